Context: an optimization exercise on an open-source flow, tuned for small area and a short achievable clock period. The choices shown serve that exercise and are no tape-out recipe.
In this exercise RTL edits were held to simulation tests only and were not proved equivalent to the original.
The runs stand in the order in which they began. Some may have run side by side, so a run need not build on the results above it, and the first need not be the original design.
The series may have gaps, and a smaller design here may also do less where the tests do not look.
No activity file was given, so power comes from the tool's default toggle rates.

--- design/flow/config.mk ---
export PLATFORM = sky130hd
export DESIGN_NAME = memory_module_param
export DESIGN_NICKNAME = memory_module_param
export VERILOG_FILES = /design/flow/design.v
export SDC_FILE = /design/flow/constraint.sdc
export NUM_CORES = 4
export LEC_CHECK = 0
export CAP_MARGIN = 20
export CORE_MARGIN = 2
export CORE_UTILIZATION = 40
export SLEW_MARGIN = 20
--- design/flow/constraint.sdc ---
create_clock -name core_clock -period 4.0 [get_ports {clock}]
set_input_delay 0.8000 -clock core_clock [delete_from_list [all_inputs] [get_ports {clock}]]
set_output_delay 0.8000 -clock core_clock [all_outputs]
set_load 0.01 [all_outputs]
--- design/flow/design.v ---
package mem_pkg;
  localparam int unsigned DEF_DATA_WIDTH = 32;
  localparam int unsigned DEF_DEPTH      = 64;
  localparam int unsigned DEF_ADDR_WIDTH = 6;
  typedef enum logic [0:0] {
    CLEAR = 1'b0,
    READY = 1'b1
  } state_e;
  function automatic logic byte_parity(input logic [7:0] b);
    byte_parity = ^b;
  endfunction
endpackage
module mem_clear_seq
#(
  parameter int unsigned DEPTH      = mem_pkg::DEF_DEPTH,
  parameter int unsigned ADDR_WIDTH = mem_pkg::DEF_ADDR_WIDTH
) (
  input  logic                  clock,
  input  logic                  reset,
  output logic                  busy,
  output logic                  clrWe,
  output logic [ADDR_WIDTH-1:0] clrAddr
);
  mem_pkg::state_e                state_q, state_d;
  logic [ADDR_WIDTH-1:0] ptr_q, ptr_d;
  logic                  busy_q;
  always_ff @(posedge clock or negedge reset) begin
    if (!reset) begin
      state_q <= mem_pkg::CLEAR;
      ptr_q   <= '0;
      busy_q  <= 1'b1;
    end else begin
      state_q <= state_d;
      ptr_q   <= ptr_d;
      busy_q  <= (state_d == mem_pkg::CLEAR);
    end
  end
  always_comb begin
    state_d = state_q;
    ptr_d   = ptr_q;
    case (state_q)
      mem_pkg::CLEAR: begin
        if (ptr_q == ADDR_WIDTH'(DEPTH - 1)) begin
          state_d = mem_pkg::READY;
          ptr_d   = '0;
        end else begin
          ptr_d = ptr_q + ADDR_WIDTH'(1);
        end
      end
      mem_pkg::READY:   state_d = mem_pkg::READY;
      default: state_d = mem_pkg::CLEAR;
    endcase
  end
  assign busy    = busy_q;
  assign clrWe   = busy_q;
  assign clrAddr = ptr_q;
endmodule
module memory_module_param
#(
  parameter int unsigned DATA_WIDTH = mem_pkg::DEF_DATA_WIDTH,
  parameter int unsigned DEPTH      = mem_pkg::DEF_DEPTH,
  parameter int unsigned ADDR_WIDTH = mem_pkg::DEF_ADDR_WIDTH
) (
  input  logic                    clock,
  input  logic                    reset,
  input  logic [DATA_WIDTH-1:0]   data,
  input  logic [ADDR_WIDTH-1:0]   address,
  input  logic                    rE,
  input  logic                    wE,
  input  logic [DATA_WIDTH/8-1:0] byteEn,
  output logic [DATA_WIDTH-1:0]   dataOut,
  output logic                    dataValid,
  output logic                    busy
);
  localparam int unsigned NB = DATA_WIDTH / 8;
  logic                  clrWe;
  logic [ADDR_WIDTH-1:0] clrAddr;
  logic [DATA_WIDTH-1:0] mem_q [DEPTH];
  logic                  in_range_c;
  logic                  wr_en_c;
  logic [ADDR_WIDTH-1:0] wr_addr_c;
  logic [NB-1:0]         wr_mask_c;
  logic [DATA_WIDTH-1:0] wr_data_c;
  logic [DATA_WIDTH-1:0] wr_word_c;
  logic                  rd_fire_c;
  logic [DATA_WIDTH-1:0] rd_data_c;
  logic [DATA_WIDTH-1:0] dataOut_q;
  logic                  dataValid_q;
  mem_clear_seq #(
    .DEPTH     (DEPTH),
    .ADDR_WIDTH(ADDR_WIDTH)
  ) u_clear_seq (
    .clock  (clock),
    .reset  (reset),
    .busy   (busy),
    .clrWe  (clrWe),
    .clrAddr(clrAddr)
  );
  assign in_range_c = (32'(address) < DEPTH);
  assign rd_fire_c  = rE & ~clrWe;
  assign rd_data_c  = in_range_c ? mem_q[address] : '0;
  always_comb begin
    wr_en_c   = 1'b0;
    wr_addr_c = address;
    wr_mask_c = byteEn;
    wr_data_c = data;
    if (clrWe) begin
      wr_en_c   = 1'b1;
      wr_addr_c = clrAddr;
      wr_mask_c = '1;
      wr_data_c = '0;
    end else if (wE && in_range_c) begin
      wr_en_c = 1'b1;
    end
  end
  always_comb begin
    wr_word_c = mem_q[wr_addr_c];
    for (int i = 0; i < NB; i++) begin
      if (wr_mask_c[i]) wr_word_c[8*i +: 8] = wr_data_c[8*i +: 8];
    end
  end
  always_ff @(posedge clock) begin
    if (wr_en_c) mem_q[wr_addr_c] <= wr_word_c;
  end
  always_ff @(posedge clock or negedge reset) begin
    if (!reset) begin
      dataOut_q   <= '0;
      dataValid_q <= 1'b0;
    end else begin
      dataValid_q <= rd_fire_c;
      if (rd_fire_c) dataOut_q <= rd_data_c;
    end
  end
  assign dataOut   = dataOut_q;
  assign dataValid = dataValid_q;
endmodule
--- design/flow/run.sh ---
#!/bin/bash
# synth_recipe.tcl (not shown) runs the flow's synth.tcl, then flattens the netlist and writes it again
# the make line also repeats each setting of config.mk as NAME=value (left out here)
make -C /OpenROAD-flow-scripts/flow DESIGN_CONFIG=/design/flow/config.mk WORK_HOME=/design/flow/orfs CLKGATE_MAP_FILE= SYNTH_SCRIPT=/design/flow/synth_recipe.tcl finish
==> impl_metrics.ini, run 1 <==
[outcome]
status = finished clean

[route]
num_vias = 40800
drtIter0Drc = 4714
drcViolationCount = 0
wirelength_um = 204000
ant_nets = 0
avgViaCountPerCell = 5.61
wl_per_cell_um = 28.1
dr.pass1.iters = 5

[pwr]
peakVddDrop_v = 0.000362
p_sw_frac = 0.203
pwr-share-comb = 0.030
p_int_w = 0.0351
p_leak_nw = 27.2
p_total_w = 0.0441
seqPwrFrac = 0.540
switchingPower_w = 0.00896
power_density_nw_per_um2 = 467
p_clk_frac = 0.430

[cells_and_area]
areaGrowthSynthToFinish_pct = 16.9
fin_area_um2 = 94400
fin_cells = 7271
drive_gt1_frac = 0.260
nets = 4490

[place]
place_hpwl_um = 131000
io_buffers = 79
gp_congestion = 0.840
place_area_um2 = 87800
dp.cells = 6893
post-place-ws_ns = -0.100

[worst_setup_path]
cp_data_required_time_ns = 3.20
criticalPathCategory = reg -> out
cpPeakStageDelay_ns = 0.84
crit_end = busy
reg2reg_depth = 6
regToRegSetupSlack_ns = 0.46
crit_slowest_cell = dfstp_4
crit_cells = 2
cp-start-kind = register
r2r-end = mem_q[49][0]
cp-end-kind = primary output
cp_cell_sequence = buf_4, clkdlybuf4s50_1
critPathTopFamily = buffers and inverters
crit_fanout = 20
cp-startpoint = u_clear_seq.busy_q
cp_num_buf_inv = 2
crit_arrival_ns = 2.81
rr_startpoint = u_clear_seq.busy_q

[worst_hold_path]
min_path_type = in -> async

[clock_network]
tritoncts = built
postCtsHoldBufs = 1
numCtsBuffers = 202
clkSinkCount = 2089
cts_root_buf = clkbuf_16
cts_setup_buffers = 0
cts_buffer_depth = 3
post_cts_resized = 0
cts.clk_slew.worst_paths_ns = 0.06
cts_htree_levels = 4
clock_latency_ns = 0.83

[timing]
finalHoldViolCount = 0
min_period_ns = 3.61
finalClockSkew_ns = 0.0367
finalCritPeriodShare = 0.901
finalSetupViolations = 0
fmax_mhz = 277
grt_setup_unrepaired = no
hold_slack_ns = 0.467
maxSlewViolCount = 0
slew_headroom = 0.215
setup_ws_ns = 0.395
tightestPinTransition_ns = 1.18

[synth]
synth-seq-area-share = 0.774
synth.avg_cell_area_um2 = 20.4
ys_ff_latch = 2089
synth_top_area_share = 0.762
yosysMostFrequentCell = edfxtp_1
ys_top_cells_by_count = edfxtp_1 (2048), mux4_2 (384), mux2i_1 (292)
syn_inst = 3952
synth_area_um2 = 80800
yosysWarnings = 2
synth.area.top_cells = edfxtp_1 (76%), mux4_2 (11%), mux2i_1 (3.6%)
synthDistinctLibCells = 45
synth_edf_count = 2048
async_reset_ff_frac = 0.0196
synth_top_area_cell = edfxtp_1
ys.flop_type = edfxtp_1
syn_nets = 3999

[grt]
grt_pass1_vias = 40900
grt_pass1_wl_um = 294000
track_usage = 0.198
grt_max_degree = 71
antenna_found_initial = 3
grt-ovfl-total = 0

[run]
cap_violations = 0

[die]
die_height_um = 453
start_util = 0.403
row_count = 164
die_w_um = 453
dieArea_um2 = 205000
coreArea_um2 = 200000
io_pins = 80
-- sequential cells by signal, summed over array words and instances (netlist names) --
register / flops
dataValid_q: 1
u_clear_seq.state_q: 1
u_clear_seq.ptr_q: 6
u_clear_seq.busy_q: 1
mem_q: 2048
dataOut_q: 32
-- cell usage in the layout (no fill, tap or decap), types with 3 or more instances in the layout --
cell type,count
a211oi_1,62
a21o_1,4
a21oi_1,37
a221o_1,32
a22oi_1,160
buf_12,31
buf_4,420
bufinv_16,20
clkbuf_1,40
clkbuf_16,205
clkbuf_8,8
clkdlybuf4s50_1,75
clkinv_1,38
clkinv_2,39
clkinv_4,4
clkinv_8,3
clkinvlp_4,8
dfrtp_1,40
edfxtp_1,2048
inv_1,3
inv_6,7
mux2_2,3
mux2i_1,291
mux4_2,384
nand2_1,50
nand2_2,5
nand3_1,90
nand3b_1,3
nand4_1,33
nor2_1,211
nor2_4,3
nor2b_1,34
nor2b_4,35
nor3_1,49
o21ai_0,5
o22ai_1,64
or3_1,32
-- how the worst min path moves through the flow --
stage / from / end / cells past startpoint
after floorplan: u_clear_seq.ptr_q[5] / u_clear_seq.ptr_q[5] / 1
after global placement: u_clear_seq.ptr_q[5] / u_clear_seq.ptr_q[5] / 1
after detailed placement: u_clear_seq.ptr_q[5] / u_clear_seq.ptr_q[5] / 1
after CTS: reset / dataValid_q / 2
after global routing: reset / dataValid_q / 2
final: reset / dataValid_q / 2
-- stage by stage --
step,util,setup TNS (ns)
CTS,0.471,0
finish,0.472,0
detailed placement,0.438,-1.25
floorplan,-,0
global placement,0.438,-0.260
global route,0.472,0
-- final cells by class --
type                    instances  area [um^2]
clock buffers                 252         5380
diodes                          1         2.50
flip-flops and latches       2089        62500
fillers                     16600       106000
clock inverters               123         1230
repair buffers                533         4640
inverters                       4         15.0
well taps                    2656         3320
multi-input cells            1613        17300
-- power groups by stage --
stage | sequential, W | clock (W) | combinational, W
CTS | 0.0238 | 0.0193 | 0.00135
floorplan | 0.0242 | 0 | 0.000783
global placement | 0.0243 | 0 | 0.00134
finish | 0.0238 | 0.0190 | 0.00133
global route | 0.0238 | 0.0201 | 0.00139
detailed placement | 0.0242 | 0 | 0.00134
-- cells by family (layout without fill, tap and decap cells) --
logic type               count (synthesis)  after routing  share of synthesized area
AO/OA/AOI/OAI                          370            370                     0.0333
XOR/XNOR                                 2              2                   0.000217
adder cells (fa/ha/maj)                  1              1                   0.000155
buffers and inverters                  250            912                     0.0152
flip-flops                            2089           2089                      0.774
multiplexers                           679            679                      0.144
other                                    0              1                          0
AND/OR/NAND/NOR                        561            561                     0.0332
-- metal layers --
layer	GRT usage	vias up	wire length [um]
met5	0	-	0
met4	0.0561	0	5520
met3	0.0298	280	11700
met2	0.331	1374	102000
met1	0.270	21700	84600
li1	-	17400	-
==> run 2: changes to the inputs <==
==> design/flow/design.v (replaced) <==
package mem_pkg;
  localparam int unsigned DEF_DATA_WIDTH = 32;
  localparam int unsigned DEF_DEPTH      = 64;
  localparam int unsigned DEF_ADDR_WIDTH = 6;
  typedef enum logic [0:0] {
    CLEAR = 1'b0,
    READY = 1'b1
  } state_e;
  function automatic logic byte_parity(input logic [7:0] b);
    byte_parity = ^b;
  endfunction
endpackage
module mem_clear_seq
#(
  parameter int unsigned DEPTH      = mem_pkg::DEF_DEPTH,
  parameter int unsigned ADDR_WIDTH = mem_pkg::DEF_ADDR_WIDTH
) (
  input  logic clock,
  input  logic reset,
  output logic busy,
  output logic clr
);
  logic [ADDR_WIDTH-1:0] cnt_q;
  logic                  last_c;
  logic                  busy_q;
  logic                  done_q;
  assign last_c = (cnt_q == ADDR_WIDTH'(DEPTH - 1));
  always_ff @(posedge clock or negedge reset) begin
    if (!reset) begin
      cnt_q  <= '0;
      busy_q <= 1'b1;
      done_q <= 1'b0;
    end else begin
      cnt_q <= cnt_q + ADDR_WIDTH'(1);
      if (last_c) begin
        busy_q <= 1'b0;
        done_q <= 1'b1;
      end
    end
  end
  assign busy = busy_q;
  assign clr  = ~done_q;
endmodule
module memory_module_param
#(
  parameter int unsigned DATA_WIDTH = mem_pkg::DEF_DATA_WIDTH,
  parameter int unsigned DEPTH      = mem_pkg::DEF_DEPTH,
  parameter int unsigned ADDR_WIDTH = mem_pkg::DEF_ADDR_WIDTH
) (
  input  logic                    clock,
  input  logic                    reset,
  input  logic [DATA_WIDTH-1:0]   data,
  input  logic [ADDR_WIDTH-1:0]   address,
  input  logic                    rE,
  input  logic                    wE,
  input  logic [DATA_WIDTH/8-1:0] byteEn,
  output logic [DATA_WIDTH-1:0]   dataOut,
  output logic                    dataValid,
  output logic                    busy
);
  localparam int unsigned NB = DATA_WIDTH / 8;
  logic                  busy_c;
  logic                  clr_c;
  logic [DATA_WIDTH-1:0] mem_q [DEPTH];
  logic [DATA_WIDTH-1:0] dataOut_q;
  logic                  dataValid_q;
  mem_clear_seq #(
    .DEPTH     (DEPTH),
    .ADDR_WIDTH(ADDR_WIDTH)
  ) u_clear_seq (
    .clock(clock),
    .reset(reset),
    .busy (busy_c),
    .clr  (clr_c)
  );
  logic [NB-1:0]         wen_c [DEPTH];
  logic [DATA_WIDTH-1:0] wdata_c;
  always_comb begin
    for (int w = 0; w < DEPTH; w++) begin
      for (int b = 0; b < NB; b++) begin
        wen_c[w][b] = clr_c | (wE & (address == ADDR_WIDTH'(w)) & byteEn[b]);
      end
    end
    wdata_c = clr_c ? '0 : data;
  end
  always_ff @(posedge clock) begin
    for (int w = 0; w < DEPTH; w++) begin
      for (int b = 0; b < NB; b++) begin
        if (wen_c[w][b]) mem_q[w][8*b +: 8] <= wdata_c[8*b +: 8];
      end
    end
  end
  always_ff @(posedge clock) begin
    dataOut_q <= mem_q[address];
  end
  always_ff @(posedge clock or negedge reset) begin
    if (!reset) dataValid_q <= 1'b0;
    else        dataValid_q <= rE & ~clr_c;
  end
  assign dataOut   = dataOut_q;
  assign dataValid = dataValid_q;
  assign busy      = busy_c;
endmodule
==> run 2 against run 1 <==
Synthesized area shrank 3.1%. Critical path depth grew 9. Register-to-register slack gained 0.46 ns. Non-clock buffer count grew 196. Core utilization grew 1.4 points. Clock skew is essentially flat. Worst hold slack lost 0.27 ns. Synthesized cell count grew 19%. Clock power grew 4%. Critical endpoint is now dataOut_q[12]. Largest power group unchanged. Highest routed layer is now met5.
==> impl_metrics.ini, run 2 <==
[route]
wl_per_cell_um = 42.6
maxUsedRoutingLayer = met5
routed-wl-met2_um = 147000
met1_length_um = 117000
drtIter0Drc = 11600
ant_nets = 0
wirelength_um = 343000
dr.pass1.iters = 7
dr_wl_met3_um = 52900
avgViaCountPerCell = 6.78
drcViolationCount = 0
num_vias = 54600

[synth]
ys_top_cells_by_count = edfxtp_1 (2048), a22oi_1 (738), nand2_1 (424)
synth_area_um2 = 78200
synth_edf_count = 2048
yosysMostFrequentCell = edfxtp_1
synth_top_area_cell = edfxtp_1
yosysWarnings = 4
synthDistinctLibCells = 67
synth_top_area_share = 0.786
syn_nets = 4752
ys.flop_type = edfxtp_1
syn_inst = 4705
synth-seq-area-share = 0.797
async_reset_ff_frac = 0.00431
synth.avg_cell_area_um2 = 16.6
synth.area.top_cells = edfxtp_1 (79%), a22oi_1 (7.1%), nand2_1 (2.0%)
ys_ff_latch = 2089

[pwr]
power_density_nw_per_um2 = 466
switchingPower_w = 0.00914
p_total_w = 0.0441
p_clk_frac = 0.447
p_sw_frac = 0.207
p_int_w = 0.0349
p_leak_nw = 37.2
pwr-share-comb = 0.017
seqPwrFrac = 0.537
peakVddDrop_v = 0.000433

[timing]
maxSlewViolCount = 0
min_period_ns = 3.60
fin_setup_tns_ns = 0
finalHoldViolCount = 0
tightestPinTransition_ns = 1.24
slew_headroom = 0.172
finalCritPeriodShare = 0.900
grt_setup_unrepaired = no
finalClockSkew_ns = 0.0364
fmax_mhz = 278
finalSetupViolations = 0

[worst_setup_path]
cp-end-kind = register
cp-startpoint = address[1]
rr_startpoint = u_clear_seq.done_q
regToRegSetupSlack_ns = 0.92
cp_data_required_time_ns = 4.73
crit_fanout = 26
crit_end = dataOut_q[12]
cp-start-kind = input pin
criticalPathCategory = in -> reg
reg2reg_depth = 2
r2r-end = mem_q[12][20]
crit_arrival_ns = 4.33

[place]
gp_congestion = 1.04
dp.cells = 7642
place_hpwl_um = 224000
io_buffers = 79
place_area_um2 = 87700

[clock_network]
cts_setup_buffers = 0
cts_htree_levels = 4
clock_latency_ns = 0.90
postCtsHoldBufs = 0
cts_root_buf = clkbuf_16
cts.clk_slew.worst_paths_ns = 0.07
cts_buffer_depth = 3
post_cts_resized = 0
numCtsBuffers = 205
tritoncts = built
clkSinkCount = 2089

[outcome]
status = finished clean

[cells_and_area]
fillers = 16300
areaGrowthSynthToFinish_pct = 20.8
reg.largest.list = mem_q: 2048 flops, dataOut_q: 32 flops, u_clear_seq.cnt_q: 6 flops
drive_gt1_frac = 0.200
layout_commonest_cell = edfxtp_1
utilization = 0.486
fin_area_um2 = 94500
largest_register_ffs = 2048
top_register = mem_q
nets = 5355
fin_cells = 8045
layout_common_cells = edfxtp_1 (2048), a22oi_1 (738), buf_4 (529)

[die]
dieArea_um2 = 199000
die_w_um = 446
row_count = 162
io_pins = 80
start_util = 0.402
coreArea_um2 = 195000
die_height_um = 446

[grt]
track_usage = 0.339
grt_pass1_vias = 50000
grt_max_degree = 65
grt-ovfl-total = 0
grt_pass1_wl_um = 450000
antenna_found_initial = 23

[run]
cap_violations = 0

[worst_hold_path]
min_path_type = in -> async
==> run 2: cell count changes after synthesis, sizes merged, moves of 64 or more <==
cell | previous run | this run
mux4 | 384 | 0
nor2 | 214 | 114
nand2 | 55 | 424
and3 | 2 | 160
a22o | 1 | 65
mux2i | 292 | 24
nand4 | 33 | 132
nand3 | 91 | 236
a22oi | 160 | 738
clkbuf | 123 | 201
==> run 2: power groups by stage <==
stage | combinational (W) | clock [W] | sequential [W]
4_1_cts | 0.000693 | 0.0196 | 0.0237
2_1_floorplan | 0.000240 | 0 | 0.0241
3_3_place_gp | 0.000689 | 0 | 0.0241
3_5_place_dp | 0.000692 | 0 | 0.0241
6_report | 0.000735 | 0.0197 | 0.0237
5_1_grt | 0.000714 | 0.0205 | 0.0236
==> run 2: metal layers <==
metal	GRT usage	up-vias
li1	-	20400
met1	0.439	27500
met2	0.495	5448
met3	0.109	1155
met4	0.208	14
met5	0	-
==> run 2: worst min path at each step <==
stage,startpoint,endpoint,slack (ns),cells after the start
after global routing,reset,u_clear_seq.cnt_q[4],0.23,1
after floorplan,u_clear_seq.cnt_q[5],u_clear_seq.cnt_q[5],0.44,1
after detailed placement,mem_q[0][2],dataOut_q[2],0.45,1
after global placement,mem_q[0][2],dataOut_q[2],0.44,1
after CTS,reset,u_clear_seq.cnt_q[4],0.17,1
final,reset,u_clear_seq.cnt_q[4],0.19,1
==> run 2: logic make-up (layout without fill, tap and decap cells) <==
group,Yosys count,in the layout,share of synthesized area
compound gates,994,994,0.0976
xor+xnor,4,4,0.000448
flops,2089,2089,0.797
mux,36,36,0.00480
buf+inv,334,1113,0.0185
fa+ha+maj,1,1,0.000160
simple gates,1247,1247,0.0813
other cells,0,19,0
==> run 2: final cells by class <==
cell class,count,area [um^2],area share
multi-input combinational,2282,15000,0.159
clock buffer,275,5590,0.0591
clock inverter,108,1200,0.0127
timing repair buffer,729,7130,0.0754
tap,2542,3180,0.0337
sequential,2089,62400,0.660
antenna,19,47.5,0.000503
inverter,1,3.75,0.0000397
==> run 2: critical path, cell delays in order <==
cell	delay, ns
buf_2	0.40
buf_4	0.24
nand4b_2	0.33
nor2_4	0.08
buf_12	0.20
a2111oi_0	0.92
buf_4	0.23
nand3_1	0.19
nor4_1	0.56
buf_4	0.22
a31oi_1	0.11
==> run 2: metrics by stage <==
stage | hold WS, ns | setup WS (ns)
global placement | 0.444 | -0.605
floorplan | 0.438 | 0.859
detailed placement | 0.447 | -0.396
global route | 0.225 | 0.421
finish | 0.192 | 0.400
CTS | 0.175 | 0.515
==> run 3: changes to the inputs <==
--- a/design/flow/design.v
+++ b/design/flow/design.v
@@ -73,25 +73,71 @@
     .busy (busy_c),
     .clr  (clr_c)
   );
-  logic [NB-1:0]         wen_c [DEPTH];
-  logic [DATA_WIDTH-1:0] wdata_c;
+  logic [7:0]  pa_c, pb_c;
+  logic [63:0] sel_n_c;
+  logic [63:0] sel_c;
   always_comb begin
-    for (int w = 0; w < DEPTH; w++) begin
-      for (int b = 0; b < NB; b++) begin
-        wen_c[w][b] = clr_c | (wE & (address == ADDR_WIDTH'(w)) & byteEn[b]);
+    for (int k = 0; k < 8; k++) begin
+      pa_c[k] = (address[2:0] == 3'(k));
+      pb_c[k] = (address[5:3] == 3'(k));
+    end
+  end
+  for (genvar w = 0; w < 64; w++) begin : g_sel
+    mem_nand2 u_seln (.a(pa_c[w%8]), .b(pb_c[w/8]), .y(sel_n_c[w]));
+    mem_inv   u_sel  (.a(sel_n_c[w]), .y(sel_c[w]));
+  end
+  logic [NB-1:0] be_c;
+  logic [NB-1:0] be_n_c;
+  always_comb begin
+    for (int b = 0; b < NB; b++) begin
+      be_c[b]   = wE & byteEn[b] & ~clr_c;
+      be_n_c[b] = ~be_c[b];
+    end
+  end
+  for (genvar w = 0; w < 64; w++) begin : g_word
+    for (genvar b = 0; b < NB; b++) begin : g_byte
+      logic wen_c, hold_c;
+      mem_nor2  u_wen  (.a(sel_n_c[w]), .b(be_n_c[b]), .y(wen_c));
+      assign hold_c = ~((sel_c[w] & be_c[b]) | clr_c);
+      for (genvar j = 0; j < 8; j++) begin : g_bit
+        logic d_c;
+        mem_bit_sel u_sel (
+          .a1(wen_c),
+          .a2(data[8*b+j]),
+          .b1(hold_c),
+          .b2(mem_q[w][8*b+j]),
+          .y (d_c)
+        );
+        always_ff @(posedge clock) mem_q[w][8*b+j] <= d_c;
       end
     end
-    wdata_c = clr_c ? '0 : data;
+  end
+  logic [DATA_WIDTH-1:0] rd_c;
+  for (genvar i = 0; i < DATA_WIDTH; i++) begin : g_rd
+    logic [21:0] p_n;
+    logic [5:0]  q_c;
+    logic [1:0]  r_n;
+    for (genvar g = 0; g < 21; g++) begin : g_grp
+      mem_rd_aoi u_aoi (
+        .a1(sel_c[3*g]),   .a2(mem_q[3*g][i]),
+        .b1(sel_c[3*g+1]), .b2(mem_q[3*g+1][i]),
+        .c1(sel_c[3*g+2]), .c2(mem_q[3*g+2][i]),
+        .y (p_n[g])
+      );
+    end
+    mem_nand2 u_p63 (.a(sel_c[63]), .b(mem_q[63][i]), .y(p_n[21]));
+    mem_nand4 u_q0 (.a(p_n[0]),  .b(p_n[1]),  .c(p_n[2]),  .d(p_n[3]),  .y(q_c[0]));
+    mem_nand4 u_q1 (.a(p_n[4]),  .b(p_n[5]),  .c(p_n[6]),  .d(p_n[7]),  .y(q_c[1]));
+    mem_nand4 u_q2 (.a(p_n[8]),  .b(p_n[9]),  .c(p_n[10]), .d(p_n[11]), .y(q_c[2]));
+    mem_nand4 u_q3 (.a(p_n[12]), .b(p_n[13]), .c(p_n[14]), .d(p_n[15]), .y(q_c[3]));
+    mem_nand3 u_q4 (.a(p_n[16]), .b(p_n[17]), .c(p_n[18]), .y(q_c[4]));
+    mem_nand3 u_q5 (.a(p_n[19]), .b(p_n[20]), .c(p_n[21]), .y(q_c[5]));
+    assign r_n[0] = ~(q_c[0] | q_c[1] | q_c[2]);
+    assign r_n[1] = ~(q_c[3] | q_c[4] | q_c[5]);
+    mem_nand2 u_rd (.a(r_n[0]), .b(r_n[1]), .y(rd_c[i]));
   end
   always_ff @(posedge clock) begin
-    for (int w = 0; w < DEPTH; w++) begin
-      for (int b = 0; b < NB; b++) begin
-        if (wen_c[w][b]) mem_q[w][8*b +: 8] <= wdata_c[8*b +: 8];
-      end
-    end
-  end
-  always_ff @(posedge clock) begin
-    dataOut_q <= mem_q[address];
+    dataOut_q <= rd_c;
   end
   always_ff @(posedge clock or negedge reset) begin
     if (!reset) dataValid_q <= 1'b0;
@@ -101,3 +147,57 @@
   assign dataValid = dataValid_q;
   assign busy      = busy_c;
 endmodule
+module mem_bit_sel (
+  input  logic a1, a2, b1, b2,
+  output logic y
+);
+  assign y = (a1 & a2) | (b1 & b2);
+endmodule
+module mem_rd_aoi (
+  input  logic a1, a2, b1, b2, c1, c2,
+  output logic y
+);
+  assign y = ~((a1 & a2) | (b1 & b2) | (c1 & c2));
+endmodule
+module mem_a21oi (
+  input  logic a1, a2, b1,
+  output logic y
+);
+  assign y = ~((a1 & a2) | b1);
+endmodule
+module mem_inv (
+  input  logic a,
+  output logic y
+);
+  assign y = ~a;
+endmodule
+module mem_nand2 (
+  input  logic a, b,
+  output logic y
+);
+  assign y = ~(a & b);
+endmodule
+module mem_nand3 (
+  input  logic a, b, c,
+  output logic y
+);
+  assign y = ~(a & b & c);
+endmodule
+module mem_nand4 (
+  input  logic a, b, c, d,
+  output logic y
+);
+  assign y = ~(a & b & c & d);
+endmodule
+module mem_nor2 (
+  input  logic a, b,
+  output logic y
+);
+  assign y = ~(a | b);
+endmodule
+module mem_nor3 (
+  input  logic a, b, c,
+  output logic y
+);
+  assign y = ~(a | b | c);
+endmodule
--- a/design/flow/config.mk
+++ b/design/flow/config.mk
@@ -8,4 +8,12 @@
 export CAP_MARGIN = 20
 export CORE_MARGIN = 2
 export CORE_UTILIZATION = 40
+export CTS_BUF_LIST = sky130_fd_sc_hd__clkbuf_8
+export CTS_CLUSTER_DIAMETER = 60
+export CTS_CLUSTER_SIZE = 16
+export GPL_TIMING_DRIVEN = 0
+export PLACE_DENSITY = 0.5
+export SETUP_SLACK_MARGIN = 1.6
 export SLEW_MARGIN = 20
+export SYNTH_HIERARCHICAL = 1
+export SYNTH_MINIMUM_KEEP_SIZE = 0
==> run 3 against run 2 <==
Fmax rose by 31%. Wire length down 1.3%. Via count rose by 19%. Cell count is 16% higher. Power fell by 22%. Critical endpoint is now dataOut_q[19].
==> impl_metrics.ini, run 3 <==
[timing]
maxSlewViolCount = 0
finalCritPeriodShare = 0.689
slew_headroom = 0.283
fin_setup_tns_ns = 0
tightestPinTransition_ns = 1.08
grt_setup_unrepaired = yes
fmax_mhz = 363
setup_ws_ns = 1.24
finalClockSkew_ns = 0.0528
min_period_ns = 2.76
finalSetupViolations = 0
finalHoldViolCount = 0

[synth]
synth_edf_count = 0
synth.avg_cell_area_um2 = 12.3
syn_nets = 5938
synth_top_area_cell = dfxtp_1
ys_ff_latch = 2089
syn_inst = 5891
synth.area.top_cells = dfxtp_1 (58%), a22o_1 (25%), a222oi_1 (9.3%)
yosysMostFrequentCell = dfxtp_1
yosysWarnings = 10
synthDistinctLibCells = 26
synth_top_area_share = 0.577
synth_area_um2 = 72200
async_reset_ff_frac = 0.00431
synth-seq-area-share = 0.580
ys_top_cells_by_count = dfxtp_1 (2080), a22o_1 (2048), a222oi_1 (672)
ys.flop_type = dfxtp_1

[place]
post-place-ws_ns = -2.61
io_buffers = 74
place_hpwl_um = 197000
gp_congestion = 0.859
place_area_um2 = 77600
dp.cells = 8385

[cells_and_area]
fin_cells = 9315
layout_common_cells = dfxtp_1 (2080), a22o_1 (2048), a222oi_1 (672)
fin_area_um2 = 88700
layout_commonest_cell = dfxtp_1
top_register = mem_q
largest_register_ffs = 2048
areaGrowthSynthToFinish_pct = 22.8
reg.largest.list = mem_q: 2048 flops, dataOut_q: 32 flops, u_clear_seq.cnt_q: 6 flops
nets = 6882
drive_gt1_frac = 0.201

[die]
coreArea_um2 = 179000
die_w_um = 429
start_util = 0.403
row_count = 155
io_pins = 80
dieArea_um2 = 184000
die_height_um = 429

[worst_setup_path]
crit_arrival_ns = 3.55
cp-start-kind = input pin
cp_data_required_time_ns = 4.80
crit_fanout = 8
cp-end-kind = register
criticalPathCategory = in -> reg

[pwr]
power_density_nw_per_um2 = 388
peakVddDrop_v = 0.000259
p_leak_nw = 32.9

[grt]
grt_pass1_vias = 60700
grt_max_degree = 50
grt_pass1_wl_um = 464000
track_usage = 0.347
grt-ovfl-total = 0
antenna_found_initial = 14

[clock_network]
cts.clk_slew.worst_paths_ns = 0.10
clkSinkCount = 2089
numCtsBuffers = 165
cts_htree_levels = 4
cts_root_buf = clkbuf_8
tritoncts = built
postCtsHoldBufs = 0
cts_buffer_depth = 3
clock_latency_ns = 1.01

[route]
wirelength_um = 338000
avgViaCountPerCell = 6.97
wl_per_cell_um = 36.3
drtIter0Drc = 10400
num_vias = 65000
ant_nets = 0
drcViolationCount = 0
dr.pass1.iters = 10

[run]
cap_violations = 0

[outcome]
status = finished clean

[worst_hold_path]
min_path_type = in -> async
==> run 3: cell count changes after synthesis, sizes merged, moves of 169 or more <==
cell / delta
a31oi: +241
nand3: -169
a22oi: -738
a222oi: +660
a22o: +1983
nand2: -294
dfxtp: +2048
edfxtp: -2048
clkbuf: -191
==> run 3: cell families (layout without fill, tap and decap cells) <==
logic type / Yosys count / after routing / synth area share
DFF: 2089 / 2089 / 0.580
AOI/OAI and AO/OA: 2976 / 2976 / 0.364
adders and majority gates: 1 / 1 / 0.000173
xor gates and xnor gates: 4 / 4 / 0.000485
other: 0 / 33 / 0
and+or+nand+nor: 669 / 669 / 0.0427
buffers and inverters: 152 / 1188 / 0.0131
==> run 3: final timing paths <==
kind / end / depth (start not counted) / slack, ns / start
setup / recovery: dataOut_q[19] / 9 / 1.24 / address[5]
hold / removal: u_clear_seq.cnt_q[2] / 1 / 0.11 / reset
setup reg to reg: mem_q[53][27] / 5 / 1.52 / u_clear_seq.done_q
hold reg to reg: u_clear_seq.done_q / 2 / 0.46 / u_clear_seq.done_q
max in group asynchronous: u_clear_seq.busy_q / 1 / 3.56 / reset
min in group core_clock: mem_q[56][9] / 2 / 0.28 / data[9]
==> run 3: per-layer routing <==
layer	vias up	global-route usage	wire length (um)
met2	4118	0.527	148000
met1	32600	0.460	134000
met4	6	0.188	21400
met3	777	0.0740	33800
met5	-	0	69
li1	27400	-	-
==> run 3: through the flow <==
step | power (W) | hold slack, ns | utilization
after CTS | 0.0344 | 0.0373 | 0.485
after detailed placement | 0.0223 | 0.444 | 0.433
after floorplan | 0.0215 | 0.426 | -
final | 0.0344 | 0.110 | 0.495
after global placement | 0.0222 | 0.450 | 0.426
after global routing | 0.0353 | 0.0985 | 0.495
==> run 3: layout make-up <==
cell class	instances	area, um^2
multi-input combinational	3650	31300
antenna	33	82.6
buffer	86	736
fill	16100	90300
timing repair buffer	729	7780
timing repair inverter	48	360
clock buffer	180	2480
tap	2355	2950
inverter	66	483
clock inverter	79	672
sequential	2089	41900
==> run 3: where the power goes <==
| group | internal (W) | total [W] | switching (W) |
|---|---|---|---|
| clock network | 0.00467 | 0.0122 | 0.00756 |
| logic | 0.000365 | 0.00138 | 0.00101 |
| registers | 0.0208 | 0.0208 | 0 |
| total | 0.0258 | 0.0344 | 0.00857 |
==> run 3: what timing repair did <==
item                        CTS  global route
gates resized for setup     484           169
setup endpoints to repair  2114           599
setup buffers               459           125
pin swaps                   202           182
cloned                       49             5
==> run 3: critical path, cell delays in order <==
cell and delay, ns:
buf_12 0.12, and3b_4 0.27, buf_12 0.14, nand2_8 0.09, clkinvlp_4 0.19, a222oi_1 0.70
nand4_1 0.46, nor3_4 0.53, nand2_4 0.20
==> run 3: Yosys stat by module (local to each module, per instance), a selection <==
module	times used	flops+latches	area [um^2]
memory_module_param	1	2081	44400
mem_rd_aoi	672	0	10.0
mem_bit_sel	2048	0	8.76
mem_nand4	128	0	6.26
mem_nand3	64	0	5.00
mem_inv	64	0	3.75
mem_nand2	128	0	3.75
mem_nor2	256	0	3.75
==> run 4: changes to the inputs <==
--- a/design/flow/design.v
+++ b/design/flow/design.v
@@ -114,27 +114,19 @@
   end
   logic [DATA_WIDTH-1:0] rd_c;
   for (genvar i = 0; i < DATA_WIDTH; i++) begin : g_rd
-    logic [21:0] p_n;
-    logic [5:0]  q_c;
-    logic [1:0]  r_n;
-    for (genvar g = 0; g < 21; g++) begin : g_grp
-      mem_rd_aoi u_aoi (
-        .a1(sel_c[3*g]),   .a2(mem_q[3*g][i]),
-        .b1(sel_c[3*g+1]), .b2(mem_q[3*g+1][i]),
-        .c1(sel_c[3*g+2]), .c2(mem_q[3*g+2][i]),
-        .y (p_n[g])
-      );
+    logic [31:0] p_n;
+    logic [7:0]  q_c;
+    logic [3:0]  r_n;
+    for (genvar g = 0; g < 32; g++) begin : g_grp
+      assign p_n[g] = ~((sel_c[2*g] & mem_q[2*g][i]) | (sel_c[2*g+1] & mem_q[2*g+1][i]));
     end
-    mem_nand2 u_p63 (.a(sel_c[63]), .b(mem_q[63][i]), .y(p_n[21]));
-    mem_nand4 u_q0 (.a(p_n[0]),  .b(p_n[1]),  .c(p_n[2]),  .d(p_n[3]),  .y(q_c[0]));
-    mem_nand4 u_q1 (.a(p_n[4]),  .b(p_n[5]),  .c(p_n[6]),  .d(p_n[7]),  .y(q_c[1]));
-    mem_nand4 u_q2 (.a(p_n[8]),  .b(p_n[9]),  .c(p_n[10]), .d(p_n[11]), .y(q_c[2]));
-    mem_nand4 u_q3 (.a(p_n[12]), .b(p_n[13]), .c(p_n[14]), .d(p_n[15]), .y(q_c[3]));
-    mem_nand3 u_q4 (.a(p_n[16]), .b(p_n[17]), .c(p_n[18]), .y(q_c[4]));
-    mem_nand3 u_q5 (.a(p_n[19]), .b(p_n[20]), .c(p_n[21]), .y(q_c[5]));
-    assign r_n[0] = ~(q_c[0] | q_c[1] | q_c[2]);
-    assign r_n[1] = ~(q_c[3] | q_c[4] | q_c[5]);
-    mem_nand2 u_rd (.a(r_n[0]), .b(r_n[1]), .y(rd_c[i]));
+    for (genvar k = 0; k < 8; k++) begin : g_q
+      mem_nand4 u_q (.a(p_n[4*k]), .b(p_n[4*k+1]), .c(p_n[4*k+2]), .d(p_n[4*k+3]), .y(q_c[k]));
+    end
+    for (genvar k = 0; k < 4; k++) begin : g_r
+      mem_nor2 u_r (.a(q_c[2*k]), .b(q_c[2*k+1]), .y(r_n[k]));
+    end
+    mem_nand4 u_rd (.a(r_n[0]), .b(r_n[1]), .c(r_n[2]), .d(r_n[3]), .y(rd_c[i]));
   end
   always_ff @(posedge clock) begin
     dataOut_q <= rd_c;
@@ -152,12 +144,6 @@
   output logic y
 );
   assign y = (a1 & a2) | (b1 & b2);
-endmodule
-module mem_rd_aoi (
-  input  logic a1, a2, b1, b2, c1, c2,
-  output logic y
-);
-  assign y = ~((a1 & a2) | (b1 & b2) | (c1 & c2));
 endmodule
 module mem_a21oi (
   input  logic a1, a2, b1,
@@ -177,12 +163,6 @@
 );
   assign y = ~(a & b);
 endmodule
-module mem_nand3 (
-  input  logic a, b, c,
-  output logic y
-);
-  assign y = ~(a & b & c);
-endmodule
 module mem_nand4 (
   input  logic a, b, c, d,
   output logic y
@@ -195,9 +175,3 @@
 );
   assign y = ~(a | b);
 endmodule
-module mem_nor3 (
-  input  logic a, b, c,
-  output logic y
-);
-  assign y = ~(a | b | c);
-endmodule
--- a/design/flow/config.mk
+++ b/design/flow/config.mk
@@ -8,12 +8,13 @@
 export CAP_MARGIN = 20
 export CORE_MARGIN = 2
 export CORE_UTILIZATION = 40
-export CTS_BUF_LIST = sky130_fd_sc_hd__clkbuf_8
+export CTS_BUF_LIST = sky130_fd_sc_hd__clkbuf_16
 export CTS_CLUSTER_DIAMETER = 60
-export CTS_CLUSTER_SIZE = 16
+export CTS_CLUSTER_SIZE = 24
 export GPL_TIMING_DRIVEN = 0
 export PLACE_DENSITY = 0.5
-export SETUP_SLACK_MARGIN = 1.6
+export SETUP_SLACK_MARGIN = 1.9
 export SLEW_MARGIN = 20
 export SYNTH_HIERARCHICAL = 1
 export SYNTH_MINIMUM_KEEP_SIZE = 0
+export TNS_END_PERCENT = 20
==> run 4 against run 3 <==
Critical endpoint is now dataOut_q[18]. Largest power group unchanged. Count of clock-buffer cells in the layout fell by 16. Die area is 3.8% higher. Combinational power fell by 9%. Clock power up 43%. Register-to-register slack improved by 0.21 ns. Sequential cell count unchanged. Worst setup slack improved by 0.040 ns. Critical path type unchanged.
==> impl_metrics.ini, run 4 <==
[cells_and_area]
nets = 7094
reg.largest.list = mem_q: 2048 flops, dataOut_q: 32 flops, u_clear_seq.cnt_q: 6 flops
utilization = 0.490
fin_area_um2 = 91100
drive_gt1_frac = 0.190
layout_commonest_cell = dfxtp_1
areaGrowthSynthToFinish_pct = 21.5
largest_register_ffs = 2048
top_register = mem_q
layout_common_cells = dfxtp_1 (2068), a22o_1 (2048), a22oi_1 (839)

[synth]
yosysWarnings = 10
syn_nets = 6642
synthDistinctLibCells = 27
synth_fa_ha_area_frac = 0.000167
syn_inst = 6595
ys.flop_type = dfxtp_1
synth-xor-area-share = 0.000467
synth_comb_area_leader = compound AO/OA/AOI/OAI gates
synth_area_um2 = 75000
ys_ff_latch = 2089
yosysMostFrequentCell = dfxtp_1
ys_top_cells_by_count = dfxtp_1 (2080), a22o_1 (2048), a22oi_1 (1024)
synth.area.top_cells = dfxtp_1 (56%), a22o_1 (24%), a22oi_1 (10%)
synthMuxAreaShare = 0
synth_top_area_share = 0.555
async_reset_ff_frac = 0.00431
synth-simple-area-share = 0.0491
synth-compound-area-share = 0.363
synth_edf_count = 0
synth.avg_cell_area_um2 = 11.4
synth-seq-area-share = 0.558
synth_top_area_cell = dfxtp_1

[grt]
grt_max_degree = 49
track_usage = 0.305
grt_pass1_vias = 60400
grt_pass1_wl_um = 434000
antenna_found_initial = 9
grt-ovfl-total = 0

[place]
gp_congestion = 0.879
io_buffers = 74
place_hpwl_um = 216000
place_area_um2 = 79900
post-place-ws_ns = -1.47

[clock_network]
cts.clk_slew.worst_paths_ns = 0.08
cts_buffer_depth = 3
cts_htree_levels = 4
cts_root_buf = clkbuf_16
clock_latency_ns = 0.85
tritoncts = built
clkSinkCount = 2089
numCtsBuffers = 158
postCtsHoldBufs = 0

[timing]
fin_setup_tns_ns = 0
maxSlewViolCount = 0
fmax_mhz = 368
finalHoldViolCount = 0
tightestPinTransition_ns = 1.12
hold_slack_ns = 0.326
finalCritPeriodShare = 0.679
finalClockSkew_ns = 0.0263
slew_headroom = 0.250
setup_ws_ns = 1.29
finalSetupViolations = 0
min_period_ns = 2.71
grt_setup_unrepaired = yes

[worst_hold_path]
min_path_type = in -> async

[worst_setup_path]
cp-end-kind = register
crit_arrival_ns = 3.34
cp_data_required_time_ns = 4.63
reg2reg_depth = 9
criticalPathCategory = in -> reg
crit_fanout = 8
cp-start-kind = input pin

[route]
avgViaCountPerCell = 6.55
drtIter0Drc = 6667
met1_length_um = 135000
num_vias = 63400
wirelength_um = 305000
dr_wl_met3_um = 21200
routed-wl-met2_um = 137000
ant_nets = 0
dr.pass1.iters = 6
wl_per_cell_um = 31.5
maxUsedRoutingLayer = met5
drcViolationCount = 0

[pwr]
power_density_nw_per_um2 = 434
peakVddDrop_v = 0.000356
p_leak_nw = 34.0

[die]
io_pins = 80
dieArea_um2 = 191000
die_height_um = 437
die_w_um = 437
coreArea_um2 = 186000
row_count = 158
start_util = 0.404

[run]
cap_violations = 0

[outcome]
status = finished clean
## run 4: cell types whose count changed after synthesis, sizes merged
cell	delta
a222oi	-672
a22oi	+1024
buf	+256
nand2	-64
nand3	-64
nand4	+160
nor2	+128
nor3	-64
## run 4: per-layer routing
layer,vias up,track usage
met3,501,0.0475
met4,4,0.109
met2,2783,0.475
met5,-,0
li1,28000,-
met1,32100,0.427
## run 4: repair_timing
item,CTS,global route
gates cloned,1,5
pin swaps,147,169
gates resized for setup,651,552
setup endpoints to repair,2114,2097
hold endpoints to repair,0,0
setup buffers,85,66
## run 4: critical path, stage by stage
cell,delay [ns]
buf_16,0.15
and3b_4,0.38
nand2_8,0.13
inv_4,0.03
buf_6,0.13
buf_8,0.13
buf_4,0.13
a22oi_1,0.27
nand4_1,0.56
nor2_1,0.30
nand4_1,0.27
## run 4: final timing paths
path,end,start,slack [ns]
min in group core_clock,mem_q[28][24],data[24],0.45
hold reg to reg,u_clear_seq.done_q,u_clear_seq.done_q,0.47
max in group asynchronous,u_clear_seq.cnt_q[1],reset,3.29
hold / removal,u_clear_seq.done_q,reset,0.33
setup reg to reg,mem_q[29][25],u_clear_seq.done_q,1.73
setup / recovery,dataOut_q[18],address[3],1.29
## run 4: metrics by stage
stage / power [W] / cells
5_1_grt: 0.0406 / 9660
2_1_floorplan: 0.0215 / 6595
6_report: 0.0395 / 9666
4_1_cts: 0.0397 / 9589
3_5_place_dp: 0.0223 / 9210
3_3_place_gp: 0.0222 / 9149
## run 4: cell type report
type,instances,area (um^2)
fillers,16800,94700
flip-flops and latches,2089,41900
multi-input cells,4098,33900
clock buffers,164,4100
repair buffers,292,3420
well taps,2480,3100
plain buffers,342,2950
clock inverters,129,1490
inverters,66,258
diodes,6,15.0
## run 4: logic make-up (layout without fill, tap and decap cells)
| kind of cell | after synthesis | count (layout) |
|---|---|---|
| buf+inv | 408 | 993 |
| compound gates | 3328 | 3328 |
| fa+ha+maj | 1 | 1 |
| flops | 2089 | 2089 |
| simple gates | 765 | 765 |
| other cells | 0 | 6 |
| xor+xnor | 4 | 4 |
## run 4: power by group
| part | leakage [nW] | switching (W) | internal, W | total [W] |
|---|---|---|---|---|
| clock network | 2.71 | 0.00872 | 0.00876 | 0.0175 |
| logic | 14.4 | 0.000973 | 0.000292 | 0.00126 |
| registers | 16.9 | 0 | 0.0208 | 0.0208 |
## run 4: Yosys stat by module, one instance, submodules excluded, excerpt
module,times used,cells,flip-flops and latches
memory_module_param,1,3724,2081
mem_nor2,384,1,0
mem_inv,64,1,0
mem_nand4,288,1,0
mem_bit_sel,2048,1,0
mem_nand2,64,1,0
==> run 5: changes to the inputs <==
--- a/design/flow/config.mk
+++ b/design/flow/config.mk
@@ -13,8 +13,8 @@
 export CTS_CLUSTER_SIZE = 24
 export GPL_TIMING_DRIVEN = 0
 export PLACE_DENSITY = 0.5
-export SETUP_SLACK_MARGIN = 1.9
+export SETUP_SLACK_MARGIN = 2.0
 export SLEW_MARGIN = 20
 export SYNTH_HIERARCHICAL = 1
 export SYNTH_MINIMUM_KEEP_SIZE = 0
-export TNS_END_PERCENT = 20
+export TNS_END_PERCENT = 5
==> run 5 against run 4 <==
Core utilization shrank 0.41 points. Global-route usage shrank 0.23 points. Critical path depth is the same. Critical endpoint is now dataOut_q[21]. Largest cell class unchanged. Largest power group unchanged.
==> impl_metrics.ini, run 5 <==
[cells_and_area]
largest_register_ffs = 2048
nets = 7073
fillers = 16700
areaGrowthSynthToFinish_pct = 20.5
reg.largest.list = mem_q: 2048 flops, dataOut_q: 32 flops, u_clear_seq.cnt_q: 6 flops
layout_common_cells = dfxtp_1 (2079), a22o_1 (2048), a22oi_1 (823)
fin_cells = 9644
top_register = mem_q
layout_commonest_cell = dfxtp_1
drive_gt1_frac = 0.180

[pwr]
power_density_nw_per_um2 = 434
p_int_w = 0.0296
p_clk_frac = 0.438
seqPwrFrac = 0.530
peakVddDrop_v = 0.000380
pwr-share-comb = 0.032
switchingPower_w = 0.00963
p_leak_nw = 33.7
p_sw_frac = 0.246

[clock_network]
cts_buffer_depth = 3
cts_root_buf = clkbuf_16
clkSinkCount = 2089
tritoncts = built
cts_htree_levels = 4
cts.clk_slew.worst_paths_ns = 0.08
clock_latency_ns = 0.85
postCtsHoldBufs = 0
numCtsBuffers = 156

[route]
num_vias = 63500
avgViaCountPerCell = 6.58
ant_nets = 0
drcViolationCount = 0
wl_per_cell_um = 31.6
dr.pass1.iters = 6
wirelength_um = 304000
drtIter0Drc = 7285

[timing]
finalSetupViolations = 0
slew_headroom = 0.260
maxSlewViolCount = 0
finalCritPeriodShare = 0.721
fmax_mhz = 347
min_period_ns = 2.88
finalHoldViolCount = 0
finalClockSkew_ns = 0.0346
hold_slack_ns = 0.323
grt_setup_unrepaired = yes
tightestPinTransition_ns = 1.11

[synth]
synth_area_um2 = 75000
synth_top_area_share = 0.555
ys_top_cells_by_count = dfxtp_1 (2080), a22o_1 (2048), a22oi_1 (1024)
synth_top_area_cell = dfxtp_1
async_reset_ff_frac = 0.00431
synthDistinctLibCells = 27
yosysWarnings = 10
ys_ff_latch = 2089
ys.flop_type = dfxtp_1
syn_inst = 6595
yosysMostFrequentCell = dfxtp_1
synth.avg_cell_area_um2 = 11.4
synth.area.top_cells = dfxtp_1 (56%), a22o_1 (24%), a22oi_1 (10%)
synth_edf_count = 0
synth-seq-area-share = 0.558
syn_nets = 6642

[grt]
grt_pass1_vias = 60700
grt_pass1_wl_um = 431000
grt_max_degree = 47
grt-ovfl-total = 0
antenna_found_initial = 11
track_usage = 0.303

[worst_setup_path]
criticalPathCategory = in -> reg
cp-start-kind = input pin
critPathTopFamily = simple AND/OR/NAND/NOR gates
crit_fanout = 10
reg2reg_depth = 9
crit_arrival_ns = 3.42
rr_startpoint = u_clear_seq.done_q
cp_cell_sequence = buf_12, buf_12, and3b_4, nand2_8, inv_1, buf_6, buf_8, a22oi_1, nand4_1, nor2_1, nand4_1
cp_data_required_time_ns = 4.54
r2r-end = mem_q[61][29]
cp-startpoint = address[3]
regToRegSetupSlack_ns = 1.64
cpPeakStageDelay_ns = 0.54
cp-end-kind = register
cp_num_buf_inv = 5
crit_slowest_cell = nand4_1

[place]
place_hpwl_um = 216000
io_buffers = 74
gp_congestion = 0.871
dp.cells = 9209

[die]
die_height_um = 437
row_count = 158
io_pins = 80
die_w_um = 437
dieArea_um2 = 191000
coreArea_um2 = 186000
start_util = 0.404

[run]
cap_violations = 0

[worst_hold_path]
min_path_type = in -> async

[outcome]
status = finished clean
[run 5: cell counts after synthesis]
Identical to the previous run, type by type.
[run 5: worst max-delay path by stage]
stage | endpoint | depth (start not counted)
after CTS | dataOut_q[22] | 11
after detailed placement | dataOut_q[22] | 10
after floorplan | mem_q[50][10] | 5
after global placement | dataOut_q[22] | 10
final | dataOut_q[21] | 11
after global routing | dataOut_q[20] | 12
[run 5: layer usage]
| layer | global-route usage | vias up | wire length (um) |
|---|---|---|---|
| li1 | - | 28000 | - |
| met1 | 0.416 | 32300 | 134000 |
| met5 | 0 | - | 12 |
| met2 | 0.472 | 2718 | 138000 |
| met4 | 0.126 | 2 | 12400 |
| met3 | 0.0464 | 529 | 20200 |
[run 5: worst reg2reg max path, stage by stage (launching register included)]
cell,delay (ns)
dfrtp_1,0.34
inv_2,0.05
buf_12,0.13
buf_12,0.15
nand3b_1,0.26
buf_6,0.23
buf_4,0.17
clkbuf_16,0.16
nor2_1,0.57
a22o_1,0.26
[run 5: area by class of cell]
class,count,area (um^2),share of cell area
repair buffers,273,3280,0.0363
flip-flops and latches,2089,41900,0.463
plain buffers,342,2740,0.0303
clock inverters,127,1370,0.0152
multi-input cells,4098,33700,0.373
inverters,66,258,0.00285
clock buffers,162,4050,0.0448
diodes,7,17.5,0.000194
well taps,2480,3100,0.0343
[run 5: logic make-up after synthesis]
logic type      Yosys count  synth area share
simple gates            765            0.0491
buf+inv                 408            0.0291
fa+ha+maj                 1          0.000167
xor+xnor                  4          0.000467
flops                  2089             0.558
compound gates         3328             0.363
[run 5: power by group through the flow]
stage / clock [W] / sequential (W) / combinational, W
4_1_cts: 0.0174 / 0.0208 / 0.00115
6_report: 0.0172 / 0.0208 / 0.00125
3_5_place_dp: 0 / 0.0213 / 0.00106
2_1_floorplan: 0 / 0.0213 / 0.000205
3_3_place_gp: 0 / 0.0213 / 0.000976
5_1_grt: 0.0182 / 0.0208 / 0.00126
[run 5: per-module statistics from Yosys (local to each module, per instance), excerpt]
| module | flip-flops and latches | cells inside | cell area, um^2 |
|---|---|---|---|
| mem_bit_sel | 0 | 1 | 8.76 |
| mem_inv | 0 | 1 | 3.75 |
| mem_nand2 | 0 | 1 | 3.75 |
| mem_nand4 | 0 | 1 | 6.26 |
| mem_nor2 | 0 | 1 | 3.75 |
| memory_module_param | 2081 | 3724 | 53000 |
[run 5: per-stage QoR]
step | util | cell area, um^2 | total power [W] | setup WS, ns | setup TNS (ns)
2_1_floorplan | - | 75000 | 0.0215 | 0.792 | 0
3_3_place_gp | 0.424 | 78900 | 0.0222 | -3.69 | -4999.78
3_5_place_dp | 0.430 | 79900 | 0.0223 | -1.48 | -447.65
4_1_cts | 0.472 | 87800 | 0.0394 | 1.30 | 0
5_1_grt | 0.486 | 90400 | 0.0402 | 1.30 | 0
6_report | 0.486 | 90400 | 0.0392 | 1.12 | 0
[run 5: what timing repair did]
action	4_1_cts	5_1_grt
gates cloned	0	8
setup endpoints to repair	2114	2114
pin swaps	117	188
gates resized for setup	539	490
setup buffers	61	70
==> run 6: changes to the inputs <==
--- a/design/flow/design.v
+++ b/design/flow/design.v
@@ -73,18 +73,14 @@
     .busy (busy_c),
     .clr  (clr_c)
   );
-  logic [7:0]  pa_c, pb_c;
-  logic [63:0] sel_n_c;
-  logic [63:0] sel_c;
-  always_comb begin
-    for (int k = 0; k < 8; k++) begin
-      pa_c[k] = (address[2:0] == 3'(k));
-      pb_c[k] = (address[5:3] == 3'(k));
-    end
-  end
-  for (genvar w = 0; w < 64; w++) begin : g_sel
-    mem_nand2 u_seln (.a(pa_c[w%8]), .b(pb_c[w/8]), .y(sel_n_c[w]));
-    mem_inv   u_sel  (.a(sel_n_c[w]), .y(sel_c[w]));
+  logic [63:0] sel_c   [NB];
+  logic [63:0] sel_n_c [NB];
+  for (genvar b = 0; b < NB; b++) begin : g_dec
+    mem_word_dec u_dec (
+      .address(address),
+      .sel    (sel_c[b]),
+      .sel_n  (sel_n_c[b])
+    );
   end
   logic [NB-1:0] be_c;
   logic [NB-1:0] be_n_c;
@@ -97,8 +93,8 @@
   for (genvar w = 0; w < 64; w++) begin : g_word
     for (genvar b = 0; b < NB; b++) begin : g_byte
       logic wen_c, hold_c;
-      mem_nor2  u_wen  (.a(sel_n_c[w]), .b(be_n_c[b]), .y(wen_c));
-      assign hold_c = ~((sel_c[w] & be_c[b]) | clr_c);
+      mem_nor2  u_wen  (.a(sel_n_c[b][w]), .b(be_n_c[b]), .y(wen_c));
+      assign hold_c = ~((sel_c[b][w] & be_c[b]) | clr_c);
       for (genvar j = 0; j < 8; j++) begin : g_bit
         logic d_c;
         mem_bit_sel u_sel (
@@ -118,7 +114,7 @@
     logic [7:0]  q_c;
     logic [3:0]  r_n;
     for (genvar g = 0; g < 32; g++) begin : g_grp
-      assign p_n[g] = ~((sel_c[2*g] & mem_q[2*g][i]) | (sel_c[2*g+1] & mem_q[2*g+1][i]));
+      assign p_n[g] = ~((sel_c[i/8][2*g] & mem_q[2*g][i]) | (sel_c[i/8][2*g+1] & mem_q[2*g+1][i]));
     end
     for (genvar k = 0; k < 8; k++) begin : g_q
       mem_nand4 u_q (.a(p_n[4*k]), .b(p_n[4*k+1]), .c(p_n[4*k+2]), .d(p_n[4*k+3]), .y(q_c[k]));
@@ -138,6 +134,23 @@
   assign dataOut   = dataOut_q;
   assign dataValid = dataValid_q;
   assign busy      = busy_c;
+endmodule
+module mem_word_dec (
+  input  logic [5:0]  address,
+  output logic [63:0] sel,
+  output logic [63:0] sel_n
+);
+  logic [7:0] pa, pb;
+  always_comb begin
+    for (int k = 0; k < 8; k++) begin
+      pa[k] = (address[2:0] == 3'(k));
+      pb[k] = (address[5:3] == 3'(k));
+    end
+  end
+  for (genvar w = 0; w < 64; w++) begin : g_sel
+    mem_nand2 u_seln (.a(pa[w%8]), .b(pb[w/8]), .y(sel_n[w]));
+    mem_inv   u_sel  (.a(sel_n[w]), .y(sel[w]));
+  end
 endmodule
 module mem_bit_sel (
   input  logic a1, a2, b1, b2,
--- a/design/flow/config.mk
+++ b/design/flow/config.mk
@@ -13,8 +13,8 @@
 export CTS_CLUSTER_SIZE = 24
 export GPL_TIMING_DRIVEN = 0
 export PLACE_DENSITY = 0.5
-export SETUP_SLACK_MARGIN = 2.0
+export SETUP_SLACK_MARGIN = 1.9
 export SLEW_MARGIN = 20
 export SYNTH_HIERARCHICAL = 1
 export SYNTH_MINIMUM_KEEP_SIZE = 0
-export TNS_END_PERCENT = 5
+export TNS_END_PERCENT = 20
==> run 6 against run 5 <==
Still clean on timing, DRC and antenna. Synthesized area is 3.7% higher. Fmax is 27% higher. Count of clock-buffer cells in the layout is 6 higher. Register-to-register slack better by 0.11 ns. Sequential power hardly changed. Largest cell class unchanged.
==> impl_metrics.ini, run 6 <==
[outcome]
status = finished clean

[worst_setup_path]
crit_arrival_ns = 1.47
cp_num_buf_inv = 1
criticalPathCategory = reg -> out
critPathTopFamily = flip-flops
cp_data_required_time_ns = 3.20
cp-end-kind = primary output
cpPeakStageDelay_ns = 0.38
regToRegSetupSlack_ns = 1.75
crit_fanout = 1
cp_cell_sequence = clkdlybuf4s15_1
crit_slowest_cell = dfxtp_2
cp-start-kind = register

[clock_network]
cts_root_buf = clkbuf_16
postCtsHoldBufs = 0
tritoncts = built
numCtsBuffers = 159
clkSinkCount = 2089
clock_latency_ns = 0.84
cts.clk_slew.worst_paths_ns = 0.08
cts_htree_levels = 4
cts_buffer_depth = 3

[route]
dr.pass1.iters = 6
drcViolationCount = 0
num_vias = 64400
drtIter0Drc = 6809
avgViaCountPerCell = 6.38
wl_per_cell_um = 29.0
ant_nets = 0
wirelength_um = 292000

[timing]
min_period_ns = 2.27
fmax_mhz = 441
finalCritPeriodShare = 0.566
maxSlewViolCount = 0
grt_setup_unrepaired = yes
tightestPinTransition_ns = 0.922
finalSetupViolations = 0
slew_headroom = 0.382
finalClockSkew_ns = 0.0290
finalHoldViolCount = 0
hold_slack_ns = 0.257

[die]
coreArea_um2 = 193000
die_w_um = 445
io_pins = 80
die_height_um = 445
row_count = 161
start_util = 0.403
dieArea_um2 = 198000

[synth]
async_reset_ff_frac = 0.00431
yosysMostFrequentCell = dfxtp_1
synthDistinctLibCells = 31
synth_top_area_share = 0.535
synth_area_um2 = 77800
syn_nets = 7074
yosysWarnings = 13
synth.area.top_cells = dfxtp_1 (54%), a22o_1 (23%), a22oi_1 (9.9%)
synthMuxAreaShare = 0
ys_ff_latch = 2089
syn_inst = 7027
synth_fa_ha_area_frac = 0.000161
synth-compound-area-share = 0.365
ys.flop_type = dfxtp_1
ys_top_cells_by_count = dfxtp_1 (2080), a22o_1 (2048), a22oi_1 (1024)
synth_comb_area_leader = compound AO/OA/AOI/OAI gates
synth-seq-area-share = 0.538
synth-simple-area-share = 0.0618
synth-xor-area-share = 0.000451
synth_edf_count = 0
synth.avg_cell_area_um2 = 11.1
synth_top_area_cell = dfxtp_1

[cells_and_area]
drive_gt1_frac = 0.181
layout_commonest_cell = dfxtp_1
top_register = mem_q
areaGrowthSynthToFinish_pct = 18.5
largest_register_ffs = 2048
layout_common_cells = dfxtp_1 (2058), a22o_1 (2048), a22oi_1 (851)
reg.largest.list = mem_q: 2048 flops, dataOut_q: 32 flops, u_clear_seq.cnt_q: 6 flops
nets = 7462

[grt]
grt-ovfl-total = 0
antenna_found_initial = 8
track_usage = 0.283
grt_pass1_vias = 61000
grt_pass1_wl_um = 426000
grt_max_degree = 48

[run]
cap_violations = 0

[place]
place_hpwl_um = 185000
gp_congestion = 0.863
io_buffers = 74

[pwr]
p_total_w = 0.0394
p_leak_nw = 35.0
power_density_nw_per_um2 = 427
peakVddDrop_v = 0.000465

[worst_hold_path]
min_path_type = in -> async
-- run 6: cell types whose count changed in the layout (fill, tap and decap cells not counted), moves of 52 or more --
cell and change:
a31oi_1 -183, buf_6 -52, inv_1 +198, a31oi_2 +181
nand2_1 +230, clkbuf_1 +75, buf_4 -77, nor2_2 +59
buf_2 -106, clkbuf_2 +92
-- run 6: cell type report --
type | instances | area (um^2)
clock buffers | 168 | 4200
multi-input cells | 4338 | 35500
plain buffers | 342 | 1990
repair buffers | 227 | 3160
fillers | 17500 | 101000
diodes | 7 | 17.5
flip-flops and latches | 2089 | 41900
well taps | 2526 | 3160
clock inverters | 128 | 1270
inverters | 258 | 968
-- run 6: final timing paths --
kind | start | endpoint | depth (start not counted)
worst max-delay path | dataOut_q[13] | dataOut[13] | 1
worst max register to register | u_clear_seq.done_q | mem_q[50][3] | 9
worst min-delay path | reset | dataValid_q | 1
min in group core_clock | u_clear_seq.cnt_q[5] | u_clear_seq.cnt_q[5] | 1
worst min register to register | u_clear_seq.cnt_q[5] | u_clear_seq.cnt_q[5] | 1
max in group asynchronous | reset | u_clear_seq.busy_q | 1
-- run 6: per-module statistics from Yosys, one instance, submodules excluded, a selection --
module / flip-flops and latches / cell area [um^2] / times used
mem_nand2: 0 / 3.75 / 256
mem_nor2: 0 / 3.75 / 384
mem_nand4: 0 / 6.26 / 288
mem_word_dec: 0 / 130 / 4
mem_inv: 0 / 3.75 / 256
memory_module_param: 2081 / 53800 / 1
mem_bit_sel: 0 / 8.76 / 2048
-- run 6: timing repair --
| action | in CTS | in global routing |
|---|---|---|
| setup buffers | 44 | 21 |
| pin swaps | 27 | 68 |
| gates cloned | 10 | 2 |
| endpoints found under the setup margin | 2114 | 1972 |
| gates resized for setup | 392 | 609 |
-- run 6: cells by family (layout without fill, tap and decap cells) --
logic type / Yosys count / in the layout
compound gates: 3328 / 3328
simple gates: 1005 / 1005
xor+xnor: 4 / 4
fa+ha+maj: 1 / 1
other cells: 0 / 7
flops: 2089 / 2089
buf+inv: 600 / 1123
-- run 6: stage by stage --
step | area [um^2] | setup slack [ns] | setup TNS [ns] | utilization | cells
5_1_grt | 92200 | 1.69 | 0 | 0.478 | 10100
6_report | 92200 | 1.73 | 0 | 0.478 | 10100
4_1_cts | 90300 | 1.67 | 0 | 0.469 | 10100
3_5_place_dp | 83000 | 0.102 | 0 | 0.431 | 9703
3_3_place_gp | 81700 | -2.44 | -4202.72 | 0.424 | 9627
2_1_floorplan | 77800 | 0.779 | 0 | - | 7027
-- run 6: per-layer routing --
metal,up-vias,part of all wire,GRT usage
met3,445,0.073,0.0437
met4,2,0.035,0.0972
met2,2683,0.42,0.413
met5,-,0.000051,0
met1,32100,0.47,0.422
li1,29100,-,-
-- run 6: power by group --
part	internal (W)	total (W)	switching (W)	leakage (nW)
combinational	0.000336	0.00146	0.00112	15.4
sequential	0.0208	0.0208	0	16.9
clock	0.00864	0.0171	0.00850	2.68
==> run 7: changes to the inputs <==
--- a/design/flow/config.mk
+++ b/design/flow/config.mk
@@ -7,12 +7,12 @@
 export LEC_CHECK = 0
 export CAP_MARGIN = 20
 export CORE_MARGIN = 2
-export CORE_UTILIZATION = 40
+export CORE_UTILIZATION = 50
 export CTS_BUF_LIST = sky130_fd_sc_hd__clkbuf_16
 export CTS_CLUSTER_DIAMETER = 60
 export CTS_CLUSTER_SIZE = 24
 export GPL_TIMING_DRIVEN = 0
-export PLACE_DENSITY = 0.5
+export PLACE_DENSITY = 0.6
 export SETUP_SLACK_MARGIN = 1.9
 export SLEW_MARGIN = 20
 export SYNTH_HIERARCHICAL = 1
==> run 7 against run 6 <==
Fmax is 0.78% lower. Power is 2.3% lower. Final area is 1.7% lower. Largest cell class unchanged. Combinational power is 3% lower. Via count is 0.11% higher. Non-clock buffer count is 6 lower. Largest power group unchanged.
==> impl_metrics.ini, run 7 <==
[die]
coreArea_um2 = 154000
io_pins = 80
die_height_um = 398
start_util = 0.504
dieArea_um2 = 159000
die_w_um = 398
row_count = 144

[route]
avgViaCountPerCell = 6.74
wirelength_um = 275000
drcViolationCount = 0
drtIter0Drc = 8543
ant_nets = 0
dr.pass1.iters = 8
wl_per_cell_um = 28.7
num_vias = 64400

[clock_network]
cts_htree_levels = 4
cts.clk_slew.worst_paths_ns = 0.08
clock_latency_ns = 0.81
cts_buffer_depth = 3
clkSinkCount = 2089
cts_root_buf = clkbuf_16
numCtsBuffers = 145
tritoncts = built

[synth]
yosysMostFrequentCell = dfxtp_1
ys.flop_type = dfxtp_1
synth.avg_cell_area_um2 = 11.1
syn_inst = 7027
synth_top_area_share = 0.535
synth-seq-area-share = 0.538
synth_area_um2 = 77800
synth_top_area_cell = dfxtp_1
ys_ff_latch = 2089
ys_top_cells_by_count = dfxtp_1 (2080), a22o_1 (2048), a22oi_1 (1024)
syn_nets = 7074
yosysWarnings = 13
synth_edf_count = 0
synth.area.top_cells = dfxtp_1 (54%), a22o_1 (23%), a22oi_1 (9.9%)
async_reset_ff_frac = 0.00431
synthDistinctLibCells = 31

[timing]
grt_setup_unrepaired = yes
setup_ws_ns = 1.72
fin_setup_tns_ns = 0
fmax_mhz = 438
maxSlewViolCount = 0
finalClockSkew_ns = 0.0243
finalSetupViolations = 0
slew_headroom = 0.461
min_period_ns = 2.28
finalCritPeriodShare = 0.571
tightestPinTransition_ns = 0.805
finalHoldViolCount = 0

[pwr]
power_density_nw_per_um2 = 425
p_leak_nw = 34.6
peakVddDrop_v = 0.000457

[worst_setup_path]
crit_arrival_ns = 2.88
rr_startpoint = u_clear_seq.done_q
cp-end-kind = register
crit_slowest_cell = a22oi_1
crit_fanout = 11
cp_cell_sequence = buf_16, buf_16, nor3b_4, buf_4, nand2_1, inv_1, clkbuf_2, a22oi_1, nand4_1, nor2_2, nand4_1
criticalPathCategory = in -> reg
cp_data_required_time_ns = 4.60
cp-startpoint = address[4]
cpPeakStageDelay_ns = 0.28
cp-start-kind = input pin

[cells_and_area]
top_register = mem_q
utilization = 0.587
drive_gt1_frac = 0.173
areaGrowthSynthToFinish_pct = 16.5
layout_commonest_cell = dfxtp_1
nets = 7442
fillers = 13000
largest_register_ffs = 2048
fin_cells = 9560
fin_area_um2 = 90600
reg.largest.list = mem_q: 2048 flops, dataOut_q: 32 flops, u_clear_seq.cnt_q: 6 flops
layout_common_cells = dfxtp_1 (2070), a22o_1 (2048), a22oi_1 (892)

[place]
place_hpwl_um = 172000
post-place-ws_ns = 0.0817
place_area_um2 = 82300
io_buffers = 74
gp_congestion = 0.888
dp.cells = 9217

[grt]
grt_pass1_wl_um = 401000
antenna_found_initial = 7
track_usage = 0.330
grt-ovfl-total = 0
grt_pass1_vias = 60000
grt_max_degree = 52

[run]
cap_violations = 0

[worst_hold_path]
min_path_type = in -> async

[outcome]
status = finished clean
-- run 7: changes by cell type in the layout (fill, tap and decap cells not counted), sizes merged --
cell           before  now
bufinv             11   10
clkinvlp           14   15
clkdlybuf4s15      19   11
dlygate4sd2        10   22
clkinv             52   36
buf               333  298
bufbuf              4    1
diode               7    1
clkbuf            369  384
-- run 7: through the flow --
step | power, W | hold WS (ns)
after detailed placement | 0.0225 | 0.452
after global routing | 0.0395 | 0.296
after floorplan | 0.0216 | 0.411
after CTS | 0.0386 | 0.260
after global placement | 0.0224 | 0.452
final | 0.0385 | 0.280
-- run 7: report_power, final --
part	switching (W)	internal (W)	total, W
logic	0.00108	0.000328	0.00141
clock network	0.00825	0.00804	0.0163
registers	0	0.0208	0.0208
-- run 7: what timing repair did --
item,4_1_cts,5_1_grt
pin swaps,23,35
gates resized for setup,388,443
endpoints found under the setup margin,2114,2034
setup buffers,46,20
cloned,2,7
hold buffers,0,0
-- run 7: modules after synthesis (local to each module, per instance), excerpt --
module | cell area, um^2 | copies in the design | flops+latches
mem_nand2 | 3.75 | 256 | 0
memory_module_param | 53800 | 1 | 2081
mem_inv | 3.75 | 256 | 0
mem_word_dec | 130 | 4 | 0
mem_nand4 | 6.26 | 288 | 0
mem_nor2 | 3.75 | 384 | 0
mem_bit_sel | 8.76 | 2048 | 0
-- run 7: critical path, delay by kind of cell --
| kind | cells | cell delay (ns) |
|---|---|---|
| simple gates | 5 | 1.04 |
| compound gates | 1 | 0.28 |
| buf+inv | 5 | 0.68 |
-- run 7: cell families after synthesis --
| group | share of synthesized area |
|---|---|
| compound gates | 0.365 |
| xor+xnor | 0.000451 |
| buf+inv | 0.0341 |
| fa+ha+maj | 0.000161 |
| flops | 0.538 |
| simple gates | 0.0618 |
-- run 7: area by class of cell --
| type | instances | area (um^2) | share of cell area |
|---|---|---|---|
| Sequential cell | 2089 | 41900 | 0.462 |
| Timing Repair Buffer | 221 | 2930 | 0.0324 |
| Antenna cell | 1 | 2.50 | 0.0000276 |
| Buffer | 342 | 1940 | 0.0214 |
| Tap cell | 2044 | 2560 | 0.0282 |
| Clock inverter | 112 | 1230 | 0.0136 |
| Clock buffer | 155 | 3880 | 0.0428 |
| Inverter | 258 | 968 | 0.0107 |
| Multi-Input combinational cell | 4338 | 35200 | 0.388 |
-- run 7: worst paths after layout --
kind	endpoint	slack, ns	cells past startpoint
min in group core_clock	mem_q[47][31]	0.46	2
max reg2reg	mem_q[36][29]	1.82	8
min reg2reg	u_clear_seq.cnt_q[5]	0.47	1
max in group asynchronous	u_clear_seq.busy_q	3.39	1
min	u_clear_seq.cnt_q[0]	0.28	1
max	dataOut_q[7]	1.72	11
-- run 7: layer usage --
metal / global-route usage / routed length [um] / vias to the layer above
li1: - / - / 29000
met2: 0.483 / 118000 / 3139
met4: 0.115 / 10500 / 0
met5: 0 / 0 / -
met3: 0.0525 / 23400 / 507
met1: 0.490 / 123000 / 31800
==> run 8: changes to the inputs <==
--- a/design/flow/design.v
+++ b/design/flow/design.v
@@ -93,8 +93,15 @@
   for (genvar w = 0; w < 64; w++) begin : g_word
     for (genvar b = 0; b < NB; b++) begin : g_byte
       logic wen_c, hold_c;
-      mem_nor2  u_wen  (.a(sel_n_c[b][w]), .b(be_n_c[b]), .y(wen_c));
-      assign hold_c = ~((sel_c[b][w] & be_c[b]) | clr_c);
+      mem_we u_we (
+        .sel  (sel_c[b][w]),
+        .sel_n(sel_n_c[b][w]),
+        .be   (be_c[b]),
+        .be_n (be_n_c[b]),
+        .clr  (clr_c),
+        .wen  (wen_c),
+        .hold (hold_c)
+      );
       for (genvar j = 0; j < 8; j++) begin : g_bit
         logic d_c;
         mem_bit_sel u_sel (
@@ -110,14 +117,16 @@
   end
   logic [DATA_WIDTH-1:0] rd_c;
   for (genvar i = 0; i < DATA_WIDTH; i++) begin : g_rd
-    logic [31:0] p_n;
     logic [7:0]  q_c;
     logic [3:0]  r_n;
-    for (genvar g = 0; g < 32; g++) begin : g_grp
-      assign p_n[g] = ~((sel_c[i/8][2*g] & mem_q[2*g][i]) | (sel_c[i/8][2*g+1] & mem_q[2*g+1][i]));
-    end
     for (genvar k = 0; k < 8; k++) begin : g_q
-      mem_nand4 u_q (.a(p_n[4*k]), .b(p_n[4*k+1]), .c(p_n[4*k+2]), .d(p_n[4*k+3]), .y(q_c[k]));
+      mem_rd8 u_q (
+        .s ({sel_c[i/8][8*k+7], sel_c[i/8][8*k+6], sel_c[i/8][8*k+5], sel_c[i/8][8*k+4],
+             sel_c[i/8][8*k+3], sel_c[i/8][8*k+2], sel_c[i/8][8*k+1], sel_c[i/8][8*k]}),
+        .d ({mem_q[8*k+7][i], mem_q[8*k+6][i], mem_q[8*k+5][i], mem_q[8*k+4][i],
+             mem_q[8*k+3][i], mem_q[8*k+2][i], mem_q[8*k+1][i], mem_q[8*k][i]}),
+        .y (q_c[k])
+      );
     end
     for (genvar k = 0; k < 4; k++) begin : g_r
       mem_nor2 u_r (.a(q_c[2*k]), .b(q_c[2*k+1]), .y(r_n[k]));
@@ -152,17 +161,29 @@
     mem_inv   u_sel  (.a(sel_n[w]), .y(sel[w]));
   end
 endmodule
+module mem_rd8 (
+  input  logic [7:0] s,
+  input  logic [7:0] d,
+  output logic       y
+);
+  logic [3:0] p_n;
+  for (genvar g = 0; g < 4; g++) begin : g_p
+    assign p_n[g] = ~((s[2*g] & d[2*g]) | (s[2*g+1] & d[2*g+1]));
+  end
+  assign y = ~&p_n;
+endmodule
 module mem_bit_sel (
   input  logic a1, a2, b1, b2,
   output logic y
 );
   assign y = (a1 & a2) | (b1 & b2);
 endmodule
-module mem_a21oi (
-  input  logic a1, a2, b1,
-  output logic y
-);
-  assign y = ~((a1 & a2) | b1);
+module mem_we (
+  input  logic sel, sel_n, be, be_n, clr,
+  output logic wen, hold
+);
+  assign wen  = ~(sel_n | be_n);
+  assign hold = ~((sel & be) | clr);
 endmodule
 module mem_inv (
   input  logic a,
==> run 8 against run 7 <==
Still clean on timing, DRC and antenna. Sequential cell count unchanged. Via count is 2.3% lower. Critical path depth is the same. Synthesized area fell by 2.8%. Die area decreased by 2.8%. Final area grew 1.4%. Wire length fell by 7.2%. First-iteration DRC count is 18% lower. Synthesized cell count down 4.8%. Global-route usage fell by 1.8 points. Critical path type is now reg -> reg. Largest cell class unchanged.
==> impl_metrics.ini, run 8 <==
[synth]
yosysWarnings = 13
ys_ff_latch = 2089
synthDistinctLibCells = 25
ys.flop_type = dfxtp_1
synthMuxAreaShare = 0
synth-seq-area-share = 0.554
synth_fa_ha_area_frac = 0.000166
synth_edf_count = 0
ys_top_cells_by_count = dfxtp_1 (2080), a22o_1 (2048), a22oi_1 (1024)
synth_top_area_cell = dfxtp_1
synth.area.top_cells = dfxtp_1 (55%), a22o_1 (24%), a22oi_1 (10%)
synth-simple-area-share = 0.0641
syn_nets = 6736
synth-xor-area-share = 0.000463
yosysMostFrequentCell = dfxtp_1
synth.avg_cell_area_um2 = 11.3
synth_top_area_share = 0.551
synth_area_um2 = 75600
synth_comb_area_leader = compound AO/OA/AOI/OAI gates
async_reset_ff_frac = 0.00431
synth-compound-area-share = 0.369
syn_inst = 6689

[grt]
antenna_found_initial = 3
grt_max_degree = 52
grt-ovfl-total = 0
grt_pass1_vias = 58200
track_usage = 0.311
grt_pass1_wl_um = 375000

[clock_network]
cts_root_buf = clkbuf_16
cts_buffer_depth = 3
clock_latency_ns = 0.80
cts.clk_slew.worst_paths_ns = 0.07
cts_htree_levels = 4
clkSinkCount = 2089
numCtsBuffers = 146
postCtsHoldBufs = 0
tritoncts = built

[timing]
slew_headroom = 0.344
finalClockSkew_ns = 0.0290
finalSetupViolations = 0
finalHoldViolCount = 0
finalCritPeriodShare = 0.611
fmax_mhz = 409
grt_setup_unrepaired = yes
setup_ws_ns = 1.55
tightestPinTransition_ns = 0.985
maxSlewViolCount = 0
min_period_ns = 2.45

[route]
wl_per_cell_um = 27.2
dr.pass1.iters = 7
drtIter0Drc = 6978
ant_nets = 0
num_vias = 62900
avgViaCountPerCell = 6.72
wirelength_um = 255000
drcViolationCount = 0

[place]
place_hpwl_um = 154000
io_buffers = 79
dp.cells = 8881
gp_congestion = 0.872
place_area_um2 = 80700
post-place-ws_ns = 0.194

[cells_and_area]
drive_gt1_frac = 0.191
areaGrowthSynthToFinish_pct = 21.5
largest_register_ffs = 2048
layout_common_cells = dfxtp_1 (2073), a22o_1 (2048), a22oi_1 (930)
nets = 7274
fin_cells = 9367
top_register = mem_q
fin_area_um2 = 91800
layout_commonest_cell = dfxtp_1
reg.largest.list = mem_q: 2048 flops, dataOut_q: 32 flops, u_clear_seq.cnt_q: 6 flops

[die]
start_util = 0.504
coreArea_um2 = 150000
die_height_um = 393
dieArea_um2 = 154000
die_w_um = 393
row_count = 142
io_pins = 80

[worst_setup_path]
cp_cell_sequence = clkinvlp_4, buf_12, buf_16, buf_16, nand3b_1, buf_6, buf_12, buf_12, buf_16, nor2_4, a22o_1
crit_arrival_ns = 3.18
cp-start-kind = register
cp_num_buf_inv = 8
cpPeakStageDelay_ns = 0.37
critPathTopFamily = buffers and inverters
crit_slowest_cell = dfrtp_1
cp-end-kind = register
cp-startpoint = u_clear_seq.done_q
criticalPathCategory = reg -> reg
cp_data_required_time_ns = 4.74
crit_fanout = 8
rr_startpoint = u_clear_seq.done_q

[pwr]
p_leak_nw = 34.6
peakVddDrop_v = 0.000488
power_density_nw_per_um2 = 415

[run]
cap_violations = 0

[outcome]
status = finished clean

[worst_hold_path]
min_path_type = in -> async
-- run 8: changes by cell type after synthesis, sizes merged --
cell | previous run | this run
a21oi | 0 | 256
and3b | 24 | 28
clkbuf | 218 | 0
a31oi | 256 | 0
buf | 124 | 0
-- run 8: path summary, 6_finish.rpt --
path	to	slack (ns)	cells past startpoint
min reg2reg	u_clear_seq.cnt_q[5]	0.47	1
max	mem_q[54][7]	1.55	11
min in group core_clock	mem_q[61][2]	0.46	2
min	u_clear_seq.cnt_q[1]	0.29	1
max in group asynchronous	u_clear_seq.busy_q	3.39	1
max reg2reg	mem_q[54][7]	1.55	11
-- run 8: worst register-to-register path: cells and delay by family (launching register included) --
kind | cells | cell delay, ns
buffers and inverters | 8 | 1.35
AND/OR/NAND/NOR | 2 | 0.50
flip-flops | 1 | 0.37
AO/OA/AOI/OAI | 1 | 0.18
-- run 8: per-stage QoR --
step / util / TNS, ns / hold WS [ns] / total power [W]
after floorplan: - / -6891.40 / 0.434 / 0.0214
after global placement: 0.526 / - / 0.452 / 0.0221
after detailed placement: 0.538 / 0 / 0.453 / 0.0222
after CTS: 0.592 / 0 / 0.269 / 0.0382
after global routing: 0.612 / 0 / 0.312 / 0.0392
final: 0.612 / 0 / 0.292 / 0.0381
-- run 8: cells by family (layout without fill, tap and decap cells) --
logic type	Yosys count	after routing
AOI/OAI and AO/OA	3328	3328
DFF	2089	2089
and+or+nand+nor	1009	1010
buffers and inverters	258	918
xor gates and xnor gates	4	4
adders and majority gates	1	1
other	0	1
-- run 8: power by group --
group	leakage (nW)	internal [W]	switching, W
Clock	2.46	0.00790	0.00826
Combinational	15.3	0.000272	0.000869
Sequential	16.9	0.0208	0
Total	34.6	0.0289	0.00913
-- run 8: area by class of cell --
cell class | instances | area [um^2]
sequential | 2089 | 41900
timing repair inverter | 3 | 15.0
inverter | 258 | 1030
multi-input combinational | 4343 | 35700
tap | 2016 | 2520
timing repair buffer | 386 | 5580
clock buffer | 149 | 3730
fill | 12300 | 58100
clock inverter | 122 | 1350
antenna | 1 | 2.50
-- run 8: modules after synthesis, one instance, submodules excluded, excerpt --
module	times used	cell area, um^2
mem_we	256	12.5
mem_nand2	256	3.75
mem_nand4	32	6.26
mem_inv	256	3.75
mem_rd8	256	36.3
memory_module_param	1	41700
mem_nor2	128	3.75
mem_bit_sel	2048	8.76
mem_word_dec	4	130
-- run 8: per-layer routing --
layer,up-vias,GRT usage,wire (um)
met3,410,0.0441,20600
met2,2810,0.460,111000
li1,28500,-,-
met1,31200,0.471,117000
met4,2,0.0827,7040
met5,-,0,9
-- run 8: what timing repair did --
item	CTS	global route
pin swaps	444	228
setup buffers	48	124
gates cloned	28	14
resized for setup	468	460
endpoints found under the setup margin	2114	2114
==> run 9: changes to the inputs <==
--- a/design/flow/design.v
+++ b/design/flow/design.v
@@ -93,15 +93,8 @@
   for (genvar w = 0; w < 64; w++) begin : g_word
     for (genvar b = 0; b < NB; b++) begin : g_byte
       logic wen_c, hold_c;
-      mem_we u_we (
-        .sel  (sel_c[b][w]),
-        .sel_n(sel_n_c[b][w]),
-        .be   (be_c[b]),
-        .be_n (be_n_c[b]),
-        .clr  (clr_c),
-        .wen  (wen_c),
-        .hold (hold_c)
-      );
+      mem_nor2  u_wen  (.a(sel_n_c[b][w]), .b(be_n_c[b]), .y(wen_c));
+      assign hold_c = ~((sel_c[b][w] & be_c[b]) | clr_c);
       for (genvar j = 0; j < 8; j++) begin : g_bit
         logic d_c;
         mem_bit_sel u_sel (
@@ -117,16 +110,14 @@
   end
   logic [DATA_WIDTH-1:0] rd_c;
   for (genvar i = 0; i < DATA_WIDTH; i++) begin : g_rd
+    logic [31:0] p_n;
     logic [7:0]  q_c;
     logic [3:0]  r_n;
+    for (genvar g = 0; g < 32; g++) begin : g_grp
+      assign p_n[g] = ~((sel_c[i/8][2*g] & mem_q[2*g][i]) | (sel_c[i/8][2*g+1] & mem_q[2*g+1][i]));
+    end
     for (genvar k = 0; k < 8; k++) begin : g_q
-      mem_rd8 u_q (
-        .s ({sel_c[i/8][8*k+7], sel_c[i/8][8*k+6], sel_c[i/8][8*k+5], sel_c[i/8][8*k+4],
-             sel_c[i/8][8*k+3], sel_c[i/8][8*k+2], sel_c[i/8][8*k+1], sel_c[i/8][8*k]}),
-        .d ({mem_q[8*k+7][i], mem_q[8*k+6][i], mem_q[8*k+5][i], mem_q[8*k+4][i],
-             mem_q[8*k+3][i], mem_q[8*k+2][i], mem_q[8*k+1][i], mem_q[8*k][i]}),
-        .y (q_c[k])
-      );
+      mem_nand4 u_q (.a(p_n[4*k]), .b(p_n[4*k+1]), .c(p_n[4*k+2]), .d(p_n[4*k+3]), .y(q_c[k]));
     end
     for (genvar k = 0; k < 4; k++) begin : g_r
       mem_nor2 u_r (.a(q_c[2*k]), .b(q_c[2*k+1]), .y(r_n[k]));
@@ -161,29 +152,17 @@
     mem_inv   u_sel  (.a(sel_n[w]), .y(sel[w]));
   end
 endmodule
-module mem_rd8 (
-  input  logic [7:0] s,
-  input  logic [7:0] d,
-  output logic       y
-);
-  logic [3:0] p_n;
-  for (genvar g = 0; g < 4; g++) begin : g_p
-    assign p_n[g] = ~((s[2*g] & d[2*g]) | (s[2*g+1] & d[2*g+1]));
-  end
-  assign y = ~&p_n;
-endmodule
 module mem_bit_sel (
   input  logic a1, a2, b1, b2,
   output logic y
 );
   assign y = (a1 & a2) | (b1 & b2);
 endmodule
-module mem_we (
-  input  logic sel, sel_n, be, be_n, clr,
-  output logic wen, hold
+module mem_a21oi (
+  input  logic a1, a2, b1,
+  output logic y
 );
-  assign wen  = ~(sel_n | be_n);
-  assign hold = ~((sel & be) | clr);
+  assign y = ~((a1 & a2) | b1);
 endmodule
 module mem_inv (
   input  logic a,
--- a/design/flow/config.mk
+++ b/design/flow/config.mk
@@ -13,7 +13,7 @@
 export CTS_CLUSTER_SIZE = 24
 export GPL_TIMING_DRIVEN = 0
 export PLACE_DENSITY = 0.6
-export SETUP_SLACK_MARGIN = 1.9
+export SETUP_SLACK_MARGIN = 2.0
 export SLEW_MARGIN = 20
 export SYNTH_HIERARCHICAL = 1
 export SYNTH_MINIMUM_KEEP_SIZE = 0
==> run 9 against run 8 <==
Sequential power barely moved. Critical path type is now in -> reg. Sequential cell count unchanged. Clock skew fell by 0.0061 ns. First-iteration DRC count rose by 20%. Largest power group unchanged.
==> impl_metrics.ini, run 9 <==
[outcome]
status = finished clean

[route]
dr_wl_met3_um = 24800
ant_nets = 0
avgViaCountPerCell = 6.72
drcViolationCount = 0
dr.pass1.iters = 8
met1_length_um = 123000
num_vias = 64700
routed-wl-met2_um = 119000
wl_per_cell_um = 28.9
drtIter0Drc = 8366
maxUsedRoutingLayer = met5
wirelength_um = 278000

[run]
cap_violations = 0

[worst_setup_path]
crit_cells = 12
cp_data_required_time_ns = 4.62
cp_num_buf_inv = 6
crit_slowest_cell = a22oi_1
cp_cell_sequence = buf_16, buf_16, buf_4, nor3b_4, buf_12, nand2_1, inv_1, clkbuf_1, a22oi_1, nand4_1, nor2_1, nand4_1
reg2reg_depth = 8
critPathTopFamily = simple AND/OR/NAND/NOR gates
cp-start-kind = input pin
crit_arrival_ns = 2.89
criticalPathCategory = in -> reg
crit_fanout = 9
cpPeakStageDelay_ns = 0.33
cp-end-kind = register

[grt]
grt_pass1_wl_um = 403000
grt_pass1_vias = 60100
antenna_found_initial = 7
grt_max_degree = 52
track_usage = 0.332
grt-ovfl-total = 0

[pwr]
power_density_nw_per_um2 = 416
peakVddDrop_v = 0.000450
p_total_w = 0.0386
p_leak_nw = 35.6

[die]
dieArea_um2 = 159000
row_count = 144
die_height_um = 398
io_pins = 80
start_util = 0.504
die_w_um = 398
coreArea_um2 = 154000

[cells_and_area]
utilization = 0.601
layout_common_cells = dfxtp_1 (2070), a22o_1 (2048), a22oi_1 (804)
multi_input_area_um2 = 36200
top_register = mem_q
largest_register_ffs = 2048
reg.largest.list = mem_q: 2048 flops, dataOut_q: 32 flops, u_clear_seq.cnt_q: 6 flops
layout_commonest_cell = dfxtp_1
nets = 7513
drive_gt1_frac = 0.214
seqCellArea_um2 = 41900
areaGrowthSynthToFinish_pct = 19.2
fillers = 12800

[synth]
synth.area.top_cells = dfxtp_1 (54%), a22o_1 (23%), a22oi_1 (9.9%)
synthDistinctLibCells = 31
synth_area_um2 = 77800
ys_ff_latch = 2089
syn_nets = 7074
async_reset_ff_frac = 0.00431
ys_top_cells_by_count = dfxtp_1 (2080), a22o_1 (2048), a22oi_1 (1024)
yosysMostFrequentCell = dfxtp_1
syn_inst = 7027
synth_edf_count = 0
synth_top_area_cell = dfxtp_1
yosysWarnings = 13
synth_top_area_share = 0.535
synth.avg_cell_area_um2 = 11.1
synth-seq-area-share = 0.538
ys.flop_type = dfxtp_1

[timing]
finalHoldViolCount = 0
fmax_mhz = 441
grt_setup_unrepaired = yes
fin_setup_tns_ns = 0
min_period_ns = 2.27
tightestPinTransition_ns = 0.873
hold_slack_ns = 0.284
setup_ws_ns = 1.73
finalSetupViolations = 0
finalClockSkew_ns = 0.0229
maxSlewViolCount = 0
slew_headroom = 0.418
finalCritPeriodShare = 0.567

[place]
gp_congestion = 0.888
post-place-ws_ns = 0.0817
io_buffers = 74
place_hpwl_um = 172000

[clock_network]
clock_latency_ns = 0.80
cts_htree_levels = 4
cts_root_buf = clkbuf_16
cts.clk_slew.worst_paths_ns = 0.08
tritoncts = built
clkSinkCount = 2089
cts_buffer_depth = 3
numCtsBuffers = 145
postCtsHoldBufs = 0

[worst_hold_path]
min_path_type = in -> async
-- run 9: cell types whose count changed in the layout (fill, tap and decap cells not counted), sizes merged, moves of 15 or more --
cell,change
clkinvlp,-18
buf,+103
a31oi,+256
clkbuf,+165
a21oi,-256
inv,+15
-- run 9: layout make-up --
| cell class | instances | share of cell area |
|---|---|---|
| clock inverters | 112 | 0.0133 |
| diodes | 1 | 0.0000270 |
| inverters | 258 | 0.0104 |
| clock buffers | 155 | 0.0418 |
| plain buffers | 342 | 0.0240 |
| repair buffers | 292 | 0.0403 |
| well taps | 2044 | 0.0276 |
| multi-input cells | 4338 | 0.391 |
| flip-flops and latches | 2089 | 0.452 |
-- run 9: report_power, final --
part,total [W],internal [W],switching [W]
Clock,0.0163,0.00804,0.00827
Combinational,0.00150,0.000379,0.00112
Sequential,0.0208,0.0208,0
Total,0.0386,0.0292,0.00939
-- run 9: routing by layer --
metal | global-route usage | vias up
li1 | - | 29100
met1 | 0.491 | 32000
met2 | 0.482 | 3029
met3 | 0.0535 | 494
met4 | 0.126 | 4
met5 | 0 | -
-- run 9: cell families after synthesis --
family          after synthesis  share of synthesized area
fa+ha+maj                     1                   0.000161
compound gates             3328                      0.365
simple gates               1005                     0.0618
buf+inv                     600                     0.0341
xor+xnor                      4                   0.000451
flops                      2089                      0.538
-- run 9: metrics by stage --
step,cell area [um^2],cells
CTS,89800,9548
global route,92700,9630
finish,92700,9631
detailed placement,82300,9217
floorplan,77800,7027
global placement,81100,9145
-- run 9: final timing paths --
path | startpoint | endpoint | slack (ns)
hold / removal | reset | u_clear_seq.cnt_q[0] | 0.28
setup / recovery | address[3] | dataOut_q[0] | 1.73
max in group asynchronous | reset | u_clear_seq.busy_q | 3.39
setup reg to reg | u_clear_seq.done_q | mem_q[8][18] | 1.91
hold reg to reg | u_clear_seq.cnt_q[5] | u_clear_seq.cnt_q[5] | 0.47
min in group core_clock | data[26] | mem_q[41][26] | 0.46
-- run 9: Yosys stat by module (local to each module, per instance), a selection --
| module | cell area (um^2) | copies in the design |
|---|---|---|
| memory_module_param | 53800 | 1 |
| mem_word_dec | 130 | 4 |
| mem_bit_sel | 8.76 | 2048 |
| mem_nand4 | 6.26 | 288 |
| mem_inv | 3.75 | 256 |
| mem_nand2 | 3.75 | 256 |
| mem_nor2 | 3.75 | 384 |
-- run 9: timing repair --
action / in CTS / in global routing
cloned: 5 / 13
endpoints found under the setup margin: 2114 / 2074
pin swaps: 42 / 124
gates resized for setup: 539 / 821
setup buffers: 59 / 69
==> run 10: changes to the inputs <==
--- a/design/flow/config.mk
+++ b/design/flow/config.mk
@@ -7,13 +7,13 @@
 export LEC_CHECK = 0
 export CAP_MARGIN = 20
 export CORE_MARGIN = 2
-export CORE_UTILIZATION = 50
+export CORE_UTILIZATION = 45
 export CTS_BUF_LIST = sky130_fd_sc_hd__clkbuf_16
 export CTS_CLUSTER_DIAMETER = 60
 export CTS_CLUSTER_SIZE = 24
 export GPL_TIMING_DRIVEN = 0
-export PLACE_DENSITY = 0.6
-export SETUP_SLACK_MARGIN = 2.0
+export PLACE_DENSITY = 0.55
+export SETUP_SLACK_MARGIN = 1.9
 export SLEW_MARGIN = 20
 export SYNTH_HIERARCHICAL = 1
 export SYNTH_MINIMUM_KEEP_SIZE = 0
==> run 10 against run 9 <==
Sequential cell count is the same. Count of clock-buffer cells in the layout is 3 higher. Cell count grew 2.0%. Fmax down 3.9%. Die area is 11% higher. Global-route usage decreased by 2.5 points. Worst setup slack worse by 0.093 ns. Sequential share of layout area is 1.2 points higher. First-iteration DRC count decreased by 7.4%. Via count fell by 0.79%. Power grew 0.40%. Worst hold slack got worse by 0.031 ns.
==> impl_metrics.ini, run 10 <==
[timing]
setup_ws_ns = 1.64
slew_headroom = 0.444
fin_setup_tns_ns = 0
min_period_ns = 2.36
grt_setup_unrepaired = yes
tightestPinTransition_ns = 0.831
finalCritPeriodShare = 0.590
finalClockSkew_ns = 0.0280
finalSetupViolations = 0
hold_slack_ns = 0.253
finalHoldViolCount = 0
fmax_mhz = 424
maxSlewViolCount = 0

[cells_and_area]
layout_common_cells = dfxtp_1 (2067), a22o_1 (2048), a22oi_1 (943)
fillers = 15200
multi_input_area_um2 = 34800
areaGrowthSynthToFinish_pct = 16.2
seqCellArea_um2 = 41900
layout_commonest_cell = dfxtp_1
reg.largest.list = mem_q: 2048 flops, dataOut_q: 32 flops, u_clear_seq.cnt_q: 6 flops
fin_area_um2 = 90400
top_register = mem_q
drive_gt1_frac = 0.154
fin_cells = 9824
nets = 7435
largest_register_ffs = 2048

[pwr]
p_leak_nw = 34.4
power_density_nw_per_um2 = 429
pwr-share-comb = 0.036
p_sw_frac = 0.240
switchingPower_w = 0.00931
p_clk_frac = 0.428
peakVddDrop_v = 0.000384
seqPwrFrac = 0.536
p_int_w = 0.0294

[worst_setup_path]
regToRegSetupSlack_ns = 1.76
cp_data_required_time_ns = 4.63
crit_end = dataOut_q[9]
crit_slowest_cell = bufbuf_16
criticalPathCategory = in -> reg
rr_startpoint = u_clear_seq.done_q
cpPeakStageDelay_ns = 0.33
cp-end-kind = register
critPathTopFamily = simple AND/OR/NAND/NOR gates
crit_fanout = 13
cp_cell_sequence = buf_12, bufbuf_16, and3b_2, nand2_1, inv_1, buf_2, a22oi_1, nand4_1, nor2_2, nand4_1
path_common_cell = nand4_1
cp-startpoint = address[3]
cp_num_buf_inv = 4
crit_cells = 10
reg2reg_depth = 9
r2r-end = mem_q[31][6]
crit_arrival_ns = 2.99
cp-start-kind = input pin

[clock_network]
clock_latency_ns = 0.83
cts_htree_levels = 4
postCtsHoldBufs = 0
tritoncts = built
numCtsBuffers = 149
cts_root_buf = clkbuf_16
clkSinkCount = 2089
cts_buffer_depth = 3
cts.clk_slew.worst_paths_ns = 0.08

[synth]
ys_top_cells_by_count = dfxtp_1 (2080), a22o_1 (2048), a22oi_1 (1024)
yosysWarnings = 13
synth_top_area_share = 0.535
yosysMostFrequentCell = dfxtp_1
synthDistinctLibCells = 31
ys_ff_latch = 2089
syn_inst = 7027
synth.avg_cell_area_um2 = 11.1
syn_nets = 7074
synth_top_area_cell = dfxtp_1
async_reset_ff_frac = 0.00431
synth.area.top_cells = dfxtp_1 (54%), a22o_1 (23%), a22oi_1 (9.9%)
ys.flop_type = dfxtp_1
synth_area_um2 = 77800
synth-seq-area-share = 0.538
synth_edf_count = 0

[die]
row_count = 152
start_util = 0.453
io_pins = 80
coreArea_um2 = 172000
die_height_um = 420
dieArea_um2 = 176000
die_w_um = 420

[place]
gp_congestion = 0.876
io_buffers = 74
post-place-ws_ns = 0.147
place_area_um2 = 82700
dp.cells = 9487
place_hpwl_um = 179000

[run]
cap_violations = 0

[route]
dr.pass1.iters = 8
drcViolationCount = 0
wl_per_cell_um = 28.5
avgViaCountPerCell = 6.53
ant_nets = 0
num_vias = 64200
drtIter0Drc = 7743
wirelength_um = 280000

[grt]
grt_pass1_vias = 60000
grt_max_degree = 51
grt_pass1_wl_um = 411000
antenna_found_initial = 8
grt-ovfl-total = 0
track_usage = 0.307

[worst_hold_path]
min_path_type = in -> async

[outcome]
status = finished clean
[run 10: worst min path at each step]
stage	to	slack (ns)	cells after the start
final	dataValid_q	0.25	1
after global routing	u_clear_seq.cnt_q[2]	0.26	1
after CTS	dataValid_q	0.23	1
after detailed placement	u_clear_seq.done_q	0.45	2
after global placement	mem_q[46][16]	0.45	1
after floorplan	u_clear_seq.done_q	0.41	2
[run 10: power by group through the flow]
| stage | sequential, W | combinational [W] | clock, W |
|---|---|---|---|
| global placement | 0.0213 | 0.00112 | 0 |
| finish | 0.0208 | 0.00139 | 0.0166 |
| CTS | 0.0208 | 0.00133 | 0.0168 |
| floorplan | 0.0213 | 0.000296 | 0 |
| detailed placement | 0.0213 | 0.00124 | 0 |
| global route | 0.0208 | 0.00141 | 0.0177 |
[run 10: stage by stage]
step	total power (W)	util
after floorplan	0.0216	-
final	0.0387	0.526
after detailed placement	0.0225	0.482
after global placement	0.0224	0.474
after global routing	0.0398	0.526
after CTS	0.0390	0.521
[run 10: cells by family (layout without fill, tap and decap cells)]
kind of cell    count (synthesis)  in the layout  synth area share
compound gates               3328           3328             0.365
xor+xnor                        4              4          0.000451
fa+ha+maj                       1              1          0.000161
buf+inv                       600           1080            0.0341
flops                        2089           2089             0.538
other cells                     0              7                 0
simple gates                 1005           1005            0.0618
[run 10: layout make-up]
type	count	share of cell area
Antenna cell	7	0.000194
Buffer	342	0.0204
Clock buffer	158	0.0437
Clock inverter	112	0.0136
Inverter	258	0.0107
Multi-Input combinational cell	4338	0.385
Sequential cell	2089	0.463
Tap cell	2310	0.0320
Timing Repair Buffer	210	0.0307
[run 10: timing repair]
item | in CTS | in global routing
cloned | 6 | 1
setup endpoints to repair | 2114 | 2042
pin swaps | 20 | 29
resized for setup | 312 | 338
setup buffers | 39 | 14
[run 10: worst reg2reg max path, stage by stage (launching register included)]
cell	delay [ns]
dfrtp_1	0.34
inv_2	0.05
buf_6	0.12
clkbuf_16	0.17
buf_16	0.15
nand3b_1	0.21
buf_4	0.23
buf_6	0.20
nor2_1	0.48
a22o_1	0.23
[run 10: modules after synthesis (local to each module, per instance), a selection]
module / cell area [um^2] / flip-flops and latches
mem_bit_sel: 8.76 / 0
mem_nor2: 3.75 / 0
mem_nand2: 3.75 / 0
mem_word_dec: 130 / 0
memory_module_param: 53800 / 2081
mem_inv: 3.75 / 0
mem_nand4: 6.26 / 0
[run 10: metal layers]
layer | global-route usage | part of all wire | vias to the layer above
li1 | - | - | 29000
met1 | 0.455 | 0.46 | 31900
met4 | 0.101 | 0.035 | 0
met2 | 0.446 | 0.43 | 2834
met3 | 0.0559 | 0.079 | 455
met5 | 0 | 0 | -
==> run 11: changes to the inputs <==
==> design/flow/config.mk (replaced) <==
export PLATFORM = sky130hd
export DESIGN_NAME = memory_module_param
export DESIGN_NICKNAME = memory_module_param
export VERILOG_FILES = /design/flow/design.v
export SDC_FILE = /design/flow/constraint.sdc
export NUM_CORES = 4
export LEC_CHECK = 0
export CAP_MARGIN = 10
export CORE_MARGIN = 2
export CORE_UTILIZATION = 50
export CTS_BUF_LIST = sky130_fd_sc_hd__clkbuf_16
export CTS_CLUSTER_DIAMETER = 60
export CTS_CLUSTER_SIZE = 24
export GPL_TIMING_DRIVEN = 0
export PLACE_DENSITY = 0.6
export SETUP_SLACK_MARGIN = 1.9
export SLEW_MARGIN = 10
export SYNTH_HIERARCHICAL = 1
export SYNTH_MINIMUM_KEEP_SIZE = 0
export TNS_END_PERCENT = 20
==> run 11 against run 10 <==
Largest cell class unchanged. Core utilization is 6.9 points higher. Final area rose by 1.6%. Critical path type unchanged. Via count up 0.68%. Synthesized area is the same. Worst setup slack improved by 0.058 ns. Cell count decreased by 2.4%.
==> impl_metrics.ini, run 11 <==
[outcome]
status = finished clean

[synth]
synth_area_um2 = 77800
yosysWarnings = 13
synth_edf_count = 0
synth.area.top_cells = dfxtp_1 (54%), a22o_1 (23%), a22oi_1 (9.9%)
synth.avg_cell_area_um2 = 11.1
synth_top_area_cell = dfxtp_1
synth-seq-area-share = 0.538
synthDistinctLibCells = 31
synth_top_area_share = 0.535
async_reset_ff_frac = 0.00431
syn_nets = 7074
ys_ff_latch = 2089
ys_top_cells_by_count = dfxtp_1 (2080), a22o_1 (2048), a22oi_1 (1024)
yosysMostFrequentCell = dfxtp_1
syn_inst = 7027
ys.flop_type = dfxtp_1

[route]
wirelength_um = 277000
drcViolationCount = 0
drtIter0Drc = 8116
dr.pass1.iters = 6
wl_per_cell_um = 29.0
avgViaCountPerCell = 6.74
num_vias = 64600
ant_nets = 0

[cells_and_area]
reg.largest.list = mem_q: 2048 flops, dataOut_q: 32 flops, u_clear_seq.cnt_q: 6 flops
drive_gt1_frac = 0.199
areaGrowthSynthToFinish_pct = 18.1
largest_register_ffs = 2048
nets = 7464
layout_common_cells = dfxtp_1 (2071), a22o_1 (2048), a22oi_1 (819)
top_register = mem_q
fillers = 12900
layout_commonest_cell = dfxtp_1

[grt]
grt_pass1_wl_um = 405000
antenna_found_initial = 6
grt-ovfl-total = 0
track_usage = 0.334
grt_pass1_vias = 60500
grt_max_degree = 55

[die]
dieArea_um2 = 159000
die_w_um = 398
die_height_um = 398
start_util = 0.504
coreArea_um2 = 154000
io_pins = 80
row_count = 144

[clock_network]
postCtsHoldBufs = 0
cts_htree_levels = 4
cts_root_buf = clkbuf_16
clkSinkCount = 2089
clock_latency_ns = 0.80
numCtsBuffers = 145
cts.clk_slew.worst_paths_ns = 0.09
tritoncts = built
cts_buffer_depth = 3

[timing]
fin_setup_tns_ns = 0
finalSetupViolations = 0
tightestPinTransition_ns = 0.866
min_period_ns = 2.30
slew_headroom = 0.423
fmax_mhz = 434
maxSlewViolCount = 0
finalHoldViolCount = 0
finalCritPeriodShare = 0.575
finalClockSkew_ns = 0.0225
grt_setup_unrepaired = yes
hold_slack_ns = 0.287

[place]
io_buffers = 74
place_hpwl_um = 171000
gp_congestion = 0.888

[run]
cap_violations = 0

[pwr]
power_density_nw_per_um2 = 423
peakVddDrop_v = 0.000475
p_leak_nw = 35.3

[worst_setup_path]
criticalPathCategory = in -> reg
crit_arrival_ns = 2.93
crit_fanout = 9
cp-end-kind = register
cp_data_required_time_ns = 4.63
cp-start-kind = input pin

[worst_hold_path]
min_path_type = in -> async
## run 11: worst paths after layout
path                       cells after the start  slack [ns]            startpoint                    to
setup / recovery                              12        1.70            address[5]         dataOut_q[10]
hold / removal                                 1        0.29                 reset  u_clear_seq.cnt_q[0]
setup reg to reg                               8        1.80    u_clear_seq.done_q         mem_q[13][13]
hold reg to reg                                1        0.47  u_clear_seq.cnt_q[5]  u_clear_seq.cnt_q[5]
max in group asynchronous                      1        3.39                 reset    u_clear_seq.busy_q
min in group core_clock                        2        0.42              data[15]          mem_q[4][15]
## run 11: final cells by class
type | instances | area [um^2] | area share
clock buffers | 155 | 3880 | 0.0422
plain buffers | 342 | 2130 | 0.0232
well taps | 2044 | 2560 | 0.0278
multi-input cells | 4338 | 35800 | 0.390
inverters | 258 | 968 | 0.0105
diodes | 2 | 5.00 | 0.0000545
repair buffers | 243 | 3290 | 0.0358
clock inverters | 114 | 1350 | 0.0147
flip-flops and latches | 2089 | 41900 | 0.456
## run 11: per-module statistics from Yosys (local to each module, per instance), excerpt
module	flip-flops and latches	cells	area, um^2	copies in the design
mem_inv	0	1	3.75	256
mem_nand2	0	1	3.75	256
mem_nor2	0	1	3.75	384
mem_bit_sel	0	1	8.76	2048
memory_module_param	2081	3708	53800	1
mem_nand4	0	1	6.26	288
mem_word_dec	0	16	130	4
## run 11: routing by layer
layer | global-route usage | share of wire | up-vias
li1 | - | - | 29100
met1 | 0.487 | 0.44 | 31900
met2 | 0.483 | 0.42 | 3105
met3 | 0.0601 | 0.090 | 551
met4 | 0.138 | 0.047 | 4
met5 | 0 | 0.00012 | -
## run 11: power by group
part           internal [W]  leakage [nW]  switching [W]
Sequential           0.0208          16.9              0
Combinational      0.000359          15.9        0.00112
Clock               0.00827          2.57        0.00832
Total                0.0294          35.3        0.00944
## run 11: cell families (layout without fill, tap and decap cells)
| logic type | count (synthesis) | after routing | synth area share |
|---|---|---|---|
| compound gates | 3328 | 3328 | 0.365 |
| flops | 2089 | 2089 | 0.538 |
| simple gates | 1005 | 1005 | 0.0618 |
| buf+inv | 600 | 1112 | 0.0341 |
| xor+xnor | 4 | 4 | 0.000451 |
| fa+ha+maj | 1 | 1 | 0.000161 |
| other cells | 0 | 2 | 0 |
## run 11: timing repair
action                     in CTS  in global routing
cloned                          6                  3
setup endpoints to repair    2114               2046
resized for setup             543                598
setup buffers                  51                 41
pin swaps                      45                115
## run 11: worst max-delay path, stage by stage
cell and delay, ns:
buf_12 0.13, buf_16 0.15, buf_16 0.18, nor3b_4 0.19, buf_12 0.15, nand2_4 0.07, inv_1 0.05, buf_4 0.16
a22oi_1 0.25, nand4_1 0.26, nor2_1 0.29, nand4_1 0.22
## run 11: through the flow
stage / instance area (um^2) / total power, W / utilization / std cells / setup slack, ns
after floorplan: 77800 / 0.0216 / - / 7027 / 0.779
after global placement: 81100 / 0.0224 / 0.526 / 9145 / -2.21
after detailed placement: 82400 / 0.0225 / 0.535 / 9213 / 0.181
after CTS: 89900 / 0.0389 / 0.583 / 9539 / 1.72
after global routing: 91900 / 0.0398 / 0.596 / 9583 / 1.69
final: 91900 / 0.0388 / 0.596 / 9585 / 1.70

==> port drivers added, routing unchanged <==
In the flow no input, the clock included, has a driving cell. The finished layouts below were timed again as built, in two steps.
Step 1, drivers: a clkbuf_16 drives clock and a buf_2 each remaining input, both assumed.
Step 2, shift: input delay + t, output delay - t, t = (earliest + latest rising clock arrival at the registers) / 2. This alone moves slack from input paths to output paths.
Slacks: no drivers / after step 1 / after step 2; pairs: no drivers / after step 1.
run	shift t [ns]	setup slack, ns	hold slack, ns	worst register clock-pin slew, ns	worst slew at a driven data input, ns
run 1	0.903	0.395 / 0.308 / -0.245	0.467 / 0.400 / 0.530	0.07 / 0.07	0.16
run 2	0.978	0.400 / 0.354 / -0.624	0.192 / 0.120 / 0.465	0.07 / 0.07	0.13
run 3	1.067	1.245 / 1.170 / 0.103	0.110 / 0.043 / 0.461	0.12 / 0.12	0.25
run 4	0.917	1.285 / 1.290 / 0.373	0.326 / 0.259 / 0.469	0.09 / 0.09	0.13
run 5	0.917	1.117 / 1.136 / 0.219	0.323 / 0.267 / 0.466	0.09 / 0.09	0.08
run 6	0.917	1.735 / 1.632 / 0.715	0.257 / 0.191 / 0.465	0.09 / 0.09	0.28
run 7	0.879	1.717 / 1.645 / 0.766	0.280 / 0.219 / 0.471	0.10 / 0.10	0.31
run 8	0.859	1.555 / 1.555 / 0.794	0.292 / 0.239 / 0.467	0.09 / 0.09	0.20
run 9	0.871	1.733 / 1.620 / 0.749	0.284 / 0.224 / 0.471	0.10 / 0.10	0.40
run 10	0.915	1.640 / 1.607 / 0.692	0.253 / 0.185 / 0.471	0.09 / 0.09	0.15
run 11	0.873	1.698 / 1.661 / 0.788	0.287 / 0.229 / 0.473	0.09 / 0.09	0.33
With both steps, setup timing fails in run 1 and run 2, where it was met with ideal ports. The setup slack of run 3, which loses most, moves by -0.075 ns with the drivers and by -1.142 ns with both steps.
